Context: an optimization exercise on an open-source flow, tuned for small area, a short achievable clock period and few clock cycles. The choices shown serve that exercise and are no tape-out recipe.
Function was checked by simulation only, so behaviour that the tests miss may differ from the original.
Runs are listed by start time; runs that overlapped did not see each other's results, and the first one shown may already differ from the original design.
Some runs may be left out. An edit can pass the tests and still lose a function that they never use.
Power figures rest on the tool's default switching activity, not on a simulated workload.

File: flow/run.sh
#!/bin/bash
# synth_recipe.tcl (not shown) runs the flow's synth.tcl, then flattens the netlist and writes it again
# the make line also repeats each setting of config.mk as NAME=value (left out here)
make -C /OpenROAD-flow-scripts/flow DESIGN_CONFIG=/design/flow/config.mk WORK_HOME=/design/flow/orfs CLKGATE_MAP_FILE= SYNTH_SCRIPT=/design/flow/synth_recipe.tcl finish
File: flow/config.mk
export PLATFORM = sky130hd
export DESIGN_NAME = exec_unit_mc
export DESIGN_NICKNAME = exec_unit_mc
export VERILOG_FILES = /design/flow/design.v
export SDC_FILE = /design/flow/constraint.sdc
export NUM_CORES = 4
export LEC_CHECK = 0
export CAP_MARGIN = 20
export CORE_MARGIN = 2
export CORE_UTILIZATION = 40
export SLEW_MARGIN = 20
File: flow/constraint.sdc
create_clock -name core_clock -period 10.0 [get_ports {clk}]
set_input_delay 2.0000 -clock core_clock [delete_from_list [all_inputs] [get_ports {clk}]]
set_output_delay 2.0000 -clock core_clock [all_outputs]
set_load 0.01 [all_outputs]
File: flow/design.v
package exec_pkg;
  typedef logic [7:0] op_t;
  localparam op_t IS_ADD    = 8'h00;
  localparam op_t IS_SUB    = 8'h01;
  localparam op_t IS_AND    = 8'h02;
  localparam op_t IS_OR     = 8'h03;
  localparam op_t IS_XOR    = 8'h04;
  localparam op_t IS_SLL    = 8'h05;
  localparam op_t IS_SRL    = 8'h06;
  localparam op_t IS_SRA    = 8'h07;
  localparam op_t IS_SLT    = 8'h08;
  localparam op_t IS_SLTU   = 8'h09;
  localparam op_t IS_ADDI   = 8'h10;
  localparam op_t IS_ANDI   = 8'h11;
  localparam op_t IS_ORI    = 8'h12;
  localparam op_t IS_XORI   = 8'h13;
  localparam op_t IS_SLLI   = 8'h14;
  localparam op_t IS_SRLI   = 8'h15;
  localparam op_t IS_SRAI   = 8'h16;
  localparam op_t IS_SLTI   = 8'h17;
  localparam op_t IS_SLTIU  = 8'h18;
  localparam op_t IS_LUI    = 8'h20;
  localparam op_t IS_AUIPC  = 8'h21;
  localparam op_t IS_JAL    = 8'h22;
  localparam op_t IS_JALR   = 8'h23;
  localparam op_t IS_LOAD   = 8'h24;
  localparam op_t IS_BEQ    = 8'h30;
  localparam op_t IS_BNE    = 8'h31;
  localparam op_t IS_BLT    = 8'h32;
  localparam op_t IS_BGE    = 8'h33;
  localparam op_t IS_BLTU   = 8'h34;
  localparam op_t IS_BGEU   = 8'h35;
  localparam op_t IS_MUL    = 8'h40;
  localparam op_t IS_MULH   = 8'h41;
  localparam op_t IS_MULHSU = 8'h42;
  localparam op_t IS_MULHU  = 8'h43;
  localparam op_t IS_DIV    = 8'h44;
  localparam op_t IS_DIVU   = 8'h45;
  localparam op_t IS_REM    = 8'h46;
  localparam op_t IS_REMU   = 8'h47;
  typedef enum logic [1:0] {StIdle, StBusy, StDone} state_e;
endpackage
module muldiv_iter #(
  parameter int unsigned WIDTH    = 32,
  parameter int unsigned MUL_STEP = 2
) (
  input  logic             clk,
  input  logic             reset,
  input  logic             flush,
  input  logic             start,
  input  exec_pkg::op_t    op,
  input  logic [WIDTH-1:0] a,
  input  logic [WIDTH-1:0] b,
  output logic             busy,
  output logic             done,
  output logic [WIDTH-1:0] result
);
  localparam int unsigned MulSteps = WIDTH / MUL_STEP;
  localparam int unsigned CntW     = $clog2(WIDTH + 1);
  localparam int unsigned W2       = 2 * WIDTH;
  logic            busy_q, busy_d, is_div_q, is_div_d, sel_hi_q, sel_hi_d;
  logic            want_rem_q, want_rem_d, neg_q, neg_d, rem_neg_q, rem_neg_d;
  logic [CntW-1:0] cnt_q, cnt_d;
  logic [W2-1:0]    acc_q, acc_d, mcand_q, mcand_d;
  logic [WIDTH-1:0] opb_q, opb_d;
  logic             a_neg, b_neg;
  logic [WIDTH-1:0] abs_a, abs_b;
  logic [W2-1:0]    mul_sum, acc_mul, prod_fix, acc_div;
  logic [WIDTH:0]   rem_sh, diff;
  logic             div_ge, op_div;
  assign op_div = (op == exec_pkg::IS_DIV) || (op == exec_pkg::IS_DIVU) || (op == exec_pkg::IS_REM) || (op == exec_pkg::IS_REMU);
  assign a_neg = a[WIDTH-1] && ((op == exec_pkg::IS_MUL) || (op == exec_pkg::IS_MULH) || (op == exec_pkg::IS_MULHSU) ||
                                 (op == exec_pkg::IS_DIV) || (op == exec_pkg::IS_REM));
  assign b_neg = b[WIDTH-1] && ((op == exec_pkg::IS_MUL) || (op == exec_pkg::IS_MULH) || (op == exec_pkg::IS_DIV) || (op == exec_pkg::IS_REM));
  assign abs_a = a_neg ? -a : a;
  assign abs_b = b_neg ? -b : b;
  always_comb begin
    mul_sum = '0;
    for (int i = 0; i < int'(MUL_STEP); i++) begin
      if (opb_q[i]) mul_sum = mul_sum + (mcand_q << i);
    end
    acc_mul  = acc_q + mul_sum;
    prod_fix = neg_q ? -acc_mul : acc_mul;
    rem_sh   = {acc_q[W2-1:WIDTH], acc_q[WIDTH-1]};
    diff     = rem_sh - {1'b0, opb_q};
    div_ge   = !diff[WIDTH];
    acc_div  = {(div_ge ? diff[WIDTH-1:0] : rem_sh[WIDTH-1:0]), acc_q[WIDTH-2:0], div_ge};
  end
  assign busy = busy_q;
  assign done = busy_q && (is_div_q ? (cnt_q == CntW'(WIDTH)) : (cnt_q == CntW'(MulSteps - 1)));
  always_comb begin
    if (is_div_q) begin
      if (want_rem_q) result = rem_neg_q ? -acc_q[W2-1:WIDTH] : acc_q[W2-1:WIDTH];
      else            result = neg_q ? -acc_q[WIDTH-1:0] : acc_q[WIDTH-1:0];
    end else begin
      result = sel_hi_q ? prod_fix[W2-1:WIDTH] : prod_fix[WIDTH-1:0];
    end
  end
  always_comb begin
    busy_d = busy_q;  is_div_d = is_div_q;  sel_hi_d = sel_hi_q;  want_rem_d = want_rem_q;
    neg_d = neg_q;    rem_neg_d = rem_neg_q; cnt_d = cnt_q;
    acc_d = acc_q;    mcand_d = mcand_q;    opb_d = opb_q;
    if (flush) begin
      busy_d = 1'b0;
      cnt_d  = '0;
    end else if (start && !busy_q) begin
      busy_d     = 1'b1;
      cnt_d      = '0;
      is_div_d   = op_div;
      sel_hi_d   = (op != exec_pkg::IS_MUL);
      want_rem_d = (op == exec_pkg::IS_REM) || (op == exec_pkg::IS_REMU);
      neg_d      = a_neg ^ b_neg;
      rem_neg_d  = a_neg;
      opb_d      = abs_b;
      mcand_d    = {{WIDTH{1'b0}}, abs_a};
      acc_d      = op_div ? {{WIDTH{1'b0}}, abs_a} : '0;
    end else if (busy_q) begin
      if (done) begin
        busy_d = 1'b0;
        cnt_d  = '0;
      end else begin
        cnt_d = cnt_q + 1'b1;
      end
      if (is_div_q) begin
        if (cnt_q != CntW'(WIDTH)) acc_d = acc_div;   
      end else begin
        acc_d   = acc_mul;
        mcand_d = mcand_q << MUL_STEP;
        opb_d   = opb_q >> MUL_STEP;
      end
    end
  end
  always_ff @(posedge clk) begin
    if (reset) begin
      busy_q <= 1'b0;  is_div_q <= 1'b0;  sel_hi_q <= 1'b0;  want_rem_q <= 1'b0;
      neg_q  <= 1'b0;  rem_neg_q <= 1'b0; cnt_q <= '0;
      acc_q  <= '0;    mcand_q <= '0;     opb_q <= '0;
    end else begin
      busy_q <= busy_d;  is_div_q <= is_div_d;   sel_hi_q <= sel_hi_d;  want_rem_q <= want_rem_d;
      neg_q  <= neg_d;   rem_neg_q <= rem_neg_d; cnt_q <= cnt_d;
      acc_q  <= acc_d;   mcand_q <= mcand_d;     opb_q <= opb_d;
    end
  end
endmodule
module exec_unit_mc #(
  parameter int unsigned WIDTH            = 32,
  parameter int unsigned INSTR_TYPE_WIDTH = 8,
  parameter int unsigned MUL_STEP         = 2,
  parameter int unsigned TAG_WIDTH        = 5
) (
  input  logic                        clk,
  input  logic                        reset,
  input  logic                        flush,
  input  logic                        in_valid,
  output logic                        in_ready,
  input  logic [INSTR_TYPE_WIDTH-1:0] instr_type,
  input  logic [WIDTH-1:0]            pc,
  input  logic [WIDTH-1:0]            rs1,
  input  logic [WIDTH-1:0]            rs2,
  input  logic [WIDTH-1:0]            imm,
  input  logic [TAG_WIDTH-1:0]        in_tag,
  output logic                        out_valid,
  input  logic                        out_ready,
  output logic [WIDTH-1:0]            result,
  output logic                        is_taken,
  output logic [TAG_WIDTH-1:0]        out_tag
);
  localparam int unsigned ShW = $clog2(WIDTH);
  localparam logic [WIDTH-1:0] MinVal = {1'b1, {(WIDTH - 1){1'b0}}};
  exec_pkg::state_e     state_q, state_d;
  logic [WIDTH-1:0]     result_q, result_d, alu_res, jalr_sum;
  logic                 taken_q, taken_d, alu_taken;
  logic [TAG_WIDTH-1:0] tag_q, tag_d;
  logic [INSTR_TYPE_WIDTH-1:0] code_raw;
  exec_pkg::op_t        code;
  logic                 op_div, op_mul, accept, div_zero, div_ovf, div_special, go_multi;
  logic                 md_busy, md_done;
  logic [WIDTH-1:0]     md_result;
  assign code_raw = instr_type;
  assign code     = code_raw;
  assign jalr_sum = rs1 + imm;
  assign div_zero    = (rs2 == '0);
  assign div_ovf     = (rs1 == MinVal) && (rs2 == '1);
  assign op_div      = (code == exec_pkg::IS_DIV) || (code == exec_pkg::IS_DIVU) || (code == exec_pkg::IS_REM) || (code == exec_pkg::IS_REMU);
  assign op_mul      = (code == exec_pkg::IS_MUL) || (code == exec_pkg::IS_MULH) || (code == exec_pkg::IS_MULHSU) ||
                       (code == exec_pkg::IS_MULHU);
  assign div_special = op_div &&
                       (div_zero || (div_ovf && ((code == exec_pkg::IS_DIV) || (code == exec_pkg::IS_REM))));
  assign go_multi    = (op_div || op_mul) && !div_special;
  always_comb begin
    alu_res   = '0;
    alu_taken = 1'b0;
    case (code)
      exec_pkg::IS_ADD:   alu_res = rs1 + rs2;
      exec_pkg::IS_SUB:   alu_res = rs1 - rs2;
      exec_pkg::IS_AND:   alu_res = rs1 & rs2;
      exec_pkg::IS_OR:    alu_res = rs1 | rs2;
      exec_pkg::IS_XOR:   alu_res = rs1 ^ rs2;
      exec_pkg::IS_SLL:   alu_res = rs1 << rs2[ShW-1:0];
      exec_pkg::IS_SRL:   alu_res = rs1 >> rs2[ShW-1:0];
      exec_pkg::IS_SRA:   alu_res = $signed(rs1) >>> rs2[ShW-1:0];
      exec_pkg::IS_SLT:   alu_res = WIDTH'($signed(rs1) < $signed(rs2));
      exec_pkg::IS_SLTU:  alu_res = WIDTH'(rs1 < rs2);
      exec_pkg::IS_ADDI:  alu_res = rs1 + imm;
      exec_pkg::IS_ANDI:  alu_res = rs1 & imm;
      exec_pkg::IS_ORI:   alu_res = rs1 | imm;
      exec_pkg::IS_XORI:  alu_res = rs1 ^ imm;
      exec_pkg::IS_SLLI:  alu_res = rs1 << imm[ShW-1:0];
      exec_pkg::IS_SRLI:  alu_res = rs1 >> imm[ShW-1:0];
      exec_pkg::IS_SRAI:  alu_res = $signed(rs1) >>> imm[ShW-1:0];
      exec_pkg::IS_SLTI:  alu_res = WIDTH'($signed(rs1) < $signed(imm));
      exec_pkg::IS_SLTIU: alu_res = WIDTH'(rs1 < imm);
      exec_pkg::IS_LUI:   alu_res = imm;
      exec_pkg::IS_AUIPC: alu_res = pc + imm;
      exec_pkg::IS_LOAD:  alu_res = jalr_sum;
      exec_pkg::IS_JAL:  begin alu_res = pc + imm;                    alu_taken = 1'b1; end
      exec_pkg::IS_JALR: begin alu_res = {jalr_sum[WIDTH-1:1], 1'b0}; alu_taken = 1'b1; end
      exec_pkg::IS_BEQ:  begin alu_res = pc + imm; alu_taken = (rs1 == rs2); end
      exec_pkg::IS_BNE:  begin alu_res = pc + imm; alu_taken = (rs1 != rs2); end
      exec_pkg::IS_BLT:  begin alu_res = pc + imm; alu_taken = ($signed(rs1) < $signed(rs2)); end
      exec_pkg::IS_BGE:  begin alu_res = pc + imm; alu_taken = ($signed(rs1) >= $signed(rs2)); end
      exec_pkg::IS_BLTU: begin alu_res = pc + imm; alu_taken = (rs1 < rs2); end
      exec_pkg::IS_BGEU: begin alu_res = pc + imm; alu_taken = (rs1 >= rs2); end
      exec_pkg::IS_DIV:   alu_res = div_zero ? '1 : MinVal;
      exec_pkg::IS_DIVU:  alu_res = '1;
      exec_pkg::IS_REM:   alu_res = div_zero ? rs1 : '0;
      exec_pkg::IS_REMU:  alu_res = rs1;
      default:  alu_res = '0;
    endcase
  end
  assign in_ready = (state_q == exec_pkg::StIdle) || ((state_q == exec_pkg::StDone) && out_ready);
  assign accept   = in_valid && in_ready && !flush;
  muldiv_iter #(
    .WIDTH    (WIDTH),
    .MUL_STEP (MUL_STEP)
  ) u_muldiv (
    .clk    (clk),
    .reset  (reset),
    .flush  (flush),
    .start  (accept && go_multi),
    .op     (code),
    .a      (rs1),
    .b      (rs2),
    .busy   (md_busy),
    .done   (md_done),
    .result (md_result)
  );
  always_comb begin
    state_d  = state_q;
    result_d = result_q;
    taken_d  = taken_q;
    tag_d    = tag_q;
    if (flush) begin
      state_d = exec_pkg::StIdle;
    end else begin
      unique case (state_q)
        exec_pkg::StIdle, exec_pkg::StDone: begin
          if (accept) begin
            tag_d = in_tag;
            if (go_multi) begin
              state_d = exec_pkg::StBusy;
            end else begin
              state_d  = exec_pkg::StDone;
              result_d = alu_res;
              taken_d  = alu_taken;
            end
          end else if (state_q == exec_pkg::StDone && out_ready) begin
            state_d = exec_pkg::StIdle;
          end
        end
        exec_pkg::StBusy: begin
          if (md_done) begin
            state_d  = exec_pkg::StDone;
            result_d = md_result;
            taken_d  = 1'b0;
          end else if (!md_busy) begin
            state_d = exec_pkg::StIdle;   
          end
        end
        default: state_d = exec_pkg::StIdle;
      endcase
    end
  end
  always_ff @(posedge clk) begin
    if (reset) begin
      state_q  <= exec_pkg::StIdle;
      result_q <= '0;
      taken_q  <= 1'b0;
      tag_q    <= '0;
    end else begin
      state_q  <= state_d;
      result_q <= result_d;
      taken_q  <= taken_d;
      tag_q    <= tag_d;
    end
  end
  assign out_valid = (state_q == exec_pkg::StDone);
  assign result    = result_q;
  assign is_taken  = taken_q;
  assign out_tag   = tag_q;
endmodule
==> impl_metrics.ini, run 1 <==
[synth]
synthTopCellsByArea = dfxtp_1 10%, ha_1 9.1%, a21oi_1 7.0%
synth.ff_latch_count = 212
synth_top_area_cell = dfxtp_1
synth_seq_area_share = 0.103
synth_top_area_frac = 0.103
synth_cell_types = 101
synth_flop_cell = dfxtp_1
synth.most_common_cell = nand2_1
yosys_warnings = 2
yosys-top-cells-count = 688 x nand2_1, 580 x a21oi_1, 499 x nor2_1, 431 x o21ai_0, 396 x clkbuf_1
async_flop_share = 0
synth_nets = 6466
synth_area_um2 = 41200
synth_cells = 6013
synth_edf_count = 0
syn_avg_cell_area_um2 = 6.86

[timing]
worst_slack_ns = 0.772
period_needed_ns = 9.23
setup_tns_ns = 0
setup_viol = 0
tightest_slew_ns = 1.24
maxSlewHeadroom = 0.164
skew_ns = 0.0134
drv_slew = 0
timing.fmax_ghz = 0.108
rsz0062_at_grt = no
period_share = 0.923
finalHoldViolCount = 0

[critical_path]
cp_max_fo = 45
arrival_ns = 9.70
crit_path_end_kind = flop
crit_path_start_kind = flop
path_class = reg2reg
cp.required_ns = 10.47

[pwr]
ir_drop_mv = 0.112
p_leak_nw = 17.7
power_mw = 3.21
powerDensity_nw_per_um2 = 70.1

[detailed_routing]
vias = 50700
route.antenna.remaining_nets = 0
firstDrtPassIters = 12
wl_um = 231000
routedWlPerCell_um = 31.4
via_per_inst = 6.90
drcViolationCount = 0
drt_iter0_markers = 7386

[hold_path]
hp-class = reg2reg

[placement]
dp.cells = 7292
routabilityCongestion = 1.11
post-place-ws_ns = 1.02
place_hpwl_um = 180000
numPortBuffers = 185

[status]
status = complete, no violations

[cts]
path_clk_slew_ns = 0.07
cts_made_buffers = 28
ctsLongestPathBuffers = 3
clkLatencyLatePin_ns = 0.61
h-tree-depth = 1
cts_hold_buf = 0
cts.sinks = 212
cts_root_buffer = clkbuf_16
post_cts_resized = 0
cts_tree = done
postCtsSetupRepairBufs = 0

[die]
initial_utilization = 0.404
die_h_um = 325
die_area_um2 = 106000
fp.coreArea_um2 = 102000
rows = 117
num_io_pins = 186
die_x_um = 325

[final_layout]
instances_no_fill = 7351
drive_above_1_share = 0.0745
fin_nets = 6408
syn_to_final_growth_pct = 11.0

[global_routing]
grt_pass1_vias = 45700
grt_pass1_wl_um = 327000
grt_remaining_overflow = 0
antenna_found_initial = 18
grt.total_usage = 0.414
grt_max_degree = 75

[run]
maxCapViolCount = 0
layout by cell type (no fill, tap or decap), drive strengths merged, types with 59 or more instances in the layout:
cell | synthesis | routed
a211oi | 82 | 82
inv | 244 | 244
a21o | 116 | 116
o211ai | 90 | 90
nand3 | 170 | 170
o22ai | 77 | 77
and2 | 79 | 79
mux2i | 189 | 189
xnor2 | 240 | 240
xor2 | 130 | 130
buf | 60 | 184
o21bai | 59 | 59
o21ai | 438 | 438
a22oi | 61 | 61
dfxtp | 212 | 212
nor3 | 117 | 117
o31ai | 63 | 63
nand2 | 688 | 688
ha | 300 | 300
a31oi | 62 | 62
nor2 | 499 | 499
nand4 | 87 | 87
clkdlybuf4s50 | 0 | 184
a21oi | 580 | 580
routing by layer:
metal / global-route usage / routed length, µm / vias to the layer above
li1: - / - / 22300
met1: 0.511 / 88000 / 24200
met5: 0 / 98 / -
met2: 0.634 / 97900 / 3336
met3: 0.0948 / 24700 / 886
met4: 0.293 / 20500 / 14
registers in the layout, indices dropped and copies added, names as in the netlist:
| name | flops |
|---|---|
| u_muldiv.want_rem_q | 1 |
| u_muldiv.mcand_q | 64 |
| tag_q | 5 |
| u_muldiv.sel_hi_q | 1 |
| u_muldiv.acc_q | 64 |
| u_muldiv.cnt_q | 6 |
| u_muldiv.is_div_q | 1 |
| u_muldiv.opb_q | 32 |
| result_q | 32 |
| state_q | 2 |
| u_muldiv.rem_neg_q | 1 |
| taken_q | 1 |
| u_muldiv.busy_q | 1 |
| u_muldiv.neg_q | 1 |
cells by family (layout without fill, tap and decap cells):
kind of cell / Yosys count / in the layout / synth area share
buffers and inverters: 702 / 664 / 0.0643
muxes: 288 / 288 / 0.0888
AOI/OAI and AO/OA: 2109 / 2109 / 0.337
xor gates and xnor gates: 370 / 370 / 0.0786
adders and majority gates: 308 / 308 / 0.0947
DFF: 212 / 212 / 0.103
other: 0 / 8 / 0
and+or+nand+nor: 2024 / 2024 / 0.234
through the flow:
stage	hold WS, ns	utilization	cell area, µm²
final	0.454	0.449	45800
after global routing	0.494	0.448	45800
after CTS	0.454	0.448	45700
after detailed placement	0.445	0.439	44800
after global placement	0.441	0.438	44700
after floorplan	0.432	-	41200
final timing paths:
kind / from / to / slack [ns] / cells past startpoint
max: u_muldiv.opb_q[0]$_SDFFE_PP0P_ / result_q[25]$_SDFFE_PP0P_ / 0.77 / 27
min: u_muldiv.mcand_q[63]$_SDFFE_PP0P_ / u_muldiv.mcand_q[63]$_SDFFE_PP0P_ / 0.45 / 2
max reg2reg: u_muldiv.opb_q[0]$_SDFFE_PP0P_ / result_q[25]$_SDFFE_PP0P_ / 0.77 / 27
min reg2reg: u_muldiv.mcand_q[63]$_SDFFE_PP0P_ / u_muldiv.mcand_q[63]$_SDFFE_PP0P_ / 0.45 / 2
where the power goes:
part           leakage (nW)  internal (mW)  switching (mW)
Combinational          15.5          0.416           0.828
Sequential             1.71          0.850         0.00917
Clock                 0.462          0.653           0.450
cell type report:
type	count	area (µm²)
Timing Repair Buffer	368	3280
Inverter	246	923
Clock buffer	41	801
Fill cell	10600	56300
Antenna cell	8	20.0
Sequential cell	212	4260
Clock inverter	9	151
Multi-Input combinational cell	5099	34600
Tap cell	1368	1710
critical path, stage by stage, from the launching register on:
cell and delay [ns]:
dfxtp_4 0.66, buf_4 0.49, inv_1 0.46, o22ai_1 0.29, a21oi_1 0.15, o32a_1 0.45, o41ai_1 1.00, nand2_1 0.11
nand2_1 0.14, a21o_1 0.12, a21oi_1 0.08, o21ai_0 0.27, a31oi_1 0.14, xnor2_1 0.13, mux2_2 0.28, ha_1 0.44
nand4_1 0.18, nor3_1 0.31, nand3_1 0.12, nor3_1 0.40, or3_1 0.26, xor2_1 0.14, or4b_1 0.62, or3_1 0.62
nor3_1 0.44, o21ai_0 0.15, a2111oi_0 0.45, nor4_1 0.11
Testbench counts, summed over its fixed seeds: cycles 33,473.
==> run 2, diff against run 1 <==
==> flow/design.v (replaced) <==
package exec_pkg;
  typedef logic [7:0] op_t;
  localparam op_t IS_ADD    = 8'h00;
  localparam op_t IS_SUB    = 8'h01;
  localparam op_t IS_AND    = 8'h02;
  localparam op_t IS_OR     = 8'h03;
  localparam op_t IS_XOR    = 8'h04;
  localparam op_t IS_SLL    = 8'h05;
  localparam op_t IS_SRL    = 8'h06;
  localparam op_t IS_SRA    = 8'h07;
  localparam op_t IS_SLT    = 8'h08;
  localparam op_t IS_SLTU   = 8'h09;
  localparam op_t IS_ADDI   = 8'h10;
  localparam op_t IS_ANDI   = 8'h11;
  localparam op_t IS_ORI    = 8'h12;
  localparam op_t IS_XORI   = 8'h13;
  localparam op_t IS_SLLI   = 8'h14;
  localparam op_t IS_SRLI   = 8'h15;
  localparam op_t IS_SRAI   = 8'h16;
  localparam op_t IS_SLTI   = 8'h17;
  localparam op_t IS_SLTIU  = 8'h18;
  localparam op_t IS_LUI    = 8'h20;
  localparam op_t IS_AUIPC  = 8'h21;
  localparam op_t IS_JAL    = 8'h22;
  localparam op_t IS_JALR   = 8'h23;
  localparam op_t IS_LOAD   = 8'h24;
  localparam op_t IS_BEQ    = 8'h30;
  localparam op_t IS_BNE    = 8'h31;
  localparam op_t IS_BLT    = 8'h32;
  localparam op_t IS_BGE    = 8'h33;
  localparam op_t IS_BLTU   = 8'h34;
  localparam op_t IS_BGEU   = 8'h35;
  localparam op_t IS_MUL    = 8'h40;
  localparam op_t IS_MULH   = 8'h41;
  localparam op_t IS_MULHSU = 8'h42;
  localparam op_t IS_MULHU  = 8'h43;
  localparam op_t IS_DIV    = 8'h44;
  localparam op_t IS_DIVU   = 8'h45;
  localparam op_t IS_REM    = 8'h46;
  localparam op_t IS_REMU   = 8'h47;
  typedef enum logic [1:0] {StIdle, StBusy, StDone} state_e;
endpackage
module exec_lzc32 (
  input  logic [31:0] x,
  output logic [5:0]  lz
);
  always_comb begin
    lz = 6'd32;
    for (int i = 0; i < 32; i++) begin
      if (x[i]) lz = 6'(31 - i);
    end
  end
endmodule
module exec_unit_mc #(
  parameter int unsigned WIDTH            = 32,
  parameter int unsigned INSTR_TYPE_WIDTH = 8,
  parameter int unsigned MUL_STEP         = 2,
  parameter int unsigned TAG_WIDTH        = 5
) (
  input  logic                        clk,
  input  logic                        reset,
  input  logic                        flush,
  input  logic                        in_valid,
  output logic                        in_ready,
  input  logic [INSTR_TYPE_WIDTH-1:0] instr_type,
  input  logic [WIDTH-1:0]            pc,
  input  logic [WIDTH-1:0]            rs1,
  input  logic [WIDTH-1:0]            rs2,
  input  logic [WIDTH-1:0]            imm,
  input  logic [TAG_WIDTH-1:0]        in_tag,
  output logic                        out_valid,
  input  logic                        out_ready,
  output logic [WIDTH-1:0]            result,
  output logic                        is_taken,
  output logic [TAG_WIDTH-1:0]        out_tag
);
  localparam logic [2:0] StExe   = 3'd0;   
  localparam logic [2:0] StMit   = 3'd1;   
  localparam logic [2:0] StMfin  = 3'd2;   
  localparam logic [2:0] StD0    = 3'd3;   
  localparam logic [2:0] StD1    = 3'd4;   
  localparam logic [2:0] StDit   = 3'd5;   
  localparam logic [2:0] StDfin  = 3'd6;   
  localparam logic [2:0] StDtriv = 3'd7;   
  logic n_addsub, n_sub, n_immb, n_jalr, n_and, n_or, n_xor, n_sll, n_srl, n_sra;
  logic n_slt, n_sltu, n_lui, n_tgt, n_jmp, n_br, n_mul, n_mhi, n_msa, n_msb;
  logic n_div, n_rem, n_dsg;
  always_comb begin
    n_addsub = 1'b0; n_sub = 1'b0; n_immb = 1'b0; n_jalr = 1'b0;
    n_and = 1'b0; n_or = 1'b0; n_xor = 1'b0; n_sll = 1'b0; n_srl = 1'b0; n_sra = 1'b0;
    n_slt = 1'b0; n_sltu = 1'b0; n_lui = 1'b0; n_tgt = 1'b0; n_jmp = 1'b0; n_br = 1'b0;
    n_mul = 1'b0; n_mhi = 1'b0; n_msa = 1'b0; n_msb = 1'b0;
    n_div = 1'b0; n_rem = 1'b0; n_dsg = 1'b0;
    case (instr_type)
      exec_pkg::IS_ADD:    n_addsub = 1'b1;
      exec_pkg::IS_SUB:    begin n_addsub = 1'b1; n_sub = 1'b1; end
      exec_pkg::IS_AND:    n_and = 1'b1;
      exec_pkg::IS_OR:     n_or = 1'b1;
      exec_pkg::IS_XOR:    n_xor = 1'b1;
      exec_pkg::IS_SLL:    n_sll = 1'b1;
      exec_pkg::IS_SRL:    n_srl = 1'b1;
      exec_pkg::IS_SRA:    n_sra = 1'b1;
      exec_pkg::IS_SLT:    begin n_slt = 1'b1; n_sub = 1'b1; end
      exec_pkg::IS_SLTU:   begin n_sltu = 1'b1; n_sub = 1'b1; end
      exec_pkg::IS_ADDI:   begin n_addsub = 1'b1; n_immb = 1'b1; end
      exec_pkg::IS_ANDI:   begin n_and = 1'b1; n_immb = 1'b1; end
      exec_pkg::IS_ORI:    begin n_or = 1'b1; n_immb = 1'b1; end
      exec_pkg::IS_XORI:   begin n_xor = 1'b1; n_immb = 1'b1; end
      exec_pkg::IS_SLLI:   begin n_sll = 1'b1; n_immb = 1'b1; end
      exec_pkg::IS_SRLI:   begin n_srl = 1'b1; n_immb = 1'b1; end
      exec_pkg::IS_SRAI:   begin n_sra = 1'b1; n_immb = 1'b1; end
      exec_pkg::IS_SLTI:   begin n_slt = 1'b1; n_sub = 1'b1; n_immb = 1'b1; end
      exec_pkg::IS_SLTIU:  begin n_sltu = 1'b1; n_sub = 1'b1; n_immb = 1'b1; end
      exec_pkg::IS_LUI:    n_lui = 1'b1;
      exec_pkg::IS_AUIPC:  n_tgt = 1'b1;
      exec_pkg::IS_JAL:    begin n_tgt = 1'b1; n_jmp = 1'b1; end
      exec_pkg::IS_JALR:   begin n_addsub = 1'b1; n_immb = 1'b1; n_jalr = 1'b1; n_jmp = 1'b1; end
      exec_pkg::IS_LOAD:   begin n_addsub = 1'b1; n_immb = 1'b1; end
      exec_pkg::IS_BEQ, exec_pkg::IS_BNE, exec_pkg::IS_BLT, exec_pkg::IS_BGE,
      exec_pkg::IS_BLTU, exec_pkg::IS_BGEU: begin n_tgt = 1'b1; n_br = 1'b1; n_sub = 1'b1; end
      exec_pkg::IS_MUL:    begin n_mul = 1'b1; n_msa = 1'b1; n_msb = 1'b1; end
      exec_pkg::IS_MULH:   begin n_mul = 1'b1; n_mhi = 1'b1; n_msa = 1'b1; n_msb = 1'b1; end
      exec_pkg::IS_MULHSU: begin n_mul = 1'b1; n_mhi = 1'b1; n_msa = 1'b1; end
      exec_pkg::IS_MULHU:  begin n_mul = 1'b1; n_mhi = 1'b1; end
      exec_pkg::IS_DIV:    begin n_div = 1'b1; n_dsg = 1'b1; end
      exec_pkg::IS_DIVU:   n_div = 1'b1;
      exec_pkg::IS_REM:    begin n_div = 1'b1; n_rem = 1'b1; n_dsg = 1'b1; end
      exec_pkg::IS_REMU:   begin n_div = 1'b1; n_rem = 1'b1; end
      default: ;
    endcase
  end
  logic        v_q, last_q, kv_q, ov_q;
  logic [2:0]  st_q;
  logic [31:0] x_q, y_q;
  logic [32:0] z_q;
  logic [33:0] h_q;
  logic [4:0]  tag_q, cnt_q, sh_q;
  logic        yp_q, mfst_q, m9_q, dneg_q, dz_q;
  logic [2:0]  bc_q;
  logic        f_addsub, f_sub, f_immb, f_jalr, f_and, f_or, f_xor, f_sll, f_srl, f_sra;
  logic        f_slt, f_sltu, f_lui, f_tgt, f_jmp, f_br, f_mul, f_mhi, f_msa, f_msb;
  logic        f_div, f_rem, f_dsg;
  logic [31:0] ores_q, kres_q;
  logic        otk_q, ktk_q;
  logic [4:0]  otag_q, ktag_q;
  logic st_exe, st_mit, st_mfin, st_d0, st_d1, st_dit, st_dfin, st_dtriv;
  assign st_exe   = (st_q == StExe);
  assign st_mit   = (st_q == StMit);
  assign st_mfin  = (st_q == StMfin);
  assign st_d0    = (st_q == StD0);
  assign st_d1    = (st_q == StD1);
  assign st_dit   = (st_q == StDit);
  assign st_dfin  = (st_q == StDfin);
  assign st_dtriv = (st_q == StDtriv);
  assign in_ready = (!v_q || last_q) && !kv_q;
  logic        sa, sb, zero_a, asub, bsel_z, alu_cout;
  logic [31:0] aop, bop, bx, alu_sum;
  logic [33:0] alu_w;
  assign sa     = f_dsg && x_q[31];
  assign sb     = f_dsg && y_q[31];
  assign bsel_z = f_immb || st_dit;
  assign bop    = bsel_z ? z_q[31:0] : y_q;
  assign zero_a = st_d0 || st_dfin;
  assign aop    = zero_a ? 32'd0 : x_q;
  always_comb begin
    if (st_d0)        asub = sb;
    else if (st_dfin) asub = dneg_q;
    else if (st_dit)  asub = 1'b1;
    else              asub = f_sub;
  end
  assign bx       = bop ^ {32{asub}};
  assign alu_w    = {1'b0, aop, 1'b1} + {1'b0, bx, asub};
  assign alu_sum  = alu_w[32:1];
  assign alu_cout = alu_w[33];
  logic lt_s, lt_u, eq, br_cond;
  assign lt_u = !alu_cout;
  assign lt_s = (x_q[31] ^ bop[31]) ? x_q[31] : alu_sum[31];
  assign eq   = (x_q == y_q);
  always_comb begin
    case (bc_q)
      3'd0:    br_cond = eq;
      3'd1:    br_cond = !eq;
      3'd2:    br_cond = lt_s;
      3'd3:    br_cond = !lt_s;
      3'd4:    br_cond = lt_u;
      default: br_cond = !lt_u;
    endcase
  end
  logic [31:0] tgt;
  assign tgt = h_q[31:0] + z_q[31:0];
  logic [3:0]  ydig;
  logic        one0, two0, neg0, one1, two1, neg1, a_ext;
  logic [34:0] a35, mag0, mag1, pp0, pp1;
  logic [37:0] am, p0x, p1x, csa_s, csa_c, mp_sum;
  logic [38:0] mp_w;
  assign ydig  = (!mfst_q && m9_q && cnt_q == 5'd1) ? 4'b0000 : y_q[3:0];
  assign a_ext = (f_mul ? f_msa : f_dsg) && x_q[31];
  assign a35   = {{3{a_ext}}, x_q};
  always_comb begin
    one0 = 1'b0; two0 = 1'b0; neg0 = 1'b0; one1 = 1'b0; two1 = 1'b0; neg1 = 1'b0;
    if (st_mit) begin
      one0 = ydig[0] ^ yp_q;
      two0 = (ydig[1] && !ydig[0] && !yp_q) || (!ydig[1] && ydig[0] && yp_q);
      neg0 = ydig[1];
      one1 = ydig[2] ^ ydig[1];
      two1 = (ydig[3] && !ydig[2] && !ydig[1]) || (!ydig[3] && ydig[2] && ydig[1]);
      neg1 = ydig[3];
    end else if (st_d0) begin
      one0 = 1'b1; neg0 = sa;
    end else if (st_dfin) begin
      one0 = 1'b1; neg0 = dneg_q;
    end
  end
  assign mag0   = one0 ? a35 : (two0 ? {a35[33:0], 1'b0} : 35'd0);
  assign mag1   = one1 ? a35 : (two1 ? {a35[33:0], 1'b0} : 35'd0);
  assign pp0    = mag0 ^ {35{neg0}};
  assign pp1    = mag1 ^ {35{neg1}};
  assign am     = (st_mit && !mfst_q) ? {{4{h_q[33]}}, h_q} : 38'd0;
  assign p0x    = {{3{pp0[34]}}, pp0};
  assign p1x    = {pp1[34], pp1, neg1, neg1};
  assign csa_s  = am ^ p0x ^ p1x;
  assign csa_c  = {((am[36:0] & p0x[36:0]) | (am[36:0] & p1x[36:0]) | (p0x[36:0] & p1x[36:0])), neg0};
  assign mp_w   = {csa_s, 1'b1} + {csa_c, neg1};
  assign mp_sum = mp_w[38:1];
  logic [5:0] lzm, lza, lzb;
  logic [3:0] mc;
  exec_lzc32 u_lzm (.x(y_q ^ {32{f_msb && y_q[31]}}), .lz(lzm));
  logic [5:0] mc_t;
  assign mc_t = 6'd36 - lzm;
  assign mc   = mc_t[5:2];   
  exec_lzc32 u_lza (.x(x_q ^ {32{sa}}), .lz(lza));
  exec_lzc32 u_lzb (.x(y_q ^ {32{sb}}), .lz(lzb));
  logic [5:0] lzb_c;
  logic [6:0] dk;
  logic       dzero, dtriv;
  assign lzb_c = (lzb == 6'd32) ? 6'd31 : lzb;
  assign dk    = {1'b0, lzb_c} - {1'b0, lza} + {6'd0, sa};
  assign dzero = (y_q == 32'd0);
  assign dtriv = dzero || dk[6];
  logic [31:0] fu, fv, xrev;
  logic [4:0]  fs;
  logic [63:0] fw, fw_sh;
  logic [32:0] fun;
  always_comb begin
    for (int i = 0; i < 32; i++) xrev[i] = x_q[31 - i];
  end
  always_comb begin
    fu = 32'd0;
    fv = 32'd0;
    if (st_exe) begin
      fu = {32{f_sra && x_q[31]}};
      fv = f_sll ? xrev : x_q;
    end else if (st_mfin) begin
      if (f_mhi && !m9_q) begin
        fu = {{30{h_q[33]}}, h_q[33:32]};
        fv = h_q[31:0];
      end else begin
        fu = h_q[31:0];
        fv = y_q;
      end
    end else if (st_d1) begin
      fu = {1'b0, z_q[31:1]};
      fv = {z_q[0], 31'd0};
    end
  end
  assign fs    = st_exe ? bop[4:0] : sh_q;
  assign fw    = {fu, fv};
  assign fw_sh = fw >> fs;
  assign fun   = fw_sh[32:0];
  logic [31:0] funrev;
  always_comb begin
    for (int i = 0; i < 32; i++) funrev[i] = fun[31 - i];
  end
  logic [31:0] res;
  logic        res_tk;
  always_comb begin
    res = 32'd0;
    if (st_exe) begin
      if (f_addsub) res = res | {alu_sum[31:1], alu_sum[0] && !f_jalr};
      if (f_and)    res = res | (x_q & bop);
      if (f_or)     res = res | (x_q | bop);
      if (f_xor)    res = res | (x_q ^ bop);
      if (f_slt)    res = res | {31'd0, lt_s};
      if (f_sltu)   res = res | {31'd0, lt_u};
      if (f_lui)    res = res | z_q[31:0];
      if (f_tgt)    res = res | tgt;
      if (f_srl || f_sra) res = res | fun[31:0];
      if (f_sll)    res = res | funrev;
    end
    if (st_mfin)  res = res | fun[31:0];
    if (st_dfin)  res = res | (f_rem ? mp_sum[31:0] : alu_sum);
    if (st_dtriv) res = res | (f_rem ? h_q[31:0] : {32{dz_q}});
  end
  assign res_tk = st_exe && (f_jmp || (f_br && br_cond));
  logic push, hold;
  assign push = v_q && last_q && !kv_q;
  assign hold = ov_q && !out_ready;
  always_ff @(posedge clk) begin
    if (reset) begin
      v_q    <= 1'b0;
      last_q <= 1'b0;
      ov_q   <= 1'b0;
      kv_q   <= 1'b0;
    end else if (flush) begin
      v_q    <= 1'b0;
      ov_q   <= 1'b0;
      kv_q   <= 1'b0;
    end else begin
      if (in_ready) begin
        v_q    <= in_valid;
        last_q <= !(n_mul || n_div);
      end else if (v_q) begin
        if (st_mit)      last_q <= mfst_q ? (mc == 4'd1) : (cnt_q == 5'd1);
        else if (st_d0)  last_q <= dtriv;
        else if (st_dit) last_q <= (cnt_q == 5'd0);
      end
      ov_q <= hold || kv_q || push;
      kv_q <= kv_q ? !out_ready : (hold && push);
    end
  end
  always_ff @(posedge clk) begin
    if (in_ready) begin
      x_q    <= rs1;
      y_q    <= rs2;
      h_q    <= {2'b00, pc};
      z_q    <= {1'b0, imm};
      tag_q  <= in_tag;
      st_q   <= n_mul ? StMit : (n_div ? StD0 : StExe);
      mfst_q <= 1'b1;
      yp_q   <= 1'b0;
      bc_q   <= instr_type[2:0];
      f_addsub <= n_addsub; f_sub <= n_sub; f_immb <= n_immb; f_jalr <= n_jalr;
      f_and <= n_and; f_or <= n_or; f_xor <= n_xor;
      f_sll <= n_sll; f_srl <= n_srl; f_sra <= n_sra;
      f_slt <= n_slt; f_sltu <= n_sltu; f_lui <= n_lui; f_tgt <= n_tgt; f_jmp <= n_jmp;
      f_br <= n_br; f_mul <= n_mul; f_mhi <= n_mhi; f_msa <= n_msa; f_msb <= n_msb;
      f_div <= n_div; f_rem <= n_rem; f_dsg <= n_dsg;
    end else if (v_q) begin
      case (st_q)
        StMit: begin
          h_q    <= mp_sum[37:4];
          y_q    <= {mp_sum[3:0], y_q[31:4]};
          yp_q   <= y_q[3];
          mfst_q <= 1'b0;
          if (mfst_q) begin
            cnt_q <= {1'b0, mc - 4'd1};
            m9_q  <= (mc == 4'd9);
            sh_q  <= (mc == 4'd9) ? 5'd28 : {3'(4'd8 - mc), 2'b00};
            if (mc == 4'd1) st_q <= StMfin;
          end else begin
            cnt_q <= cnt_q - 5'd1;
            if (cnt_q == 5'd1) st_q <= StMfin;
          end
        end
        StD0: begin
          x_q    <= mp_sum[31:0];
          z_q    <= {1'b0, alu_sum};
          h_q    <= {2'b00, x_q};
          cnt_q  <= dk[4:0];
          sh_q   <= ~dk[4:0];
          dneg_q <= f_rem ? sa : (sa ^ sb);
          dz_q   <= dzero;
          st_q   <= dtriv ? StDtriv : StD1;
        end
        StD1: begin
          z_q  <= fun;
          y_q  <= 32'd0;
          st_q <= StDit;
        end
        StDit: begin
          if (alu_cout && !z_q[32]) x_q <= alu_sum;
          z_q   <= {1'b0, z_q[32:1]};
          y_q   <= {y_q[30:0], alu_cout && !z_q[32]};
          cnt_q <= cnt_q - 5'd1;
          if (cnt_q == 5'd0) st_q <= StDfin;
        end
        default: ;
      endcase
    end
  end
  always_ff @(posedge clk) begin
    if (!kv_q) begin
      kres_q <= res;
      ktk_q  <= res_tk;
      ktag_q <= tag_q;
    end
    if (!hold) begin
      ores_q <= kv_q ? kres_q : res;
      otk_q  <= kv_q ? ktk_q : res_tk;
      otag_q <= kv_q ? ktag_q : tag_q;
    end
  end
  assign out_valid = ov_q;
  assign result    = ores_q;
  assign is_taken  = otk_q;
  assign out_tag   = otag_q;
endmodule
--- a/flow/config.mk
+++ b/flow/config.mk
@@ -9,3 +9,4 @@
 export CORE_MARGIN = 2
 export CORE_UTILIZATION = 40
+export SETUP_SLACK_MARGIN = 5
 export SLEW_MARGIN = 20
==> impl_metrics.ini, run 2 <==
[critical_path]
crit_path_start_kind = flop
cp.required_ns = 10.32
r2r_start = cnt_q[1]$_DFFE_PP_
cpPeakStageDelay_ns = 0.50
crit_path_end_kind = flop
arrival_ns = 5.74
path_class = reg2reg
critPathLaunch = cnt_q[1]$_DFFE_PP_
slowest_stage = fa_1
cp_max_fo = 5

[cts]
clkLatencyLatePin_ns = 0.59
ctsLongestPathBuffers = 3
cts_root_buffer = clkbuf_16
h-tree-depth = 2
path_clk_slew_ns = 0.06
cts_made_buffers = 36
cts_tree = done
cts.sinks = 259

[timing]
maxSlewHeadroom = 0.238
worst_slack_ns = 4.59
drv_slew = 0
rsz0062_at_grt = yes
timing.fmax_ghz = 0.185
period_needed_ns = 5.41
setup_viol = 0
tightest_slew_ns = 1.14
period_share = 0.541
skew_ns = 0.0394
finalHoldViolCount = 0
setup_tns_ns = 0

[pwr]
ir_drop_mv = 0.108
powerDensity_nw_per_um2 = 179
power_mw = 7.00
p_leak_nw = 15.4

[final_layout]
regMostFlops = h_q
final_cell_mix = 422 x nand2_1, 290 x nor2_1, 275 x a21oi_1
layout.cells.most_common = nand2_1
biggestRegsByFlops = h_q (34), z_q (33)
final_core_util = 0.507
largest_reg_flops = 34
syn_to_final_growth_pct = 25.7
fillers = 7559
fin_nets = 4519
drive_above_1_share = 0.174

[synth]
yosys_warnings = 2
async_flop_share = 0
yosys-top-cells-count = 444 x nand2_1, 315 x a21oi_1, 308 x nor2_1, 256 x clkbuf_1, 241 x o21ai_0
synth_seq_area_share = 0.234
synth.most_common_cell = nand2_1
synth_nets = 4344
synth_flop_cell = edfxtp_1
synth_edf_count = 212
synth_top_area_frac = 0.204
syn_avg_cell_area_um2 = 7.85
synth_top_area_cell = edfxtp_1
synth.ff_latch_count = 259
synth_area_um2 = 31200
synthTopCellsByArea = edfxtp_1 20%, ha_1 7.5%, mux2i_1 7.5%
synth_cells = 3972
synth_cell_types = 104

[global_routing]
grt_pass1_vias = 31800
grt_remaining_overflow = 0
antenna_found_initial = 6
grt_pass1_wl_um = 232000
grt.total_usage = 0.393
grt_max_degree = 144

[die]
die_h_um = 283
num_io_pins = 186
fp.coreArea_um2 = 77300
die_x_um = 283
die_area_um2 = 80200
initial_utilization = 0.403
rows = 102

[detailed_routing]
wl_um = 168000
vias = 35200
route.antenna.remaining_nets = 0
drt_iter0_markers = 5086
firstDrtPassIters = 9
drcViolationCount = 0
routedWlPerCell_um = 32.2
via_per_inst = 6.74

[placement]
numPortBuffers = 185
routabilityCongestion = 1.02
post-place-ws_ns = 3.29
place_hpwl_um = 114000

[status]
status = complete, no violations

[hold_path]
min_from = kres_q[29]$_DFF_P_
hp-class = reg2reg

[run]
maxCapViolCount = 0
## run 2: changes by cell type after synthesis, moves of 112 or more
cell      delta
nand2_1    -244
ha_1       -112
dfxtp_1    -165
o21ai_0    -190
a21oi_1    -265
clkbuf_1   -140
edfxtp_1   +212
nor2_1     -191
## run 2: logic make-up (layout without fill, tap and decap cells)
logic type,count (synthesis),in the layout,synth area share
buffers and inverters,493,690,0.0636
muxes,247,247,0.0813
AOI/OAI and AO/OA,1319,1319,0.280
and+or+nand+nor,1190,1194,0.174
adders and majority gates,226,226,0.0999
other,1,5,0.000120
DFF,259,259,0.234
xor gates and xnor gates,237,237,0.0666
## run 2: report_power, final
group          switching, mW  total [mW]  internal, mW  leakage, nW
sequential             0.261        1.62          1.36         2.67
clock                  0.598        1.36         0.761        0.558
combinational           2.55        4.02          1.46         12.1
## run 2: path summary, 6_finish.rpt
| path | to | slack (ns) | depth (start not counted) |
|---|---|---|---|
| worst max-delay path | ores_q[28]$_DFFE_PN_ | 4.59 | 30 |
| worst min-delay path | kres_q[29]$_DFF_P_ | 0.45 | 2 |
| worst max register to register | ores_q[28]$_DFFE_PN_ | 4.59 | 30 |
| worst min register to register | kres_q[29]$_DFF_P_ | 0.45 | 2 |
## run 2: final cells by class
type / count / area (µm²) / area share
Multi-Input combinational cell: 3224 / 24100 / 0.615
Clock buffer: 41 / 940 / 0.0240
Sequential cell: 259 / 7310 / 0.187
Inverter: 151 / 576 / 0.0147
Clock inverter: 23 / 236 / 0.00604
Tap cell: 1040 / 1300 / 0.0332
Antenna cell: 4 / 10.0 / 0.000256
Timing Repair Buffer: 475 / 4720 / 0.121
## run 2: stage by stage
step	instance area, µm²	hold WS, ns	cells
2_1_floorplan	31300	0.418	3972
3_3_place_gp	33900	0.425	4963
3_5_place_dp	33900	0.433	4963
4_1_cts	37600	0.443	5147
6_report	39200	0.450	5217
5_1_grt	39200	0.465	5213
## run 2: what timing repair did
action | in CTS | in global routing
setup buffers | 107 | 59
pin swaps | 142 | 130
setup endpoints to repair | 207 | 157
gates resized for setup | 265 | 211
hold buffers | 0 | 0
cloned | 13 | 7
## run 2: worst max-delay path, delay by kind of cell, from the launching register on
family,cells,cell delay (ns)
compound gates,10,1.83
buf+inv,8,1.06
fa+ha+maj,3,0.89
xor+xnor,2,0.22
simple gates,7,0.73
flops,1,0.41
## run 2: per-layer routing
layer	wire, µm	part of all wire	track usage	vias up
met5	55	0.00033	0.00357	-
met1	64500	0.38	0.517	16800
li1	-	-	-	15000
met3	21900	0.13	0.111	662
met2	66900	0.40	0.556	2688
met4	14500	0.087	0.265	4
==> run 3, diff against run 2 <==
--- a/flow/design.v
+++ b/flow/design.v
@@ -52,4 +52,39 @@
   end
 endmodule
+module exec_add #(
+  parameter int unsigned W = 32
+) (
+  input  logic [W-1:0] a,
+  input  logic [W-1:0] b,
+  input  logic         cin,
+  output logic [W-1:0] sum,
+  output logic         cout
+);
+  localparam int unsigned L = $clog2(W);
+  logic [W-1:0] p, g;
+  logic [W-1:0] gl [0:L];
+  logic [W-1:0] pl [0:L];
+  always_comb begin
+    p = a ^ b;
+    g = a & b;
+    gl[0] = g;
+    pl[0] = p;
+    gl[0][0] = g[0] | (p[0] & cin);
+    for (int l = 0; l < int'(L); l++) begin
+      for (int i = 0; i < int'(W); i++) begin
+        if (((i >> l) & 1) == 1) begin
+          gl[l+1][i] = gl[l][i] | (pl[l][i] & gl[l][((i >> l) << l) - 1]);
+          pl[l+1][i] = pl[l][i] & pl[l][((i >> l) << l) - 1];
+        end else begin
+          gl[l+1][i] = gl[l][i];
+          pl[l+1][i] = pl[l][i];
+        end
+      end
+    end
+    sum[0] = p[0] ^ cin;
+    for (int i = 1; i < int'(W); i++) sum[i] = p[i] ^ gl[L][i-1];
+    cout = gl[L][W-1];
+  end
+endmodule
 module exec_unit_mc #(
   parameter int unsigned WIDTH            = 32,
@@ -75,12 +110,4 @@
   output logic [TAG_WIDTH-1:0]        out_tag
 );
-  localparam logic [2:0] StExe   = 3'd0;   
-  localparam logic [2:0] StMit   = 3'd1;   
-  localparam logic [2:0] StMfin  = 3'd2;   
-  localparam logic [2:0] StD0    = 3'd3;   
-  localparam logic [2:0] StD1    = 3'd4;   
-  localparam logic [2:0] StDit   = 3'd5;   
-  localparam logic [2:0] StDfin  = 3'd6;   
-  localparam logic [2:0] StDtriv = 3'd7;   
   logic n_addsub, n_sub, n_immb, n_jalr, n_and, n_or, n_xor, n_sll, n_srl, n_sra;
   logic n_slt, n_sltu, n_lui, n_tgt, n_jmp, n_br, n_mul, n_mhi, n_msa, n_msb;
@@ -130,51 +157,39 @@
     endcase
   end
+  logic        s_exe;     
+  logic        s_mit;     
+  logic        s_mfin;    
+  logic        s_d0;      
+  logic        s_d1;      
+  logic        s_dit;     
+  logic        s_dfin;    
+  logic        s_dtriv;   
   logic        v_q, last_q, kv_q, ov_q;
-  logic [2:0]  st_q;
-  logic [31:0] x_q, y_q;
-  logic [32:0] z_q;
+  logic [31:0] x_q, y_q, z_q;
   logic [33:0] h_q;
   logic [4:0]  tag_q, cnt_q, sh_q;
-  logic        yp_q, mfst_q, m9_q, dneg_q, dz_q;
+  logic        yp_q, mfst_q, m9_q, m9l_q, dneg_q, dz_q;
   logic [2:0]  bc_q;
-  logic        f_addsub, f_sub, f_immb, f_jalr, f_and, f_or, f_xor, f_sll, f_srl, f_sra;
+  logic        c_bz, c_za, c_sub, c_mz;   
+  logic        f_addsub, f_immb, f_jalr, f_and, f_or, f_xor, f_sll, f_srl, f_sra;
   logic        f_slt, f_sltu, f_lui, f_tgt, f_jmp, f_br, f_mul, f_mhi, f_msa, f_msb;
-  logic        f_div, f_rem, f_dsg;
+  logic        f_rem, f_dsg;
   logic [31:0] ores_q, kres_q;
   logic        otk_q, ktk_q;
   logic [4:0]  otag_q, ktag_q;
-  logic st_exe, st_mit, st_mfin, st_d0, st_d1, st_dit, st_dfin, st_dtriv;
-  assign st_exe   = (st_q == StExe);
-  assign st_mit   = (st_q == StMit);
-  assign st_mfin  = (st_q == StMfin);
-  assign st_d0    = (st_q == StD0);
-  assign st_d1    = (st_q == StD1);
-  assign st_dit   = (st_q == StDit);
-  assign st_dfin  = (st_q == StDfin);
-  assign st_dtriv = (st_q == StDtriv);
   assign in_ready = (!v_q || last_q) && !kv_q;
-  logic        sa, sb, zero_a, asub, bsel_z, alu_cout;
-  logic [31:0] aop, bop, bx, alu_sum;
-  logic [33:0] alu_w;
-  assign sa     = f_dsg && x_q[31];
-  assign sb     = f_dsg && y_q[31];
-  assign bsel_z = f_immb || st_dit;
-  assign bop    = bsel_z ? z_q[31:0] : y_q;
-  assign zero_a = st_d0 || st_dfin;
-  assign aop    = zero_a ? 32'd0 : x_q;
-  always_comb begin
-    if (st_d0)        asub = sb;
-    else if (st_dfin) asub = dneg_q;
-    else if (st_dit)  asub = 1'b1;
-    else              asub = f_sub;
-  end
-  assign bx       = bop ^ {32{asub}};
-  assign alu_w    = {1'b0, aop, 1'b1} + {1'b0, bx, asub};
-  assign alu_sum  = alu_w[32:1];
-  assign alu_cout = alu_w[33];
+  logic        sa, sb, alu_cout;
+  logic [31:0] aop, bop, bx, alu_sum, xr;
+  assign sa       = f_dsg && x_q[31];
+  assign sb       = f_dsg && y_q[31];
+  assign bop      = c_bz ? z_q : y_q;
+  assign aop      = c_za ? 32'd0 : x_q;
+  assign bx       = bop ^ {32{c_sub}};
+  exec_add #(.W(32)) u_alu (.a(aop), .b(bx), .cin(c_sub), .sum(alu_sum), .cout(alu_cout));
+  assign xr       = x_q ^ bop;
   logic lt_s, lt_u, eq, br_cond;
   assign lt_u = !alu_cout;
   assign lt_s = (x_q[31] ^ bop[31]) ? x_q[31] : alu_sum[31];
-  assign eq   = (x_q == y_q);
+  assign eq   = (xr == 32'd0);
   always_comb begin
     case (bc_q)
@@ -187,17 +202,17 @@
     endcase
   end
-  logic [31:0] tgt;
-  assign tgt = h_q[31:0] + z_q[31:0];
   logic [3:0]  ydig;
-  logic        one0, two0, neg0, one1, two1, neg1, a_ext;
+  logic        one0, two0, neg0, one1, two1, neg1, m_ext;
+  logic [31:0] mop;
   logic [34:0] a35, mag0, mag1, pp0, pp1;
   logic [37:0] am, p0x, p1x, csa_s, csa_c, mp_sum;
-  logic [38:0] mp_w;
-  assign ydig  = (!mfst_q && m9_q && cnt_q == 5'd1) ? 4'b0000 : y_q[3:0];
-  assign a_ext = (f_mul ? f_msa : f_dsg) && x_q[31];
-  assign a35   = {{3{a_ext}}, x_q};
+  logic        mp_co;
+  assign ydig  = m9l_q ? 4'b0000 : y_q[3:0];
+  assign mop   = c_mz ? z_q : x_q;
+  assign m_ext = ((f_mul && f_msa) || f_dsg) && x_q[31];
+  assign a35   = {{3{m_ext}}, mop};
   always_comb begin
     one0 = 1'b0; two0 = 1'b0; neg0 = 1'b0; one1 = 1'b0; two1 = 1'b0; neg1 = 1'b0;
-    if (st_mit) begin
+    if (s_mit) begin
       one0 = ydig[0] ^ yp_q;
       two0 = (ydig[1] && !ydig[0] && !yp_q) || (!ydig[1] && ydig[0] && yp_q);
@@ -206,8 +221,7 @@
       two1 = (ydig[3] && !ydig[2] && !ydig[1]) || (!ydig[3] && ydig[2] && ydig[1]);
       neg1 = ydig[3];
-    end else if (st_d0) begin
-      one0 = 1'b1; neg0 = sa;
-    end else if (st_dfin) begin
-      one0 = 1'b1; neg0 = dneg_q;
+    end else begin
+      one0 = 1'b1;
+      neg0 = (s_d0 && sa) || (s_dfin && dneg_q);
     end
   end
@@ -216,30 +230,32 @@
   assign pp0    = mag0 ^ {35{neg0}};
   assign pp1    = mag1 ^ {35{neg1}};
-  assign am     = (st_mit && !mfst_q) ? {{4{h_q[33]}}, h_q} : 38'd0;
+  assign am     = ((s_mit && !mfst_q) || (s_exe && f_tgt)) ? {{4{h_q[33]}}, h_q} : 38'd0;
   assign p0x    = {{3{pp0[34]}}, pp0};
   assign p1x    = {pp1[34], pp1, neg1, neg1};
   assign csa_s  = am ^ p0x ^ p1x;
   assign csa_c  = {((am[36:0] & p0x[36:0]) | (am[36:0] & p1x[36:0]) | (p0x[36:0] & p1x[36:0])), neg0};
-  assign mp_w   = {csa_s, 1'b1} + {csa_c, neg1};
-  assign mp_sum = mp_w[38:1];
-  logic [5:0] lzm, lza, lzb;
+  exec_add #(.W(38)) u_mpa (.a(csa_s), .b(csa_c), .cin(neg1), .sum(mp_sum), .cout(mp_co));
+  logic [5:0] lzx, lzy;
+  logic       sy, px, py;
+  logic [31:0] vx, vy;
+  assign sy = ((f_mul && f_msb) || f_dsg) && y_q[31];
+  assign vx = x_q ^ {32{sa}};
+  assign vy = y_q ^ {32{sy}};
+  exec_lzc32 u_lzx (.x(vx), .lz(lzx));
+  exec_lzc32 u_lzy (.x(vy), .lz(lzy));
+  assign px = sa && (((vx >> 1) & ~vx) == 32'd0);
+  assign py = sb && (((vy >> 1) & ~vy) == 32'd0);
   logic [3:0] mc;
-  exec_lzc32 u_lzm (.x(y_q ^ {32{f_msb && y_q[31]}}), .lz(lzm));
   logic [5:0] mc_t;
-  assign mc_t = 6'd36 - lzm;
+  assign mc_t = 6'd36 - lzy;
   assign mc   = mc_t[5:2];   
-  exec_lzc32 u_lza (.x(x_q ^ {32{sa}}), .lz(lza));
-  exec_lzc32 u_lzb (.x(y_q ^ {32{sb}}), .lz(lzb));
-  logic [5:0] lzb_c;
   logic [6:0] dk;
   logic       dzero, dtriv;
-  assign lzb_c = (lzb == 6'd32) ? 6'd31 : lzb;
-  assign dk    = {1'b0, lzb_c} - {1'b0, lza} + {6'd0, sa};
+  assign dk    = {1'b0, lzy} - {1'b0, lzx} + {6'd0, px} - {6'd0, py};
   assign dzero = (y_q == 32'd0);
   assign dtriv = dzero || dk[6];
-  logic [31:0] fu, fv, xrev;
+  logic [31:0] fu, fv, xrev, fun, funrev;
   logic [4:0]  fs;
   logic [63:0] fw, fw_sh;
-  logic [32:0] fun;
   always_comb begin
     for (int i = 0; i < 32; i++) xrev[i] = x_q[31 - i];
@@ -248,8 +264,5 @@
     fu = 32'd0;
     fv = 32'd0;
-    if (st_exe) begin
-      fu = {32{f_sra && x_q[31]}};
-      fv = f_sll ? xrev : x_q;
-    end else if (st_mfin) begin
+    if (s_mfin) begin
       if (f_mhi && !m9_q) begin
         fu = {{30{h_q[33]}}, h_q[33:32]};
@@ -259,14 +272,13 @@
         fv = y_q;
       end
-    end else if (st_d1) begin
-      fu = {1'b0, z_q[31:1]};
-      fv = {z_q[0], 31'd0};
+    end else begin
+      fu = {32{f_sra && x_q[31]}};
+      fv = (f_sll || s_d1) ? xrev : x_q;
     end
   end
-  assign fs    = st_exe ? bop[4:0] : sh_q;
+  assign fs    = s_exe ? bop[4:0] : sh_q;
   assign fw    = {fu, fv};
   assign fw_sh = fw >> fs;
-  assign fun   = fw_sh[32:0];
-  logic [31:0] funrev;
+  assign fun   = fw_sh[31:0];
   always_comb begin
     for (int i = 0; i < 32; i++) funrev[i] = fun[31 - i];
@@ -276,21 +288,21 @@
   always_comb begin
     res = 32'd0;
-    if (st_exe) begin
+    if (s_exe) begin
       if (f_addsub) res = res | {alu_sum[31:1], alu_sum[0] && !f_jalr};
       if (f_and)    res = res | (x_q & bop);
       if (f_or)     res = res | (x_q | bop);
-      if (f_xor)    res = res | (x_q ^ bop);
+      if (f_xor)    res = res | xr;
       if (f_slt)    res = res | {31'd0, lt_s};
       if (f_sltu)   res = res | {31'd0, lt_u};
-      if (f_lui)    res = res | z_q[31:0];
-      if (f_tgt)    res = res | tgt;
-      if (f_srl || f_sra) res = res | fun[31:0];
+      if (f_lui)    res = res | z_q;
+      if (f_tgt)    res = res | mp_sum[31:0];
+      if (f_srl || f_sra) res = res | fun;
       if (f_sll)    res = res | funrev;
     end
-    if (st_mfin)  res = res | fun[31:0];
-    if (st_dfin)  res = res | (f_rem ? mp_sum[31:0] : alu_sum);
-    if (st_dtriv) res = res | (f_rem ? h_q[31:0] : {32{dz_q}});
+    if (s_mfin)  res = res | fun;
+    if (s_dfin)  res = res | (f_rem ? mp_sum[31:0] : alu_sum);
+    if (s_dtriv) res = res | (f_rem ? h_q[31:0] : {32{dz_q}});
   end
-  assign res_tk = st_exe && (f_jmp || (f_br && br_cond));
+  assign res_tk = s_exe && (f_jmp || (f_br && br_cond));
   logic push, hold;
   assign push = v_q && last_q && !kv_q;
@@ -311,7 +323,7 @@
         last_q <= !(n_mul || n_div);
       end else if (v_q) begin
-        if (st_mit)      last_q <= mfst_q ? (mc == 4'd1) : (cnt_q == 5'd1);
-        else if (st_d0)  last_q <= dtriv;
-        else if (st_dit) last_q <= (cnt_q == 5'd0);
+        if (s_mit)      last_q <= mfst_q ? (mc == 4'd1) : (cnt_q == 5'd1);
+        else if (s_d0)  last_q <= dtriv;
+        else if (s_dit) last_q <= (cnt_q == 5'd0);
       end
       ov_q <= hold || kv_q || push;
@@ -321,60 +333,83 @@
   always_ff @(posedge clk) begin
     if (in_ready) begin
-      x_q    <= rs1;
-      y_q    <= rs2;
-      h_q    <= {2'b00, pc};
-      z_q    <= {1'b0, imm};
-      tag_q  <= in_tag;
-      st_q   <= n_mul ? StMit : (n_div ? StD0 : StExe);
-      mfst_q <= 1'b1;
-      yp_q   <= 1'b0;
-      bc_q   <= instr_type[2:0];
-      f_addsub <= n_addsub; f_sub <= n_sub; f_immb <= n_immb; f_jalr <= n_jalr;
+      x_q     <= rs1;
+      y_q     <= rs2;
+      h_q     <= {2'b00, pc};
+      z_q     <= imm;
+      tag_q   <= in_tag;
+      s_exe   <= !(n_mul || n_div);
+      s_mit   <= n_mul;
+      s_mfin  <= 1'b0;
+      s_d0    <= n_div;
+      s_d1    <= 1'b0;
+      s_dit   <= 1'b0;
+      s_dfin  <= 1'b0;
+      s_dtriv <= 1'b0;
+      mfst_q  <= 1'b1;
+      m9l_q   <= 1'b0;
+      yp_q    <= 1'b0;
+      bc_q    <= instr_type[2:0];
+      c_bz    <= n_immb;
+      c_za    <= n_div;
+      c_sub   <= n_div ? (n_dsg && rs2[31]) : n_sub;
+      c_mz    <= n_tgt;
+      f_addsub <= n_addsub; f_immb <= n_immb; f_jalr <= n_jalr;
       f_and <= n_and; f_or <= n_or; f_xor <= n_xor;
       f_sll <= n_sll; f_srl <= n_srl; f_sra <= n_sra;
       f_slt <= n_slt; f_sltu <= n_sltu; f_lui <= n_lui; f_tgt <= n_tgt; f_jmp <= n_jmp;
       f_br <= n_br; f_mul <= n_mul; f_mhi <= n_mhi; f_msa <= n_msa; f_msb <= n_msb;
-      f_div <= n_div; f_rem <= n_rem; f_dsg <= n_dsg;
+      f_rem <= n_rem; f_dsg <= n_dsg;
     end else if (v_q) begin
-      case (st_q)
-        StMit: begin
-          h_q    <= mp_sum[37:4];
-          y_q    <= {mp_sum[3:0], y_q[31:4]};
-          yp_q   <= y_q[3];
-          mfst_q <= 1'b0;
-          if (mfst_q) begin
-            cnt_q <= {1'b0, mc - 4'd1};
-            m9_q  <= (mc == 4'd9);
-            sh_q  <= (mc == 4'd9) ? 5'd28 : {3'(4'd8 - mc), 2'b00};
-            if (mc == 4'd1) st_q <= StMfin;
-          end else begin
-            cnt_q <= cnt_q - 5'd1;
-            if (cnt_q == 5'd1) st_q <= StMfin;
-          end
-        end
-        StD0: begin
-          x_q    <= mp_sum[31:0];
-          z_q    <= {1'b0, alu_sum};
-          h_q    <= {2'b00, x_q};
-          cnt_q  <= dk[4:0];
-          sh_q   <= ~dk[4:0];
-          dneg_q <= f_rem ? sa : (sa ^ sb);
-          dz_q   <= dzero;
-          st_q   <= dtriv ? StDtriv : StD1;
-        end
-        StD1: begin
-          z_q  <= fun;
-          y_q  <= 32'd0;
-          st_q <= StDit;
-        end
-        StDit: begin
-          if (alu_cout && !z_q[32]) x_q <= alu_sum;
-          z_q   <= {1'b0, z_q[32:1]};
-          y_q   <= {y_q[30:0], alu_cout && !z_q[32]};
+      if (s_mit) begin
+        h_q    <= mp_sum[37:4];
+        y_q    <= {mp_sum[3:0], y_q[31:4]};
+        yp_q   <= y_q[3];
+        mfst_q <= 1'b0;
+        m9l_q  <= !mfst_q && m9_q && (cnt_q == 5'd2);
+        if (mfst_q) begin
+          cnt_q <= {1'b0, mc - 4'd1};
+          m9_q  <= (mc == 4'd9);
+          sh_q  <= (mc == 4'd9) ? 5'd28 : {3'(4'd8 - mc), 2'b00};
+          if (mc == 4'd1) begin s_mit <= 1'b0; s_mfin <= 1'b1; end
+        end else begin
           cnt_q <= cnt_q - 5'd1;
-          if (cnt_q == 5'd0) st_q <= StDfin;
+          if (cnt_q == 5'd1) begin s_mit <= 1'b0; s_mfin <= 1'b1; end
         end
-        default: ;
-      endcase
+      end
+      if (s_d0) begin
+        x_q    <= alu_sum;           
+        z_q    <= mp_sum[31:0];      
+        h_q    <= {2'b00, x_q};      
+        cnt_q  <= dk[4:0];
+        sh_q   <= dk[4:0];
+        dneg_q <= f_rem ? sa : (sa ^ sb);
+        dz_q   <= dzero;
+        s_d0   <= 1'b0;
+        s_d1   <= !dtriv;
+        s_dtriv <= dtriv;
+      end
+      if (s_d1) begin
+        x_q   <= z_q;                
+        z_q   <= funrev;             
+        y_q   <= 32'd0;
+        s_d1  <= 1'b0;
+        s_dit <= 1'b1;
+        c_bz  <= 1'b1;
+        c_za  <= 1'b0;
+        c_sub <= 1'b1;
+      end
+      if (s_dit) begin
+        if (alu_cout) x_q <= alu_sum;
+        z_q   <= {1'b0, z_q[31:1]};
+        y_q   <= {y_q[30:0], alu_cout};
+        cnt_q <= cnt_q - 5'd1;
+        if (cnt_q == 5'd0) begin
+          s_dit  <= 1'b0;
+          s_dfin <= 1'b1;
+          c_bz   <= 1'b0;
+          c_za   <= 1'b1;
+          c_sub  <= dneg_q;
+        end
+      end
     end
   end
==> impl_metrics.ini, run 3 <==
[cts]
path_clk_slew_ns = 0.06
clkLatencyLatePin_ns = 0.62
cts.sinks = 265
cts_hold_buf = 0
cts_tree = done
h-tree-depth = 2
cts_made_buffers = 37
ctsLongestPathBuffers = 3
cts_root_buffer = clkbuf_16

[synth]
synth_cell_types = 86
synth_area_um2 = 29400
async_flop_share = 0
synth.most_common_cell = nand2_1
synth_seq_area_share = 0.253
synth_nets = 4026
syn_avg_cell_area_um2 = 8.00
synth_flop_cell = edfxtp_1
synth_top_area_frac = 0.218
synthTopCellsByArea = edfxtp_1 22%, mux2i_1 8.5%, ha_1 6.6%
yosys-top-cells-count = 514 x nand2_1, 278 x o21ai_0, 270 x a21oi_1, 265 x nor2_1, 259 x clkbuf_1
yosys_warnings = 8
synth_top_area_cell = edfxtp_1
synth.ff_latch_count = 265
synth_edf_count = 213
synth_cells = 3675

[final_layout]
drive_above_1_share = 0.190
regMostFlops = h_q
syn_to_final_growth_pct = 27.7
seqCellArea_um2 = 7450
final_cell_mix = 504 x nand2_1, 237 x buf_4, 235 x nor2_1
largest_reg_flops = 34
fillers = 7019
layout.cells.most_common = nand2_1
final_core_util = 0.515
instances_no_fill = 4884
multiInputGateArea_um2 = 22100
fin_nets = 4242

[placement]
place_hpwl_um = 127000
routabilityCongestion = 1.06
post-place-ws_ns = 3.48
dp.cells = 4628
numPortBuffers = 185

[timing]
maxSlewHeadroom = 0.223
setup_viol = 0
drv_slew = 0
period_needed_ns = 5.66
skew_ns = 0.0434
tightest_slew_ns = 1.16
period_share = 0.566
timing.fmax_ghz = 0.177
rsz0062_at_grt = yes
worst_slack_ns = 4.34
finalHoldViolCount = 0
setup_tns_ns = 0

[run]
maxCapViolCount = 0

[critical_path]
arrival_ns = 5.99
slowest_stage = fa_1
cp.required_ns = 10.34
cpPeakStageDelay_ns = 0.54
crit_path_end_kind = flop
cp_max_fo = 7
crit_path_start_kind = flop
crit_top_cell = buf_4
path_class = reg2reg

[detailed_routing]
route.met2.wl_um = 70100
top_layer = met5
met1_length_um = 65900
drt_iter0_markers = 4116
routedWlPerCell_um = 35.4
route.antenna.remaining_nets = 0
wl_um = 173000
drcViolationCount = 0
wl_met3_um = 21200
via_per_inst = 6.68
firstDrtPassIters = 6
vias = 32600

[die]
die_h_um = 275
die_x_um = 275
initial_utilization = 0.404
fp.coreArea_um2 = 72800
num_io_pins = 186
die_area_um2 = 75700
rows = 99

[global_routing]
grt_pass1_vias = 30200
grt_max_degree = 99
grt.total_usage = 0.446
grt_pass1_wl_um = 237000
antenna_found_initial = 22
grt_remaining_overflow = 0

[pwr]
powerDensity_nw_per_um2 = 149
power_mw = 5.60
p_leak_nw = 15.3
ir_drop_mv = 0.132

[hold_path]
hp-class = reg2reg

[status]
status = complete, no violations
run 3: cell types whose count changed after synthesis, sizes merged, moves of 26 or more:
| cell | before | now |
|---|---|---|
| xnor2 | 181 | 77 |
| nand2 | 444 | 514 |
| a22oi | 94 | 33 |
| a21o | 83 | 31 |
| a21oi | 317 | 271 |
| o211ai | 82 | 36 |
| a31oi | 90 | 46 |
| nor2 | 308 | 266 |
| xor2 | 56 | 91 |
| ha | 188 | 155 |
| o21ai | 252 | 285 |
| a211oi | 60 | 33 |
| mux4 | 4 | 30 |
run 3: critical path, delay by kind of cell (launching register included):
kind	cells	cell delay, ns
mux	1	0.19
buf+inv	7	1.19
simple gates	5	0.97
xor+xnor	2	0.29
flops	1	0.47
fa+ha+maj	2	0.84
compound gates	8	1.42
run 3: final timing paths:
path | startpoint | endpoint | slack [ns] | cells after the start
worst max register to register | s_mit$_DFFE_PN_ | ores_q[29]$_DFFE_PN_ | 4.34 | 25
worst min-delay path | kres_q[13]$_DFF_P_ | kres_q[13]$_DFF_P_ | 0.45 | 2
worst min register to register | kres_q[13]$_DFF_P_ | kres_q[13]$_DFF_P_ | 0.45 | 2
worst max-delay path | s_mit$_DFFE_PN_ | ores_q[29]$_DFFE_PN_ | 4.34 | 25
run 3: per-stage QoR:
| stage | hold slack, ns | cell area, µm² |
|---|---|---|
| finish | 0.452 | 37500 |
| global route | 0.476 | 37500 |
| CTS | 0.455 | 36100 |
| global placement | 0.438 | 32300 |
| floorplan | 0.418 | 29500 |
| detailed placement | 0.446 | 32300 |
run 3: area by class of cell:
class / instances / area share
repair buffers: 503 / 0.130
clock inverters: 20 / 0.00573
well taps: 959 / 0.0320
clock buffers: 48 / 0.0274
inverters: 171 / 0.0180
diodes: 5 / 0.000333
flip-flops and latches: 265 / 0.199
multi-input cells: 2913 / 0.588
run 3: layer usage:
layer	GRT usage	vias to the layer above
li1	-	13900
met1	0.569	15800
met2	0.643	2308
met3	0.139	609
met4	0.306	18
met5	0	-
run 3: logic make-up after synthesis:
family,after synthesis,synth area share
muxes,308,0.119
DFF,265,0.253
AOI/OAI and AO/OA,1090,0.241
adders and majority gates,205,0.100
buffers and inverters,498,0.0667
and+or+nand+nor,1141,0.171
xor gates and xnor gates,168,0.0501
run 3: repair_timing:
item	4_1_cts	5_1_grt
resized for setup	282	210
cloned	10	2
setup endpoints to repair	167	140
pin swaps	112	91
setup buffers	115	55
run 3: where the power goes:
part           leakage, nW  internal, mW  switching [mW]
Sequential            2.72          1.35           0.220
Combinational         12.0         0.984            1.65
Clock                0.602         0.791           0.608
Total                 15.3          3.12            2.47
Testbench counts for the RTL of run 3, summed over its fixed seeds: cycles 12,208.
==> run 4, diff against run 3 <==
--- a/flow/design.v
+++ b/flow/design.v
@@ -169,5 +169,5 @@
   logic [33:0] h_q;
   logic [4:0]  tag_q, cnt_q, sh_q;
-  logic        yp_q, mfst_q, m9_q, m9l_q, dneg_q, dz_q;
+  logic        yp_q, mfst_q, m9_q, m9l_q, dneg_q, dz_q, qdir_q;
   logic [2:0]  bc_q;
   logic        c_bz, c_za, c_sub, c_mz;   
@@ -255,9 +255,10 @@
   assign dzero = (y_q == 32'd0);
   assign dtriv = dzero || dk[6];
-  logic [31:0] fu, fv, xrev, fun, funrev;
+  logic [31:0] fu, fv, xrev, zrev, fun, funrev;
   logic [4:0]  fs;
   logic [63:0] fw, fw_sh;
   always_comb begin
     for (int i = 0; i < 32; i++) xrev[i] = x_q[31 - i];
+    for (int i = 0; i < 32; i++) zrev[i] = z_q[31 - i];
   end
   always_comb begin
@@ -274,5 +275,5 @@
     end else begin
       fu = {32{f_sra && x_q[31]}};
-      fv = (f_sll || s_d1) ? xrev : x_q;
+      fv = s_d1 ? zrev : (f_sll ? xrev : x_q);
     end
   end
@@ -302,4 +303,5 @@
     if (s_mfin)  res = res | fun;
     if (s_dfin)  res = res | (f_rem ? mp_sum[31:0] : alu_sum);
+    if (s_dit)   res = res | {y_q[30:0], alu_cout};
     if (s_dtriv) res = res | (f_rem ? h_q[31:0] : {32{dz_q}});
   end
@@ -322,8 +324,8 @@
         v_q    <= in_valid;
         last_q <= !(n_mul || n_div);
-      end else if (v_q) begin
+      end else if (v_q && !last_q) begin
         if (s_mit)      last_q <= mfst_q ? (mc == 4'd1) : (cnt_q == 5'd1);
-        else if (s_d0)  last_q <= dtriv;
-        else if (s_dit) last_q <= (cnt_q == 5'd0);
+        else if (s_d0)  last_q <= dtriv || (dk[4:0] == 5'd0 && !f_rem && !(sa ^ sb));
+        else if (s_dit) last_q <= qdir_q ? (cnt_q == 5'd1) : (cnt_q == 5'd0);
       end
       ov_q <= hold || kv_q || push;
@@ -360,5 +362,5 @@
       f_br <= n_br; f_mul <= n_mul; f_mhi <= n_mhi; f_msa <= n_msa; f_msb <= n_msb;
       f_rem <= n_rem; f_dsg <= n_dsg;
-    end else if (v_q) begin
+    end else if (v_q && !last_q) begin
       if (s_mit) begin
         h_q    <= mp_sum[37:4];
@@ -378,19 +380,25 @@
       end
       if (s_d0) begin
-        x_q    <= alu_sum;           
-        z_q    <= mp_sum[31:0];      
+        x_q    <= mp_sum[31:0];      
+        z_q    <= alu_sum;           
         h_q    <= {2'b00, x_q};      
+        y_q    <= 32'd0;
         cnt_q  <= dk[4:0];
         sh_q   <= dk[4:0];
         dneg_q <= f_rem ? sa : (sa ^ sb);
+        qdir_q <= !f_rem && !(sa ^ sb);
         dz_q   <= dzero;
         s_d0   <= 1'b0;
-        s_d1   <= !dtriv;
+        s_d1   <= !dtriv && (dk[4:0] != 5'd0);
+        s_dit  <= !dtriv && (dk[4:0] == 5'd0);
         s_dtriv <= dtriv;
+        if (!dtriv && dk[4:0] == 5'd0) begin
+          c_bz  <= 1'b1;
+          c_za  <= 1'b0;
+          c_sub <= 1'b1;
+        end
       end
       if (s_d1) begin
-        x_q   <= z_q;                
         z_q   <= funrev;             
-        y_q   <= 32'd0;
         s_d1  <= 1'b0;
         s_dit <= 1'b1;
@@ -406,5 +414,5 @@
         if (cnt_q == 5'd0) begin
           s_dit  <= 1'b0;
-          s_dfin <= 1'b1;
+          s_dfin <= !qdir_q;
           c_bz   <= 1'b0;
           c_za   <= 1'b1;
--- a/flow/config.mk
+++ b/flow/config.mk
@@ -6,7 +6,7 @@
 export NUM_CORES = 4
 export LEC_CHECK = 0
-export CAP_MARGIN = 20
+export CAP_MARGIN = 30
 export CORE_MARGIN = 2
 export CORE_UTILIZATION = 40
 export SETUP_SLACK_MARGIN = 5
-export SLEW_MARGIN = 20
+export SLEW_MARGIN = 30
==> impl_metrics.ini, run 4 <==
[detailed_routing]
via_per_inst = 6.84
drcViolationCount = 0
route.antenna.remaining_nets = 0
drt_iter0_markers = 5103
routedWlPerCell_um = 34.7
wl_um = 170000
vias = 33400
firstDrtPassIters = 6

[cts]
cts_made_buffers = 35
h-tree-depth = 2
clkLatencyLatePin_ns = 0.58
ctsLongestPathBuffers = 3
cts_root_buffer = clkbuf_16
cts_tree = done
cts_hold_buf = 0
path_clk_slew_ns = 0.06
cts.sinks = 266

[synth]
syn_avg_cell_area_um2 = 8.16
synth_area_um2 = 30100
async_flop_share = 0
synth_seq_area_share = 0.248
yosys-top-cells-count = 389 x nand2_1, 330 x nor2_1, 282 x o21ai_0, 247 x clkbuf_1, 235 x mux2i_1
synth_cell_types = 83
synth_flop_cell = edfxtp_1
synth.ff_latch_count = 266
synth_top_area_frac = 0.213
synth.most_common_cell = nand2_1
synth_nets = 4045
synth_cells = 3694
synth_edf_count = 214
synth_top_area_cell = edfxtp_1
yosys_warnings = 8
synthTopCellsByArea = edfxtp_1 21%, mux2i_1 7.8%, ha_1 6.4%

[timing]
worst_slack_ns = 4.48
period_share = 0.552
tightest_slew_ns = 1.18
skew_ns = 0.0247
finalHoldViolCount = 0
setup_tns_ns = 0
holdWs_ns = 0.451
timing.fmax_ghz = 0.181
drv_slew = 0
period_needed_ns = 5.52
setup_viol = 0
maxSlewHeadroom = 0.193
rsz0062_at_grt = yes

[critical_path]
cp.required_ns = 10.45
crit_path_end_kind = flop
crit_path_start_kind = flop
path_class = reg2reg
cpPeakStageDelay_ns = 0.94
cp_max_fo = 13
cp_cell_sequence = inv_1 -> nor3_1 -> o22ai_1 -> a221oi_2 -> o22ai_1 -> a22o_1 -> o21ai_0 -> a31oi_1 -> a21oi_2 -> fa_2 -> ha_4 -> a21o_1 -> a21oi_2 -> o21bai_1 -> a21oi_1 -> xnor2_1 -> nor2_2 -> nand2_1 -> a221oi_2 -> nor4_1 -> o22a_1
slowest_stage = edfxtp_1
r2r_cells = 21
arrival_ns = 5.97

[global_routing]
antenna_found_initial = 9
grt_max_degree = 86
grt_pass1_wl_um = 234000
grt_remaining_overflow = 0
grt_pass1_vias = 30800
grt.total_usage = 0.422

[hold_path]
hold_depth = 2
hp-class = reg2reg

[final_layout]
multiInputGateArea_um2 = 23100
layout.cells.most_common = nand2_1
drive_above_1_share = 0.198
fillers = 7124
largest_reg_flops = 34
fin_nets = 4235
seqCellArea_um2 = 7480
regMostFlops = h_q
final_cell_mix = 372 x nand2_1, 315 x nor2_1, 233 x o21ai_0
syn_to_final_growth_pct = 26.5

[status]
status = complete, no violations

[pwr]
p_int_mw = 3.16
p_seq_frac = 0.275
comb_power_share = 0.504
p_leak_nw = 15.2
p_clk_frac = 0.221
ir_drop_mv = 0.142
switching_power_mw = 2.59
p_sw_frac = 0.450
powerDensity_nw_per_um2 = 151

[placement]
place_hpwl_um = 121000
post-place-ws_ns = 3.25
routabilityCongestion = 1.09
numPortBuffers = 185

[run]
maxCapViolCount = 0

[die]
die_area_um2 = 77600
fp.coreArea_um2 = 74600
rows = 100
die_h_um = 279
die_x_um = 279
initial_utilization = 0.404
num_io_pins = 186
[run 4: routing by layer]
| metal | vias up | wire [µm] | track usage |
|---|---|---|---|
| li1 | 14100 | - | - |
| met1 | 16100 | 62900 | 0.527 |
| met2 | 2533 | 67900 | 0.606 |
| met3 | 742 | 21900 | 0.141 |
| met4 | 8 | 16800 | 0.306 |
| met5 | - | 47 | 0 |
[run 4: metrics by stage]
stage / std cells / utilization / power (mW) / area [µm²]
after floorplan: 3694 / - / 2.85 / 30400
after global placement: 4640 / 0.443 / 3.92 / 33000
after detailed placement: 4641 / 0.443 / 3.92 / 33000
after CTS: 4828 / 0.490 / 5.40 / 36600
after global routing: 4880 / 0.511 / 5.88 / 38100
final: 4886 / 0.511 / 5.75 / 38100
[run 4: worst paths after layout]
path	start	end	slack, ns
hold reg to reg	kres_q[12]$_DFF_P_	kres_q[12]$_DFF_P_	0.45
setup reg to reg	x_q[13]$_DFFE_PN_	last_q$_SDFFE_PP0P_	4.48
setup / recovery	x_q[13]$_DFFE_PN_	last_q$_SDFFE_PP0P_	4.48
hold / removal	kres_q[12]$_DFF_P_	kres_q[12]$_DFF_P_	0.45
[run 4: area by class of cell]
type | count | share of cell area
antenna | 6 | 0.000394
clock buffer | 47 | 0.0252
clock inverter | 17 | 0.00381
inverter | 179 | 0.0180
multi-input combinational | 2930 | 0.605
sequential | 266 | 0.196
tap | 969 | 0.0318
timing repair buffer | 472 | 0.120
[run 4: what timing repair did]
| item | CTS | global route |
|---|---|---|
| pin swaps | 104 | 99 |
| setup buffers | 114 | 49 |
| gates cloned | 9 | 2 |
| gates resized for setup | 254 | 213 |
| endpoints found under the setup margin | 163 | 146 |
[run 4: critical path, delay by kind of cell (launching register included)]
family                     cells  cell delay [ns]
buffers and inverters          1             0.41
AOI/OAI and AO/OA             13             2.60
DFF                            1             0.94
adders and majority gates      2             0.69
xor gates and xnor gates       1             0.09
and+or+nand+nor                4             0.68
[run 4: cells by family after synthesis]
logic type	synth area share
AOI/OAI and AO/OA	0.256
and+or+nand+nor	0.157
buffers and inverters	0.0657
muxes	0.128
DFF	0.248
adders and majority gates	0.0975
xor gates and xnor gates	0.0485
[run 4: power groups by stage]
stage | clock (mW) | combinational (mW) | sequential (mW)
2_1_floorplan | 0 | 1.38 | 1.47
3_3_place_gp | 0 | 2.31 | 1.61
3_5_place_dp | 0 | 2.31 | 1.61
4_1_cts | 1.28 | 2.56 | 1.56
5_1_grt | 1.32 | 2.99 | 1.57
6_report | 1.27 | 2.90 | 1.58
Testbench counts for the RTL of run 4, summed over its fixed seeds: cycles 11,963.
==> run 5, diff against run 4 <==
--- a/flow/design.v
+++ b/flow/design.v
@@ -59,8 +59,9 @@
   input  logic         cin,
   output logic [W-1:0] sum,
-  output logic         cout
+  output logic         cout,
+  output logic [W-1:0] p,
+  output logic [W-1:0] g
 );
   localparam int unsigned L = $clog2(W);
-  logic [W-1:0] p, g;
   logic [W-1:0] gl [0:L];
   logic [W-1:0] pl [0:L];
@@ -161,35 +162,45 @@
   logic        s_mfin;    
   logic        s_d0;      
-  logic        s_d1;      
   logic        s_dit;     
   logic        s_dfin;    
   logic        s_dtriv;   
-  logic        v_q, last_q, kv_q, ov_q;
+  logic        v_q, last_q, ov_q;
   logic [31:0] x_q, y_q, z_q;
   logic [33:0] h_q;
   logic [4:0]  tag_q, cnt_q, sh_q;
-  logic        yp_q, mfst_q, m9_q, m9l_q, dneg_q, dz_q, qdir_q;
+  logic        dneg_q, dz_q, qdir_q;
+  logic        mbig_q, px_q, py_q;   
   logic [2:0]  bc_q;
   logic        c_bz, c_za, c_sub, c_mz;   
+  logic        c_amh, c_ext;              
+  logic        c_cin;                     
+  logic        sa_q, sb_q;                
+  logic [9:0]  b_q;                       
+  logic        c_msg;                     
   logic        f_addsub, f_immb, f_jalr, f_and, f_or, f_xor, f_sll, f_srl, f_sra;
   logic        f_slt, f_sltu, f_lui, f_tgt, f_jmp, f_br, f_mul, f_mhi, f_msa, f_msb;
   logic        f_rem, f_dsg;
-  logic [31:0] ores_q, kres_q;
-  logic        otk_q, ktk_q;
-  logic [4:0]  otag_q, ktag_q;
-  assign in_ready = (!v_q || last_q) && !kv_q;
+  logic [31:0] ores_q;
+  logic        otk_q;
+  logic [4:0]  otag_q;
+  logic ld, push, hold;
+  assign hold     = ov_q && !out_ready;
+  assign ld       = (!v_q || last_q) && !hold;
+  assign push     = v_q && last_q && !hold;
+  assign in_ready = ld;
   logic        sa, sb, alu_cout;
-  logic [31:0] aop, bop, bx, alu_sum, xr;
-  assign sa       = f_dsg && x_q[31];
-  assign sb       = f_dsg && y_q[31];
+  logic [31:0] aop, bop, bx, alu_sum;
+  assign sa       = sa_q;
+  assign sb       = sb_q;
   assign bop      = c_bz ? z_q : y_q;
   assign aop      = c_za ? 32'd0 : x_q;
   assign bx       = bop ^ {32{c_sub}};
-  exec_add #(.W(32)) u_alu (.a(aop), .b(bx), .cin(c_sub), .sum(alu_sum), .cout(alu_cout));
-  assign xr       = x_q ^ bop;
+  logic [31:0] alu_p, alu_g;
+  exec_add #(.W(32)) u_alu (.a(aop), .b(bx), .cin(c_cin), .sum(alu_sum), .cout(alu_cout),
+                            .p(alu_p), .g(alu_g));
   logic lt_s, lt_u, eq, br_cond;
   assign lt_u = !alu_cout;
   assign lt_s = (x_q[31] ^ bop[31]) ? x_q[31] : alu_sum[31];
-  assign eq   = (xr == 32'd0);
+  assign eq   = &alu_p;   
   always_comb begin
     case (bc_q)
@@ -202,84 +213,120 @@
     endcase
   end
-  logic [3:0]  ydig;
-  logic        one0, two0, neg0, one1, two1, neg1, m_ext;
+  logic        one0, two0, neg0, one1, two1, neg1, one2, two2, neg2, m_ext;
   logic [31:0] mop;
-  logic [34:0] a35, mag0, mag1, pp0, pp1;
-  logic [37:0] am, p0x, p1x, csa_s, csa_c, mp_sum;
+  logic [34:0] a35, mag0, mag1, mag2, pp0, pp1, pp2;
+  logic [39:0] am, p0x, p1x, p2x, s1, c1, s2, c2, mp_sum;
   logic        mp_co;
-  assign ydig  = m9l_q ? 4'b0000 : y_q[3:0];
   assign mop   = c_mz ? z_q : x_q;
-  assign m_ext = ((f_mul && f_msa) || f_dsg) && x_q[31];
+  assign m_ext = c_ext && x_q[31];
   assign a35   = {{3{m_ext}}, mop};
-  always_comb begin
-    one0 = 1'b0; two0 = 1'b0; neg0 = 1'b0; one1 = 1'b0; two1 = 1'b0; neg1 = 1'b0;
-    if (s_mit) begin
-      one0 = ydig[0] ^ yp_q;
-      two0 = (ydig[1] && !ydig[0] && !yp_q) || (!ydig[1] && ydig[0] && yp_q);
-      neg0 = ydig[1];
-      one1 = ydig[2] ^ ydig[1];
-      two1 = (ydig[3] && !ydig[2] && !ydig[1]) || (!ydig[3] && ydig[2] && ydig[1]);
-      neg1 = ydig[3];
-    end else begin
-      one0 = 1'b1;
-      neg0 = (s_d0 && sa) || (s_dfin && dneg_q);
+  assign one0  = b_q[0];
+  assign two0  = b_q[1];
+  assign neg0  = b_q[2];
+  assign one1  = b_q[3];
+  assign two1  = b_q[4];
+  assign neg1  = b_q[5];
+  assign one2  = b_q[6];
+  assign two2  = b_q[7];
+  assign neg2  = b_q[8];
+  function automatic logic [9:0] booth3(input logic [5:0] d, input logic dm1);
+    logic [6:0] e;
+    e = {d, dm1};
+    for (int k = 0; k < 3; k++) begin
+      booth3[3*k]   = e[2*k+1] ^ e[2*k];
+      booth3[3*k+1] = (e[2*k+2] && !e[2*k+1] && !e[2*k]) || (!e[2*k+2] && e[2*k+1] && e[2*k]);
+      booth3[3*k+2] = e[2*k+2];
     end
-  end
+    booth3[9] = d[1];
+  endfunction
   assign mag0   = one0 ? a35 : (two0 ? {a35[33:0], 1'b0} : 35'd0);
   assign mag1   = one1 ? a35 : (two1 ? {a35[33:0], 1'b0} : 35'd0);
+  assign mag2   = one2 ? a35 : (two2 ? {a35[33:0], 1'b0} : 35'd0);
   assign pp0    = mag0 ^ {35{neg0}};
   assign pp1    = mag1 ^ {35{neg1}};
-  assign am     = ((s_mit && !mfst_q) || (s_exe && f_tgt)) ? {{4{h_q[33]}}, h_q} : 38'd0;
-  assign p0x    = {{3{pp0[34]}}, pp0};
-  assign p1x    = {pp1[34], pp1, neg1, neg1};
-  assign csa_s  = am ^ p0x ^ p1x;
-  assign csa_c  = {((am[36:0] & p0x[36:0]) | (am[36:0] & p1x[36:0]) | (p0x[36:0] & p1x[36:0])), neg0};
-  exec_add #(.W(38)) u_mpa (.a(csa_s), .b(csa_c), .cin(neg1), .sum(mp_sum), .cout(mp_co));
-  logic [5:0] lzx, lzy;
-  logic       sy, px, py;
-  logic [31:0] vx, vy;
-  assign sy = ((f_mul && f_msb) || f_dsg) && y_q[31];
-  assign vx = x_q ^ {32{sa}};
-  assign vy = y_q ^ {32{sy}};
-  exec_lzc32 u_lzx (.x(vx), .lz(lzx));
-  exec_lzc32 u_lzy (.x(vy), .lz(lzy));
-  assign px = sa && (((vx >> 1) & ~vx) == 32'd0);
-  assign py = sb && (((vy >> 1) & ~vy) == 32'd0);
-  logic [3:0] mc;
-  logic [5:0] mc_t;
-  assign mc_t = 6'd36 - lzy;
-  assign mc   = mc_t[5:2];   
-  logic [6:0] dk;
-  logic       dzero, dtriv;
-  assign dk    = {1'b0, lzy} - {1'b0, lzx} + {6'd0, px} - {6'd0, py};
-  assign dzero = (y_q == 32'd0);
-  assign dtriv = dzero || dk[6];
-  logic [31:0] fu, fv, xrev, zrev, fun, funrev;
-  logic [4:0]  fs;
-  logic [63:0] fw, fw_sh;
+  assign pp2    = mag2 ^ {35{neg2}};
+  assign am     = c_amh ? {{6{h_q[33]}}, h_q} : 40'd0;
+  assign p0x    = {{5{pp0[34]}}, pp0};
+  assign p1x    = {{3{pp1[34]}}, pp1, neg1, neg1};
+  assign p2x    = {pp2[34], pp2, {4{neg2}}};
+  assign s1     = am ^ p0x ^ p1x;
+  assign c1     = {((am[38:0] & p0x[38:0]) | (am[38:0] & p1x[38:0]) | (p0x[38:0] & p1x[38:0])), b_q[9]};
+  assign s2     = s1 ^ c1 ^ p2x;
+  assign c2     = {((s1[38:0] & c1[38:0]) | (s1[38:0] & p2x[38:0]) | (c1[38:0] & p2x[38:0])), neg1};
+  logic [39:0] mp_p, mp_g;
+  exec_add #(.W(40)) u_mpa (.a(s2), .b(c2), .cin(neg2), .sum(mp_sum), .cout(mp_co),
+                            .p(mp_p), .g(mp_g));
+  logic [31:0] s2_sum, s2_p, s2_g, dv_r;
+  logic        s2_co, ge1, ge2, ge3, dq1, dq0;
+  exec_add #(.W(32)) u_sub2 (.a(x_q), .b(~{z_q[30:0], 1'b0}), .cin(1'b1), .sum(s2_sum), .cout(s2_co),
+                             .p(s2_p), .g(s2_g));
+  assign ge1  = alu_cout;
+  assign ge2  = !z_q[31] && s2_co;
+  assign ge3  = !mp_sum[39];
+  assign dq1  = ge2;
+  assign dq0  = ge3 || (ge1 && !ge2);
+  assign dv_r = ge3 ? mp_sum[31:0] : (ge2 ? s2_sum : (ge1 ? alu_sum : x_q));
+  logic        n_sa, n_sb, n_sx, n_sy, n_dz, n_px, n_py, n_triv;
+  logic [31:0] n_va, n_vx, n_vy;
+  logic [5:0]  lzx, lzy;
+  assign n_sa = n_dsg && rs1[31];
+  assign n_sb = n_dsg && rs2[31];
+  assign n_sy = ((n_mul && n_msb) || n_dsg) && rs2[31];
+  assign n_sx = ((n_mul && n_msa) || n_dsg) && rs1[31];
+  assign n_va = rs1 ^ {32{n_sa}};
+  assign n_vx = rs1 ^ {32{n_sx}};
+  assign n_vy = rs2 ^ {32{n_sy}};
+  exec_lzc32 u_lzx (.x(n_vx), .lz(lzx));
+  exec_lzc32 u_lzy (.x(n_vy), .lz(lzy));
+  assign n_px = n_sa && (((n_va >> 1) & ~n_va) == 32'd0);
+  assign n_py = n_sb && (((n_vy >> 1) & ~n_vy) == 32'd0);
+  assign n_dz = (rs2 == 32'd0);
+  function automatic logic [31:0] smear(input logic [31:0] v);
+    logic [31:0] t;
+    t = v | (v >> 1);
+    t = t | (t >> 2);
+    t = t | (t >> 4);
+    t = t | (t >> 8);
+    t = t | (t >> 16);
+    smear = t;
+  endfunction
+  logic [31:0] tx, ty;
+  assign tx = smear(n_vx);
+  assign ty = smear(n_vy);
+  logic       m_one, m_big, n_swap;
+  logic [4:0] mta, mtb, mt;   
+  logic [2:0] mcm1;           
+  assign mta    = {tx[29], tx[23], tx[17], tx[11], tx[5]};
+  assign mtb    = {ty[29], ty[23], ty[17], ty[11], ty[5]};
+  assign n_swap = n_mul && n_mhi && (|(mtb & ~mta));
+  assign mt     = n_swap ? mta : mtb;
+  assign m_one  = !mt[0];
+  assign m_big  = mt[4];
   always_comb begin
-    for (int i = 0; i < 32; i++) xrev[i] = x_q[31 - i];
-    for (int i = 0; i < 32; i++) zrev[i] = z_q[31 - i];
+    mcm1 = 3'd0;
+    for (int k = 0; k < 5; k++) if (mt[k]) mcm1 = 3'(k + 1);
   end
+  logic [32:0] ta, tb;
+  assign ta     = n_px ? {tx, 1'b1} : {1'b0, tx};
+  assign tb     = n_py ? {ty, 1'b1} : {1'b0, ty};
+  assign n_triv = n_dz || (|(tb & ~ta));
+  logic [4:0] dk;
+  assign dk = cnt_q - sh_q + {4'd0, px_q} - {4'd0, py_q};
+  logic [31:0] xrev, arev, fun, funrev;
+  logic [33:0] sv;
+  logic [65:0] sw, sw_sh;
   always_comb begin
-    fu = 32'd0;
-    fv = 32'd0;
-    if (s_mfin) begin
-      if (f_mhi && !m9_q) begin
-        fu = {{30{h_q[33]}}, h_q[33:32]};
-        fv = h_q[31:0];
-      end else begin
-        fu = h_q[31:0];
-        fv = y_q;
-      end
-    end else begin
-      fu = {32{f_sra && x_q[31]}};
-      fv = s_d1 ? zrev : (f_sll ? xrev : x_q);
-    end
+    for (int i = 0; i < 32; i++) xrev[i] = x_q[31 - i];
+    for (int i = 0; i < 32; i++) arev[i] = alu_sum[31 - i];
   end
-  assign fs    = s_exe ? bop[4:0] : sh_q;
-  assign fw    = {fu, fv};
-  assign fw_sh = fw >> fs;
-  assign fun   = fw_sh[31:0];
+  always_comb begin
+    if (s_mfin)     sv = h_q;
+    else if (s_d0)  sv = {2'b00, arev};
+    else if (f_sll) sv = {2'b00, xrev};
+    else            sv = {{2{f_sra && x_q[31]}}, x_q};
+  end
+  assign sw    = {{32{sv[33]}}, sv};
+  assign sw_sh = sw >> (s_d0 ? {dk[4:1], 1'b0} : sh_q);
+  assign fun   = sw_sh[31:0];
   always_comb begin
     for (int i = 0; i < 32; i++) funrev[i] = fun[31 - i];
@@ -291,7 +338,7 @@
     if (s_exe) begin
       if (f_addsub) res = res | {alu_sum[31:1], alu_sum[0] && !f_jalr};
-      if (f_and)    res = res | (x_q & bop);
-      if (f_or)     res = res | (x_q | bop);
-      if (f_xor)    res = res | xr;
+      if (f_and)    res = res | alu_g;
+      if (f_or)     res = res | (alu_p | alu_g);
+      if (f_xor)    res = res | alu_p;
       if (f_slt)    res = res | {31'd0, lt_s};
       if (f_sltu)   res = res | {31'd0, lt_u};
@@ -302,39 +349,51 @@
     end
     if (s_mfin)  res = res | fun;
+    if (s_mit)   res = res | (f_mhi ? mp_sum[33:2] : {mp_sum[1:0], y_q[31:6], y_q[5:2]});
     if (s_dfin)  res = res | (f_rem ? mp_sum[31:0] : alu_sum);
-    if (s_dit)   res = res | {y_q[30:0], alu_cout};
-    if (s_dtriv) res = res | (f_rem ? h_q[31:0] : {32{dz_q}});
+    if (s_dit)   res = res | {y_q[29:0], dq1, dq0};
+    if (s_dtriv) res = res | (f_rem ? (x_q ^ {32{sa}}) : {32{dz_q}});
   end
   assign res_tk = s_exe && (f_jmp || (f_br && br_cond));
-  logic push, hold;
-  assign push = v_q && last_q && !kv_q;
-  assign hold = ov_q && !out_ready;
-  always_ff @(posedge clk) begin
+  logic v_n, last_n, ov_n;
+  always_comb begin
+    v_n    = v_q;
+    last_n = last_q;
+    ov_n   = ov_q;
     if (reset) begin
-      v_q    <= 1'b0;
-      last_q <= 1'b0;
-      ov_q   <= 1'b0;
-      kv_q   <= 1'b0;
+      v_n    = 1'b0;
+      last_n = 1'b0;
+      ov_n   = 1'b0;
     end else if (flush) begin
-      v_q    <= 1'b0;
-      ov_q   <= 1'b0;
-      kv_q   <= 1'b0;
+      v_n    = 1'b0;
+      ov_n   = 1'b0;
     end else begin
-      if (in_ready) begin
-        v_q    <= in_valid;
-        last_q <= !(n_mul || n_div);
+      if (ld) begin
+        v_n    = in_valid;
+        last_n = !(n_mul || n_div) || (n_div && n_triv);
       end else if (v_q && !last_q) begin
-        if (s_mit)      last_q <= mfst_q ? (mc == 4'd1) : (cnt_q == 5'd1);
-        else if (s_d0)  last_q <= dtriv || (dk[4:0] == 5'd0 && !f_rem && !(sa ^ sb));
-        else if (s_dit) last_q <= qdir_q ? (cnt_q == 5'd1) : (cnt_q == 5'd0);
+        if (s_mit)      last_n = (cnt_q == (mbig_q ? 5'd1 : 5'd0));
+        else if (s_d0)  last_n = (dk[4:1] == 4'd0) && !f_rem && !(sa ^ sb);
+        else if (s_dit) last_n = qdir_q ? (cnt_q == 5'd1) : (cnt_q == 5'd0);
       end
-      ov_q <= hold || kv_q || push;
-      kv_q <= kv_q ? !out_ready : (hold && push);
+      ov_n = hold || push;
     end
   end
   always_ff @(posedge clk) begin
-    if (in_ready) begin
-      x_q     <= rs1;
-      y_q     <= rs2;
+    v_q    <= v_n;
+    last_q <= last_n;
+    ov_q   <= ov_n;
+  end
+  always_ff @(posedge clk) begin
+    if (ld) begin
+      x_q     <= n_swap ? rs2 : n_va;
+      y_q     <= n_swap ? rs1 : (rs2 ^ {32{n_sb}});
+      sa_q    <= n_sa;
+      sb_q    <= n_sb;
+      cnt_q   <= n_mul ? (n_mhi ? {2'b00, mcm1} : 5'd5) : lzy[4:0];
+      px_q    <= n_px;
+      py_q    <= n_py;
+      c_msg   <= n_swap ? n_msa : n_msb;
+      mbig_q  <= m_big || !n_mhi;
+      c_cin   <= n_div ? (n_dsg && rs2[31]) : n_sub;
       h_q     <= {2'b00, pc};
       z_q     <= imm;
@@ -343,17 +402,18 @@
       s_mit   <= n_mul;
       s_mfin  <= 1'b0;
-      s_d0    <= n_div;
-      s_d1    <= 1'b0;
+      s_d0    <= n_div && !n_triv;
       s_dit   <= 1'b0;
       s_dfin  <= 1'b0;
-      s_dtriv <= 1'b0;
-      mfst_q  <= 1'b1;
-      m9l_q   <= 1'b0;
-      yp_q    <= 1'b0;
+      s_dtriv <= n_div && n_triv;
+      dz_q    <= n_dz;
       bc_q    <= instr_type[2:0];
       c_bz    <= n_immb;
       c_za    <= n_div;
-      c_sub   <= n_div ? (n_dsg && rs2[31]) : n_sub;
+      c_sub   <= !n_div && n_sub;
       c_mz    <= n_tgt;
+      c_amh   <= n_tgt;
+      c_ext   <= n_mul && (n_swap ? n_msb : n_msa);
+      b_q     <= n_mul ? booth3(n_swap ? rs1[5:0] : rs2[5:0], 1'b0) : {n_dsg && rs1[31], 9'b000000001};
+      sh_q    <= n_div ? lzx[4:0] : (n_mul ? (5'd26 - {mcm1, 1'b0} - {1'b0, mcm1, 2'b00}) : (n_immb ? imm[4:0] : rs2[4:0]));
       f_addsub <= n_addsub; f_immb <= n_immb; f_jalr <= n_jalr;
       f_and <= n_and; f_or <= n_or; f_xor <= n_xor;
@@ -364,51 +424,34 @@
     end else if (v_q && !last_q) begin
       if (s_mit) begin
-        h_q    <= mp_sum[37:4];
-        y_q    <= {mp_sum[3:0], y_q[31:4]};
-        yp_q   <= y_q[3];
-        mfst_q <= 1'b0;
-        m9l_q  <= !mfst_q && m9_q && (cnt_q == 5'd2);
-        if (mfst_q) begin
-          cnt_q <= {1'b0, mc - 4'd1};
-          m9_q  <= (mc == 4'd9);
-          sh_q  <= (mc == 4'd9) ? 5'd28 : {3'(4'd8 - mc), 2'b00};
-          if (mc == 4'd1) begin s_mit <= 1'b0; s_mfin <= 1'b1; end
-        end else begin
-          cnt_q <= cnt_q - 5'd1;
-          if (cnt_q == 5'd1) begin s_mit <= 1'b0; s_mfin <= 1'b1; end
-        end
+        h_q    <= mp_sum[39:6];
+        y_q    <= {mp_sum[5:0], y_q[31:6]};
+        c_amh  <= 1'b1;
+        b_q    <= booth3((mbig_q && cnt_q == 5'd1) ? {{4{c_msg && y_q[7]}}, y_q[7:6]} : y_q[11:6], y_q[5]);
+        cnt_q  <= cnt_q - 5'd1;
+        if (cnt_q == 5'd0) begin s_mit <= 1'b0; s_mfin <= 1'b1; end
       end
       if (s_d0) begin
+        cnt_q  <= {1'b0, dk[4:1]};
         x_q    <= mp_sum[31:0];      
-        z_q    <= alu_sum;           
-        h_q    <= {2'b00, x_q};      
+        h_q    <= {2'b00, mp_sum[31:0]};
+        z_q    <= funrev;            
         y_q    <= 32'd0;
-        cnt_q  <= dk[4:0];
-        sh_q   <= dk[4:0];
         dneg_q <= f_rem ? sa : (sa ^ sb);
         qdir_q <= !f_rem && !(sa ^ sb);
-        dz_q   <= dzero;
         s_d0   <= 1'b0;
-        s_d1   <= !dtriv && (dk[4:0] != 5'd0);
-        s_dit  <= !dtriv && (dk[4:0] == 5'd0);
-        s_dtriv <= dtriv;
-        if (!dtriv && dk[4:0] == 5'd0) begin
-          c_bz  <= 1'b1;
-          c_za  <= 1'b0;
-          c_sub <= 1'b1;
-        end
-      end
-      if (s_d1) begin
-        z_q   <= funrev;             
-        s_d1  <= 1'b0;
-        s_dit <= 1'b1;
-        c_bz  <= 1'b1;
-        c_za  <= 1'b0;
-        c_sub <= 1'b1;
+        s_dit  <= 1'b1;
+        c_bz   <= 1'b1;
+        c_za   <= 1'b0;
+        c_sub  <= 1'b1;
+        c_cin  <= 1'b1;
+        c_mz   <= 1'b1;
+        c_amh  <= 1'b1;
+        b_q    <= 10'b0000101001;   
       end
       if (s_dit) begin
-        if (alu_cout) x_q <= alu_sum;
-        z_q   <= {1'b0, z_q[31:1]};
-        y_q   <= {y_q[30:0], alu_cout};
+        x_q   <= dv_r;
+        h_q   <= {2'b00, dv_r};
+        z_q   <= {2'b00, z_q[31:2]};
+        y_q   <= {y_q[29:0], dq1, dq0};
         cnt_q <= cnt_q - 5'd1;
         if (cnt_q == 5'd0) begin
@@ -418,4 +461,8 @@
           c_za   <= 1'b1;
           c_sub  <= dneg_q;
+          c_cin  <= dneg_q;
+          c_mz   <= 1'b0;
+          c_amh  <= 1'b0;
+          b_q    <= {dneg_q, 6'b000000, dneg_q, 2'b01};
         end
       end
@@ -423,13 +470,8 @@
   end
   always_ff @(posedge clk) begin
-    if (!kv_q) begin
-      kres_q <= res;
-      ktk_q  <= res_tk;
-      ktag_q <= tag_q;
-    end
     if (!hold) begin
-      ores_q <= kv_q ? kres_q : res;
-      otk_q  <= kv_q ? ktk_q : res_tk;
-      otag_q <= kv_q ? ktag_q : tag_q;
+      ores_q <= res;
+      otk_q  <= res_tk;
+      otag_q <= tag_q;
     end
   end
--- a/flow/config.mk
+++ b/flow/config.mk
@@ -9,4 +9,5 @@
 export CORE_MARGIN = 2
 export CORE_UTILIZATION = 40
-export SETUP_SLACK_MARGIN = 5
+export SETUP_SLACK_MARGIN = 4.0
 export SLEW_MARGIN = 30
+export TNS_END_PERCENT = 10
==> impl_metrics.ini, run 5 <==
[status]
status = complete, no violations

[cts]
ctsLongestPathBuffers = 3
cts_hold_buf = 0
clkLatencyLatePin_ns = 0.59
path_clk_slew_ns = 0.06
cts_made_buffers = 35
cts_root_buffer = clkbuf_16
cts_tree = done
h-tree-depth = 2
cts.sinks = 238

[die]
die_area_um2 = 88800
initial_utilization = 0.405
rows = 107
num_io_pins = 186
fp.coreArea_um2 = 85400
die_h_um = 298
die_x_um = 298

[timing]
finalHoldViolCount = 0
maxSlewHeadroom = 0.234
setup_tns_ns = 0
timing.fmax_ghz = 0.157
drv_slew = 0
setup_viol = 0
skew_ns = 0.0275
tightest_slew_ns = 1.14
rsz0062_at_grt = yes
period_share = 0.636
period_needed_ns = 6.36

[synth]
synth_edf_count = 230
yosys-top-cells-count = 433 x nand2_1, 342 x a21oi_1, 333 x inv_1, 329 x nor2_1, 327 x o21ai_0
yosys_warnings = 8
synthTopCellsByArea = edfxtp_1 20%, xnor2_1 7.0%, ha_1 5.4%
synth_cell_types = 95
syn_avg_cell_area_um2 = 7.73
synth.ff_latch_count = 238
synth_cells = 4469
async_flop_share = 0
synth_top_area_cell = edfxtp_1
synth_nets = 4857
synth_seq_area_share = 0.204
synth_flop_cell = edfxtp_1
synth.most_common_cell = nand2_1
synth_area_um2 = 34600
synth_top_area_frac = 0.200

[placement]
routabilityCongestion = 1.05
numPortBuffers = 185
place_hpwl_um = 138000
placed_area_um2 = 37500

[global_routing]
use_met3 = 0.108
use_met2 = 0.615
grt_pass1_vias = 35900
grt_max_degree = 125
grt.total_usage = 0.412
antenna_found_initial = 15
grt_remaining_overflow = 0
grt_use_met1 = 0.494
grt.busiest_layer = met2
grt_pass1_wl_um = 267000

[critical_path]
path_class = reg2reg
cp.required_ns = 10.31
crit_path_end_kind = flop
critical_path_buf_inv_count = 6
critical-path-top-delay-family = compound AO/OA/AOI/OAI gates
cpPeakStageDelay_ns = 0.60
arrival_ns = 6.67
slowest_stage = fa_1
cp_max_fo = 5
r2r_slack_ns = 3.64
crit_path_start_kind = flop

[hold_path]
hp-class = reg2reg

[run]
maxCapViolCount = 0

[detailed_routing]
route.antenna.remaining_nets = 0
routedWlPerCell_um = 33.5
vias = 38900
via_per_inst = 6.82
wl_um = 191000
drcViolationCount = 0
firstDrtPassIters = 8
drt_iter0_markers = 5973

[final_layout]
multiInputGateArea_um2 = 26000
syn_to_final_growth_pct = 17.4
layout.cells.most_common = nand2_1
fin_area_um2 = 40600
fin_nets = 4924
drive_above_1_share = 0.123
fillers = 8591
regMostFlops = h_q
final_cell_mix = 431 x nand2_1, 325 x inv_1, 323 x a21oi_1
seqCellArea_um2 = 7070
largest_reg_flops = 34

[pwr]
ir_drop_mv = 0.111
powerDensity_nw_per_um2 = 147
p_leak_nw = 16.1
comb_power_share = 0.526
p_sw_frac = 0.468
p_int_mw = 3.17
switching_power_mw = 2.79
power_mw = 5.96
p_seq_frac = 0.246
p_clk_frac = 0.229
[run 5: cell types whose count changed in the layout (fill, tap and decap cells not counted), moves of 37 or more]
cell,delta
a21oi_1,+154
clkdlybuf4s50_1,-42
dfxtp_1,-40
o21ai_0,+74
xnor2_1,+170
a221oi_1,+37
fa_1,+47
nand2b_1,+60
mux2i_1,-61
nand2_1,+59
inv_1,+158
buf_4,-47
a22oi_1,+47
[run 5: area by class of cell]
type / instances / share of cell area
antenna: 6 / 0.000370
clock buffer: 42 / 0.0228
clock inverter: 19 / 0.00669
inverter: 335 / 0.0311
multi-input combinational: 3538 / 0.640
sequential: 238 / 0.174
tap: 1144 / 0.0353
timing repair buffer: 388 / 0.0901
[run 5: per-layer routing]
layer,part of all wire,up-vias
met3,0.12,954
li1,-,16400
met5,0.00027,-
met2,0.42,3143
met4,0.11,6
met1,0.35,18500
[run 5: cell families (layout without fill, tap and decap cells)]
kind of cell | count (synthesis) | after routing | synth area share
flip-flops | 238 | 238 | 0.204
other | 0 | 6 | 0
buffers and inverters | 695 | 784 | 0.0768
multiplexers | 247 | 247 | 0.0753
AND/OR/NAND/NOR | 1254 | 1255 | 0.170
AO/OA/AOI/OAI | 1459 | 1460 | 0.281
adder cells (fa/ha/maj) | 243 | 243 | 0.108
XOR/XNOR | 333 | 333 | 0.0844
[run 5: through the flow]
step | cells | worst slack (ns) | util | hold slack (ns)
finish | 5710 | 3.64 | 0.475 | 0.418
floorplan | 4469 | 3.40 | - | 0.400
global placement | 5555 | 1.22 | 0.438 | 0.400
CTS | 5672 | 3.80 | 0.466 | 0.418
global route | 5704 | 3.57 | 0.475 | 0.424
detailed placement | 5556 | 1.11 | 0.439 | 0.406
[run 5: path summary, 6_finish.rpt]
kind	cells past startpoint	to	from
hold reg to reg	0	otag_q[0]$_DFFE_PN_	tag_q[0]$_DFFE_PP_
setup reg to reg	25	ores_q[31]$_DFFE_PN_	c_mz$_DFFE_PP_
setup / recovery	25	ores_q[31]$_DFFE_PN_	c_mz$_DFFE_PP_
hold / removal	0	otag_q[0]$_DFFE_PN_	tag_q[0]$_DFFE_PP_
[run 5: power by group through the flow]
stage               sequential [mW]  combinational (mW)  clock, mW
CTS                            1.43                2.88       1.36
global route                   1.46                3.26       1.39
floorplan                      1.36                1.68          0
finish                         1.46                3.13       1.36
global placement               1.46                2.78          0
detailed placement             1.46                2.79          0
[run 5: repair_timing]
action / 4_1_cts / 5_1_grt
gates cloned: 4 / 3
endpoints found under the hold margin: 0 / 0
setup buffers: 51 / 27
pin swaps: 41 / 37
endpoints found under the setup margin: 181 / 127
gates resized for setup: 167 / 131
Testbench counts for the RTL of run 5, summed over its fixed seeds: cycles 8,274.
==> run 6, diff against run 5 <==
--- a/flow/config.mk
+++ b/flow/config.mk
@@ -9,5 +9,5 @@
 export CORE_MARGIN = 2
 export CORE_UTILIZATION = 40
-export SETUP_SLACK_MARGIN = 4.0
+export SETUP_SLACK_MARGIN = 5
 export SLEW_MARGIN = 30
-export TNS_END_PERCENT = 10
+export TNS_END_PERCENT = 0
==> impl_metrics.ini, run 6 <==
[timing]
setup_tns_ns = 0
period_needed_ns = 6.40
finalHoldViolCount = 0
tightest_slew_ns = 1.16
maxSlewHeadroom = 0.226
drv_slew = 0
timing.fmax_ghz = 0.156
skew_ns = 0.0381
setup_viol = 0
period_share = 0.640
rsz0062_at_grt = yes

[cts]
clkLatencyLatePin_ns = 0.60
cts.sinks = 238
cts_tree = done
h-tree-depth = 2
cts_root_buffer = clkbuf_16
cts_made_buffers = 34
path_clk_slew_ns = 0.06
ctsLongestPathBuffers = 3

[critical_path]
crit_path_start_kind = primary input
cp.required_ns = 10.43
critical-path-top-delay-family = compound AO/OA/AOI/OAI gates
cp_max_fo = 77
r2r_slack_ns = 3.65
slowest_stage = clkdlybuf4s50_1
critical_path_buf_inv_count = 4
crit_path_end_kind = flop
path_class = in2reg
arrival_ns = 6.83
cpPeakStageDelay_ns = 0.86
cp_cell_sequence = clkdlybuf4s50_1 -> or3_1 -> o41ai_4 -> nand2_2 -> or3_4 -> a21boi_4 -> o31ai_4 -> buf_12 -> buf_4 -> buf_6 -> nor2_1 -> a211oi_1 -> a21oi_1 -> o21ai_0

[synth]
synth_seq_area_share = 0.204
synth_top_area_cell = edfxtp_1
synth_top_area_frac = 0.200
synth_nets = 4857
synth_flop_cell = edfxtp_1
synth.ff_latch_count = 238
synthTopCellsByArea = edfxtp_1 20%, xnor2_1 7.0%, ha_1 5.4%
synth_cells = 4469
async_flop_share = 0
synth_area_um2 = 34600
yosys-top-cells-count = 433 x nand2_1, 342 x a21oi_1, 333 x inv_1, 329 x nor2_1, 327 x o21ai_0
synth.most_common_cell = nand2_1
synth_cell_types = 95
syn_avg_cell_area_um2 = 7.73
synth_edf_count = 230
yosys_warnings = 8

[die]
fp.coreArea_um2 = 85400
rows = 107
die_area_um2 = 88800
die_h_um = 298
num_io_pins = 186
initial_utilization = 0.405
die_x_um = 298

[global_routing]
grt_pass1_vias = 36100
antenna_found_initial = 22
grt.total_usage = 0.414
grt_pass1_wl_um = 268000
grt_remaining_overflow = 0
grt_max_degree = 78

[placement]
numPortBuffers = 185
dp.cells = 5570
routabilityCongestion = 1.03
place_hpwl_um = 138000

[pwr]
power_mw = 5.87
ir_drop_mv = 0.115
p_leak_nw = 15.7
powerDensity_nw_per_um2 = 147

[detailed_routing]
wl_um = 190000
drcViolationCount = 0
vias = 38500
met1_length_um = 67300
wl_met3_um = 22000
route.met2.wl_um = 79400
firstDrtPassIters = 9
drt_iter0_markers = 5687
routedWlPerCell_um = 33.4
top_layer = met5
route.antenna.remaining_nets = 0
via_per_inst = 6.76

[final_layout]
final_cell_mix = 432 x nand2_1, 334 x a21oi_1, 329 x inv_1
largest_reg_flops = 34
fillers = 8541
layout.cells.most_common = nand2_1
instances_no_fill = 5692
syn_to_final_growth_pct = 15.6
fin_nets = 4902
regMostFlops = h_q
multiInputGateArea_um2 = 25600
seqCellArea_um2 = 7070
drive_above_1_share = 0.104

[status]
status = complete, no violations

[hold_path]
hp-class = reg2reg

[run]
maxCapViolCount = 0
==> run 6: cell families (layout without fill, tap and decap cells) <==
| kind of cell | after synthesis | after routing | share of synthesized area |
|---|---|---|---|
| XOR/XNOR | 333 | 333 | 0.0844 |
| buffers and inverters | 695 | 763 | 0.0768 |
| AND/OR/NAND/NOR | 1254 | 1256 | 0.170 |
| other | 0 | 9 | 0 |
| multiplexers | 247 | 247 | 0.0753 |
| AO/OA/AOI/OAI | 1459 | 1459 | 0.281 |
| adder cells (fa/ha/maj) | 243 | 243 | 0.108 |
| flip-flops | 238 | 238 | 0.204 |
==> run 6: report_power, final <==
part	internal (mW)	switching [mW]
Combinational	1.06	2.01
Sequential	1.24	0.201
Clock	0.807	0.549
==> run 6: what timing repair did <==
item | CTS | global route
setup endpoints to repair | 232 | 220
gates resized for setup | 113 | 15
hold buffers | 0 | 0
pin swaps | 21 | 11
setup buffers | 40 | 7
hold endpoints to repair | 0 | 0
gates cloned | 3 | 1
==> run 6: stage by stage <==
stage          hold WS, ns  cell area [µm²]   util  setup slack, ns
2_1_floorplan        0.400            34700      -             4.13
3_3_place_gp         0.400            37600  0.441             2.25
3_5_place_dp         0.407            37700  0.441             2.17
4_1_cts              0.417            39700  0.465             3.85
5_1_grt              0.419            39900  0.467             3.50
6_report             0.418            39900  0.468             3.60
==> run 6: layout make-up <==
| cell class | instances | area share |
|---|---|---|
| inverter | 335 | 0.0320 |
| antenna | 9 | 0.000564 |
| sequential | 238 | 0.177 |
| clock inverter | 18 | 0.00626 |
| timing repair buffer | 367 | 0.0849 |
| multi-input combinational | 3538 | 0.640 |
| tap | 1144 | 0.0358 |
| clock buffer | 43 | 0.0237 |
==> run 6: layer usage <==
| metal | track usage | vias to the layer above |
|---|---|---|
| li1 | - | 16300 |
| met2 | 0.615 | 3006 |
| met3 | 0.111 | 912 |
| met1 | 0.493 | 18200 |
| met4 | 0.366 | 10 |
| met5 | 0.00216 | - |
==> run 6: path summary, 6_finish.rpt <==
| kind | from | endpoint | depth (start not counted) |
|---|---|---|---|
| max | rs2[27] | x_q[15]$_DFFE_PP_ | 14 |
| min | tag_q[3]$_DFFE_PP_ | otag_q[3]$_DFFE_PN_ | 0 |
| max reg2reg | y_q[0]$_DFFE_PP_ | ores_q[26]$_DFFE_PN_ | 23 |
| min reg2reg | tag_q[3]$_DFFE_PP_ | otag_q[3]$_DFFE_PN_ | 0 |

## separate check: timing with driven ports
No port has a modelled driver above. Below, the same layouts with a new extraction and two added sets of constraints.
Step 1 assumes that a clkbuf_16 drives the clock port and a buf_2 every other input.
Step 2 moves the port delays by t, midway between the first and last clock arrival at a register: inputs arrive t later, outputs are due t later. That takes back most of the time a late clock gives input paths.
Slacks: ideal / step 1 / step 2; pairs: ideal / step 1.
run | t (ns) | setup WS [ns] | hold WS [ns] | worst slew at a driven data input, ns
run 1 | 0.670 | 0.772 / 0.772 / 0.772 | 0.454 / 0.454 / 0.454 | 0.09
run 2 | 0.631 | 4.587 / 4.587 / 4.587 | 0.450 / 0.450 / 0.450 | 0.07
run 3 | 0.676 | 4.345 / 4.345 / 4.345 | 0.452 / 0.452 / 0.452 | 0.08
run 4 | 0.635 | 4.483 / 4.483 / 4.483 | 0.451 / 0.451 / 0.451 | 0.12
run 5 | 0.643 | 3.643 / 3.643 / 3.213 | 0.418 / 0.418 / 0.418 | 0.05
run 6 | 0.652 | 3.598 / 3.642 / 2.990 | 0.418 / 0.418 / 0.418 | 0.06
After both steps every run listed still meets setup and hold. For run 6, which loses most, drivers alone change the setup slack by +0.044 ns; drivers and shift together by -0.608 ns.
